This is an optimization exercise on Yosys and OpenROAD, whose aim is small area, not a production implementation. RTL that was checked went through simulation tests only; none was proved equivalent to the original. Order is by start time. A run may have started before the one above it ended, and the first run may already hold edits. Not every run is shown, and edits may drop behaviour that the tests do not exercise. No functional check of the RTL was part of runs 2 to 4. No driver is modelled on the clock port, so clocking that relies on it looks cheaper here than on a real chip. No activity file was given, so power comes from the tool's default toggle rates.

==> flow/design.v <==
package Pipe_Buf_Reg_PKG;
    localparam int XLEN_W = 32;
    typedef enum logic [1:0] {
        WB_ALU_MEM = 2'b00,
        WB_PC4     = 2'b01,
        WB_IMM     = 2'b10,
        WB_PCIMM   = 2'b11
    } wb_sel_e;
    typedef struct packed {
        logic              RegWrite;
        logic              MemtoReg;
        logic [XLEN_W-1:0] Pc_Imm;
        logic [XLEN_W-1:0] Pc_Four;
        logic [XLEN_W-1:0] Imm_Out;
        logic [XLEN_W-1:0] Alu_Result;
        logic [XLEN_W-1:0] MemReadData;
        logic [4:0]        rd;
        logic [XLEN_W-1:0] Curr_Instr;
        wb_sel_e           RWSel;
    } mem_wb_reg;
endpackage
module wb_mux
#(
    parameter int XLEN = 32
) (
    input  Pipe_Buf_Reg_PKG::mem_wb_reg        wb_in,
    output logic [XLEN-1:0]  wb_data
);
    always_comb begin
        wb_data = wb_in.Alu_Result;
        unique case (wb_in.RWSel)
            Pipe_Buf_Reg_PKG::WB_ALU_MEM: wb_data = wb_in.MemtoReg ? wb_in.MemReadData
                                                 : wb_in.Alu_Result;
            Pipe_Buf_Reg_PKG::WB_PC4:     wb_data = wb_in.Pc_Four;
            Pipe_Buf_Reg_PKG::WB_IMM:     wb_data = wb_in.Imm_Out;
            Pipe_Buf_Reg_PKG::WB_PCIMM:   wb_data = wb_in.Pc_Imm;
            default:    wb_data = wb_in.Alu_Result;
        endcase
    end
endmodule
module wb_regfile
#(
    parameter int XLEN = 32,
    parameter int NREG = 32
) (
    input  logic            clk,
    input  logic            reset,
    input  Pipe_Buf_Reg_PKG::mem_wb_reg       wb_in,
    input  logic [4:0]      rs1_addr,
    input  logic [4:0]      rs2_addr,
    output logic [XLEN-1:0] rs1_data,
    output logic [XLEN-1:0] rs2_data,
    output logic [XLEN-1:0] wb_data,
    output logic [4:0]      wb_rd,
    output logic            wb_we
);
    logic [XLEN-1:0] regs_q [NREG];
    logic [XLEN-1:0] regs_d [NREG];
    wb_mux #(.XLEN(XLEN)) u_wb_mux (
        .wb_in   (wb_in),
        .wb_data (wb_data)
    );
    assign wb_rd = wb_in.rd;
    assign wb_we = wb_in.RegWrite && (wb_in.rd != 5'd0);
    always_comb begin
        for (int i = 0; i < NREG; i++) regs_d[i] = regs_q[i];
        if (wb_we) regs_d[wb_rd] = wb_data;
    end
    always_ff @(posedge clk or posedge reset) begin
        if (reset) begin
            for (int i = 0; i < NREG; i++) regs_q[i] <= '0;
        end else begin
            for (int i = 0; i < NREG; i++) regs_q[i] <= regs_d[i];
        end
    end
    always_comb begin
        rs1_data = '0;
        if (rs1_addr != 5'd0) begin
            if (wb_we && rs1_addr == wb_rd) rs1_data = wb_data;
            else                            rs1_data = regs_q[rs1_addr];
        end
    end
    always_comb begin
        rs2_data = '0;
        if (rs2_addr != 5'd0) begin
            if (wb_we && rs2_addr == wb_rd) rs2_data = wb_data;
            else                            rs2_data = regs_q[rs2_addr];
        end
    end
    logic unused_instr;
    assign unused_instr = ^wb_in.Curr_Instr;
endmodule
module wb_regfile_top
(
    input  logic        clk,
    input  logic        reset,
    input  logic        in_reg_write,
    input  logic        in_mem_to_reg,
    input  logic [1:0]  in_rw_sel,
    input  logic [4:0]  in_rd,
    input  logic [31:0] in_pc_imm,
    input  logic [31:0] in_pc_four,
    input  logic [31:0] in_imm_out,
    input  logic [31:0] in_alu_result,
    input  logic [31:0] in_mem_read_data,
    input  logic [4:0]  rs1_addr,
    input  logic [4:0]  rs2_addr,
    output logic [31:0] rs1_data,
    output logic [31:0] rs2_data,
    output logic [31:0] wb_data,
    output logic [4:0]  wb_rd,
    output logic        wb_we
);
    Pipe_Buf_Reg_PKG::mem_wb_reg wb_in;
    always_comb begin
        wb_in             = '0;
        wb_in.RegWrite    = in_reg_write;
        wb_in.MemtoReg    = in_mem_to_reg;
        wb_in.Pc_Imm      = in_pc_imm;
        wb_in.Pc_Four     = in_pc_four;
        wb_in.Imm_Out     = in_imm_out;
        wb_in.Alu_Result  = in_alu_result;
        wb_in.MemReadData = in_mem_read_data;
        wb_in.rd          = in_rd;
        wb_in.Curr_Instr  = 32'd0;
        wb_in.RWSel       = Pipe_Buf_Reg_PKG::wb_sel_e'(in_rw_sel);
    end
    wb_regfile #(.XLEN(32), .NREG(32)) u_wb_regfile (
        .clk      (clk),
        .reset    (reset),
        .wb_in    (wb_in),
        .rs1_addr (rs1_addr),
        .rs2_addr (rs2_addr),
        .rs1_data (rs1_data),
        .rs2_data (rs2_data),
        .wb_data  (wb_data),
        .wb_rd    (wb_rd),
        .wb_we    (wb_we)
    );
endmodule
==> flow/run.sh <==
#!/bin/bash
# synth_recipe.tcl (not shown) runs the flow's synth.tcl, then flattens the netlist and writes it again
# the make line also repeats each setting of config.mk as NAME=value (left out here)
make -C /OpenROAD-flow-scripts/flow DESIGN_CONFIG=/design/flow/config.mk WORK_HOME=/design/flow/orfs CLKGATE_MAP_FILE= SYNTH_SCRIPT=/design/flow/synth_recipe.tcl finish
==> flow/config.mk <==
export PLATFORM = sky130hd
export DESIGN_NAME = wb_regfile_top
export DESIGN_NICKNAME = wb_regfile_top
export VERILOG_FILES = /design/flow/design.v
export SDC_FILE = /design/flow/constraint.sdc
export NUM_CORES = 4
export LEC_CHECK = 0
export CAP_MARGIN = 20
export CORE_MARGIN = 2
export CORE_UTILIZATION = 30
export SLEW_MARGIN = 20
==> flow/constraint.sdc <==
create_clock -name core_clock -period 8.0 [get_ports {clk}]
set_input_delay 1.6000 -clock core_clock [delete_from_list [all_inputs] [get_ports {clk}]]
set_output_delay 1.6000 -clock core_clock [all_outputs]
set_load 0.01 [all_outputs]
==> impl_metrics.json, run 1 <==
{
  "drv_slew": 0,
  "finalSetupViolations": 0,
  "largest_reg_flops": 992,
  "timing.final.ws_setup_ns": 0.227,
  "firstDrtPassIters": 8,
  "cap_violations": 0,
  "synth.cell_area_sq_um": 51200,
  "maxSlewHeadroom": 0.102,
  "fp.dieW_um": 417,
  "utilization": 0.364,
  "grt_pass1_vias": 50600,
  "final_common_cell": "dfrtp_1",
  "place_hpwl_um": 210000,
  "cts.repair.resized": 0,
  "track_usage": 0.364,
  "synth_area_leader_cell": "dfrtp_1",
  "io_pins": 283,
  "antenna_found_initial": 30,
  "cts.sinks": 992,
  "cts_hold_buf": 0,
  "start_util": 0.302,
  "hold_ws_ns": 0.494,
  "startpoint_type": "primary input",
  "coreArea_sq_um": 169000,
  "post_drt_wl_per_cell_um": 39.9,
  "clockRootBuffer": "clkbuf_16",
  "fp.dieH_um": 417,
  "synthTopCellsByArea": "dfrtp_1 49%, a22oi_1 9.4%, a21oi_1 6.8%, nor2_1 5.5%, o21ai_0 4.0%",
  "rows": 151,
  "status": "complete, no violations",
  "vias_per_cell": 6.78,
  "regMostFlops": "u_wb_regfile.regs_q",
  "first_iter_violations": 11400,
  "vias": 55400,
  "synth_top_area_share": 0.485,
  "finClkSkew_ns": 0,
  "reg_top3": "u_wb_regfile.regs_q (992)",
  "min_period_ns": 7.77,
  "ys.flop_type": "dfrtp_1",
  "arrival_ns": 6.17,
  "clk_pin_slew_ns": 0.07,
  "ant_nets": 0,
  "synth_warnings": 5,
  "worstMarginPinSlew_ns": 1.34,
  "place_inst": 7930,
  "dp_slack_ns": 0.595,
  "numCtsBuffers": 109,
  "syn-num-nets": 5855,
  "synth_cells": 5674,
  "wirelength_um": 327000,
  "synth.ff_latch_count": 992,
  "worstSkewPairLatency_ns": 0.76,
  "hold_viol": 0,
  "rsz0062_at_grt": "false",
  "post-cts-setup-buffer-count": 0,
  "grt_max_degree": 168,
  "crit_type": "in -> out",
  "powerDensity_nw_per_um2": 262,
  "grt_pass1_wl_um": 438000,
  "final_net_count": 6011,
  "vdd_drop_max_mv": 0.171,
  "p_leak_nw": 26.0,
  "post-route-drc-count": 0,
  "avgSynthCellArea_sq_um": 9.02,
  "async_flop_share": 1.00,
  "htree_levels": 3,
  "cts_tree": "done",
  "end_kind": "primary output",
  "crit_fanout": 21,
  "fin_total_pwr_mw": 16.2,
  "areaGrowthSynthToFinish_pct": 20.6,
  "instances_no_fill": 8178,
  "finalCritPeriodShare": 0.972,
  "synth_edf_count": 0,
  "ys_types": 91,
  "drive_gt1_frac": 0.125,
  "dieArea_sq_um": 174000,
  "clk_path_buf_depth": 3,
  "port_buffers": 282,
  "hold_class": "reg -> reg",
  "final_cell_mix": "992 x dfrtp_1, 711 x nor2_1, 674 x a21oi_1, 642 x a22oi_1, 526 x nand2_1",
  "yosysSeqAreaShare": 0.485,
  "fmax_mhz": 129,
  "worstPathRequired_ns": 6.40,
  "gp_congestion": 1.06,
  "grt-ovfl-total": 0
}
[worst paths after layout]
check | from | end | slack [ns] | cells past startpoint
setup / recovery | rs1_addr[2] | rs1_data[11] | 0.23 | 11
hold / removal | u_wb_regfile.regs_q[16][3] | u_wb_regfile.regs_q[16][3] | 0.49 | 2
setup reg to reg | u_wb_regfile.regs_q[13][11] | u_wb_regfile.regs_q[13][11] | 7.04 | 2
hold reg to reg | u_wb_regfile.regs_q[16][3] | u_wb_regfile.regs_q[16][3] | 0.49 | 2
max in group asynchronous | reset | u_wb_regfile.regs_q[17][16] | 5.10 | 4
min in group asynchronous | reset | u_wb_regfile.regs_q[12][5] | 1.27 | 3
[critical path, stage by stage]
cell,delay (ns)
buf_4,0.36
buf_4,0.46
nand4b_1,0.89
nor2_4,0.42
buf_4,0.43
a22oi_1,0.19
nand4_1,0.26
nor2_1,0.08
a221oi_1,0.68
buf_4,0.22
clkdlybuf4s50_1,0.53
[metrics by stage]
step | setup TNS [ns] | cell area (sq um)
after CTS | 0 | 61400
after detailed placement | 0 | 57600
after floorplan | -7208.20 | 51200
after global routing | 0 | 61600
after global placement | 0 | 57600
final | 0 | 61700
[cell usage after synthesis, drive strengths merged, types with 46 or more instances]
cell,instances
nand3,92
a22oi,642
and3,78
clkbuf,288
nor3,55
nand2,537
mux2,51
dfrtp,992
buf,269
nor4,46
o21ai,409
a22o,91
mux2i,158
nor2,792
a21oi,699
a221oi,54
nand4,103
[layout make-up]
type                            instances  area, sq um
Tap cell                             2218         2780
Clock inverter                         58          721
Clock buffer                          143         3070
Antenna cell                           40          100
Inverter                               43          165
Multi-Input combinational cell       4082        24400
Timing Repair Buffer                  602         5670
Fill cell                           17100       108000
Sequential cell                       992        24800
[power breakdown]
| part | internal [mW] | switching, mW |
|---|---|---|
| sequential | 6.15 | 1.38 |
| combinational | 1.22 | 1.90 |
| clock | 3.13 | 2.38 |
[layer usage]
metal / GRT usage / share of wire / up-vias
met5: 0.00972 / 0.0013 / -
met4: 0.298 / 0.10 / 30
met3: 0.172 / 0.15 / 1926
met2: 0.497 / 0.40 / 5499
met1: 0.432 / 0.35 / 26900
li1: - / - / 21100
[kinds of logic after synthesis]
| family | after synthesis | share of synthesized area |
|---|---|---|
| and+or+nand+nor | 1805 | 0.161 |
| buffers and inverters | 600 | 0.0545 |
| xor gates and xnor gates | 10 | 0.00171 |
| muxes | 211 | 0.0430 |
| DFF | 992 | 0.485 |
| AOI/OAI and AO/OA | 2056 | 0.255 |
==> run 2, diff against run 1 <==
==> flow/design.v (replaced) <==
package Pipe_Buf_Reg_PKG;
    localparam int XLEN_W = 32;
    typedef enum logic [1:0] {
        WB_ALU_MEM = 2'b00,
        WB_PC4     = 2'b01,
        WB_IMM     = 2'b10,
        WB_PCIMM   = 2'b11
    } wb_sel_e;
    typedef struct packed {
        logic              RegWrite;
        logic              MemtoReg;
        logic [XLEN_W-1:0] Pc_Imm;
        logic [XLEN_W-1:0] Pc_Four;
        logic [XLEN_W-1:0] Imm_Out;
        logic [XLEN_W-1:0] Alu_Result;
        logic [XLEN_W-1:0] MemReadData;
        logic [4:0]        rd;
        logic [XLEN_W-1:0] Curr_Instr;
        wb_sel_e           RWSel;
    } mem_wb_reg;
endpackage
module wb_mux
#(
    parameter int XLEN = 32
) (
    input  Pipe_Buf_Reg_PKG::mem_wb_reg        wb_in,
    output logic [XLEN-1:0]  wb_data
);
    logic [4:0] s;
    always_comb begin
        s = '0;
        unique case (wb_in.RWSel)
            Pipe_Buf_Reg_PKG::WB_ALU_MEM: s = wb_in.MemtoReg ? 5'b00010 : 5'b00001;
            Pipe_Buf_Reg_PKG::WB_PC4:     s = 5'b00100;
            Pipe_Buf_Reg_PKG::WB_IMM:     s = 5'b01000;
            Pipe_Buf_Reg_PKG::WB_PCIMM:   s = 5'b10000;
            default:                      s = 5'b00001;
        endcase
    end
    for (genvar b = 0; b < XLEN; b++) begin : g_bit
        wb_rf_andor #(.N(5)) u_sel (
            .d ({wb_in.Pc_Imm[b], wb_in.Imm_Out[b], wb_in.Pc_Four[b],
                 wb_in.MemReadData[b], wb_in.Alu_Result[b]}),
            .s (s),
            .y (wb_data[b])
        );
    end
endmodule
module wb_rf_aoi222 (
    input  logic a0, b0, a1, b1, a2, b2,
    output logic y
);
    assign y = ~((a0 & b0) | (a1 & b1) | (a2 & b2));
endmodule
module wb_rf_andor
#(
    parameter int N = 32
) (
    input  logic [N-1:0] d,
    input  logic [N-1:0] s,
    output logic         y
);
    localparam int N3 = N / 3;
    localparam int NR = N - 3 * N3;
    logic [N3-1:0] n;
    for (genvar g = 0; g < N3; g++) begin : g_aoi3
        wb_rf_aoi222 u_aoi (
            .a0(d[3*g]),   .b0(s[3*g]),
            .a1(d[3*g+1]), .b1(s[3*g+1]),
            .a2(d[3*g+2]), .b2(s[3*g+2]),
            .y (n[g])
        );
    end
    logic [NR > 0 ? NR-1 : 0:0] r;
    if (NR > 0) begin : g_rest
        assign r = d[N-1:3*N3] & s[N-1:3*N3];
    end else begin : g_none
        assign r = 1'b0;
    end
    assign y = ~&n | (|r);
endmodule
module wb_regfile_top
(
    input  logic        clk,
    input  logic        reset,
    input  logic        in_reg_write,
    input  logic        in_mem_to_reg,
    input  logic [1:0]  in_rw_sel,
    input  logic [4:0]  in_rd,
    input  logic [31:0] in_pc_imm,
    input  logic [31:0] in_pc_four,
    input  logic [31:0] in_imm_out,
    input  logic [31:0] in_alu_result,
    input  logic [31:0] in_mem_read_data,
    input  logic [4:0]  rs1_addr,
    input  logic [4:0]  rs2_addr,
    output logic [31:0] rs1_data,
    output logic [31:0] rs2_data,
    output logic [31:0] wb_data,
    output logic [4:0]  wb_rd,
    output logic        wb_we
);
    localparam int XLEN = 32;
    localparam int NREG = 32;
    Pipe_Buf_Reg_PKG::mem_wb_reg wb_in;
    always_comb begin
        wb_in             = '0;
        wb_in.RegWrite    = in_reg_write;
        wb_in.MemtoReg    = in_mem_to_reg;
        wb_in.Pc_Imm      = in_pc_imm;
        wb_in.Pc_Four     = in_pc_four;
        wb_in.Imm_Out     = in_imm_out;
        wb_in.Alu_Result  = in_alu_result;
        wb_in.MemReadData = in_mem_read_data;
        wb_in.rd          = in_rd;
        wb_in.Curr_Instr  = 32'd0;
        wb_in.RWSel       = Pipe_Buf_Reg_PKG::wb_sel_e'(in_rw_sel);
    end
    wb_mux #(.XLEN(XLEN)) u_wb_mux (
        .wb_in   (wb_in),
        .wb_data (wb_data)
    );
    assign wb_rd = in_rd;
    assign wb_we = in_reg_write && (in_rd != 5'd0);
    logic [XLEN-1:0] regs_q [1:NREG-1];
    logic [NREG-1:1] valid_q;
    logic [NREG-1:1] we_dec;
    always_comb begin
        for (int i = 1; i < NREG; i++) we_dec[i] = wb_we && (in_rd == 5'(i));
    end
    always_ff @(posedge clk) begin
        for (int i = 1; i < NREG; i++)
            if (we_dec[i]) regs_q[i] <= wb_data;
    end
    always_ff @(posedge clk or posedge reset) begin
        if (reset) valid_q <= '0;
        else       valid_q <= valid_q | we_dec;
    end
    logic            hit1, hit2;
    logic [NREG-1:1] sel1, sel2;
    assign hit1 = wb_we && (rs1_addr == in_rd);
    assign hit2 = wb_we && (rs2_addr == in_rd);
    always_comb begin
        for (int i = 1; i < NREG; i++) begin
            sel1[i] = !hit1 && valid_q[i] && (rs1_addr == 5'(i));
            sel2[i] = !hit2 && valid_q[i] && (rs2_addr == 5'(i));
        end
    end
    for (genvar b = 0; b < XLEN; b++) begin : g_rd
        logic [NREG-1:0] col;
        always_comb begin
            col[0] = wb_data[b];
            for (int i = 1; i < NREG; i++) col[i] = regs_q[i][b];
        end
        wb_rf_andor #(.N(NREG)) u_rd1 (.d(col), .s({sel1, hit1}), .y(rs1_data[b]));
        wb_rf_andor #(.N(NREG)) u_rd2 (.d(col), .s({sel2, hit2}), .y(rs2_data[b]));
    end
endmodule
--- a/flow/config.mk
+++ b/flow/config.mk
@@ -9,3 +9,4 @@
 export CORE_MARGIN = 2
-export CORE_UTILIZATION = 30
+export CORE_UTILIZATION = 65
 export SLEW_MARGIN = 20
+export SYNTH_HIERARCHICAL = 1
==> run 2 against run 1 <==
Against the previous run: first-iteration DRC count decreased by 15%; via count shrank 40%; die area down 62%; critical endpoint is now rs2_data[14]; worst setup slack improved by 0.13 ns; still clean on timing, DRC and antenna; register-to-register slack gained 0.06 ns; sequential power down 18%; worst hold slack improved by 0.011 ns; global-route usage is 9.2 points higher; critical path type unchanged; power decreased by 25%; clock power decreased by 13%.
==> impl_metrics.json, run 2 <==
{
  "pwr-share-clk": 0.396,
  "place_hpwl_um": 88300,
  "synth_warnings": 9,
  "min_period_ns": 7.64,
  "clk_pin_slew_ns": 0.06,
  "arrival_ns": 6.04,
  "cap_violations": 0,
  "syn-num-nets": 2536,
  "end_kind": "primary output",
  "htree_levels": 3,
  "rsz0062_at_grt": "false",
  "start_util": 0.658,
  "io_pins": 283,
  "fin_total_pwr_mw": 12.2,
  "final_net_count": 3035,
  "final_cell_mix": "992 x edfxtp_1, 672 x a222oi_1, 282 x clkdlybuf4s50_1, 150 x nand2_1, 141 x buf_4",
  "combPwrFrac": 0.099,
  "path_delay_family": "buffers and inverters",
  "vias": 33200,
  "grt_pass1_wl_um": 217000,
  "crit_buf_inv": 4,
  "startpoint_type": "primary input",
  "crit_type": "in -> out",
  "hold_class": "reg -> reg",
  "wirelength_um": 155000,
  "seqPwrFrac": 0.505,
  "post-route-drc-count": 0,
  "numCtsBuffers": 99,
  "powerDensity_nw_per_um2": 242,
  "grt_pass1_vias": 32100,
  "status": "complete, no violations",
  "largest_reg_flops": 992,
  "ant_nets": 0,
  "utilization": 0.797,
  "dp_slack_ns": 0.488,
  "fmax_mhz": 131,
  "grt-ovfl-total": 0,
  "grt_max_degree": 64,
  "fp.dieW_um": 257,
  "clk_path_buf_depth": 3,
  "drv_slew": 0,
  "p_sw_frac": 0.232,
  "fp.dieH_um": 257,
  "maxSlewHeadroom": 0.256,
  "cts.repair.resized": 0,
  "worstMarginPinSlew_ns": 1.11,
  "dieArea_sq_um": 65900,
  "p_switching_mw": 2.82,
  "gp_congestion": 0.997,
  "fin_setup_tns_ns": 0,
  "synth_cells": 2355,
  "coreArea_sq_um": 63100,
  "avgSynthCellArea_sq_um": 17.6,
  "crit_fanout": 32,
  "clockRootBuffer": "clkbuf_16",
  "dpl_cell_area_sq_um": 46900,
  "post_drt_wl_per_cell_um": 40.9,
  "cts_hold_buf": 0,
  "vias_per_cell": 8.77,
  "first_iter_violations": 9694,
  "rows": 92,
  "vdd_drop_max_mv": 0.231,
  "worstPathRequired_ns": 6.40,
  "regMostFlops": "regs_q",
  "slowest_stage": "clkdlybuf4s50_1",
  "post-cts-setup-buffer-count": 0,
  "antenna-diode-count": 0,
  "finalSetupViolations": 0,
  "cts.sinks": 1023,
  "synth.cell_area_sq_um": 41500,
  "areaGrowthSynthToFinish_pct": 21.1,
  "cp_cell_sequence": "clkdlybuf4s50_1 > xnor2_1 > nand4_1 > nor2_1 > buf_4 > nor4_2 > buf_4 > a222oi_1 > nand4_1 > or4_4 > clkdlybuf4s50_1",
  "p_int_mw": 9.35,
  "p_leak_nw": 15.9,
  "firstDrtPassIters": 17,
  "track_usage": 0.456,
  "reg_top3": "regs_q (992), valid_q (31)",
  "fillers": 3513,
  "final_common_cell": "edfxtp_1",
  "hold_viol": 0,
  "worstSkewPairLatency_ns": 0.66,
  "antenna_found_initial": 1,
  "drive_gt1_frac": 0.163,
  "max_stage_delay_ns": 0.76,
  "port_buffers": 282,
  "finClkSkew_ns": 0,
  "timing.final.ws_setup_ns": 0.355,
  "finalCritPeriodShare": 0.956,
  "fin_area_sq_um": 50200,
  "cts_tree": "done"
}
run 2: cell type report:
type                    count  area [sq um]  area share
multi-input cells        1303         11400       0.226
repair buffers            425          3920      0.0780
well taps                 846          1060      0.0211
clock buffers             117          2590      0.0515
inverters                   2          7.51    0.000149
flip-flops and latches   1023         30600       0.608
clock inverters            65           731      0.0145
run 2: path summary, 6_finish.rpt:
| kind | start | endpoint | slack (ns) | depth (start not counted) |
|---|---|---|---|---|
| setup reg to reg | valid_q[27] | valid_q[27] | 7.10 | 1 |
| setup / recovery | in_rd[3] | rs2_data[14] | 0.36 | 11 |
| min in group asynchronous | reset | valid_q[28] | 1.07 | 2 |
| max in group asynchronous | reset | valid_q[15] | 6.29 | 3 |
| hold reg to reg | valid_q[12] | valid_q[12] | 0.50 | 1 |
| hold / removal | valid_q[12] | valid_q[12] | 0.50 | 1 |
run 2: power groups by stage:
stage	clock (mW)	combinational, mW	sequential (mW)
5_1_grt	5.00	1.22	6.15
3_5_place_dp	0	1.15	6.26
4_1_cts	4.80	1.16	6.15
2_1_floorplan	0	0.499	6.24
6_report	4.82	1.20	6.15
3_3_place_gp	0	1.12	6.25
run 2: routing by layer:
layer  share of wire  GRT usage
met1            0.30      0.584
met2            0.44      0.671
met3            0.18      0.139
met4           0.089      0.319
met5         0.00010          0
run 2: stage by stage:
step           instances  hold slack (ns)
4_1_cts             3780            0.501
2_1_floorplan       2355            0.455
6_report            3781            0.504
3_5_place_dp        3598            0.483
5_1_grt             3781            0.514
3_3_place_gp        3598            0.476
==> run 3, diff against run 2 <==
==> flow/flow/run.sh (new file) <==
#!/bin/bash
# Layout flow: the standard ORFS flow, with three changes that only
# affect how much buffering is added:
#  - each port gets a minimum-size buffer (buf_1) instead of the default
#    pick made by buffer_ports;
#  - clock tree synthesis uses smaller clock buffers and no dummy loads.
# Every tool's output goes to standard.log in this folder (and ORFS's own
# per-step logs under orfs/logs).
set -e
export BUFFER_PORTS_ARGS="-buffer_cell sky130_fd_sc_hd__buf_1"
export CTS_ARGS="-sink_clustering_enable -repair_clock_nets -dont_use_dummy_load -buf_list sky130_fd_sc_hd__clkbuf_8"
bash standard.sh > standard.log 2>&1
==> flow/standard.sh (new file) <==
#!/bin/bash
# synth_recipe.tcl (not shown) runs the flow's synth.tcl, then flattens the netlist and writes it again
# the make line also repeats each setting of config.mk as NAME=value (left out here)
make -C /OpenROAD-flow-scripts/flow DESIGN_CONFIG=/design/flow/config.mk WORK_HOME=/design/flow/orfs CLKGATE_MAP_FILE= SYNTH_SCRIPT=/design/flow/synth_recipe.tcl "${@:-finish}"
removed: flow/run.sh
==> run 3 against run 2 <==
Against the previous run: still clean; first-iteration DRC count is 0.87% lower; clock power is 27% lower; register-to-register slack better by 0.04 ns; core utilization is 4.7 points lower; worst hold slack worse by 0.0013 ns; largest cell class unchanged.
==> impl_metrics.json, run 3 <==
{
  "startpoint_type": "primary input",
  "dieArea_sq_um": 65900,
  "finClkSkew_ns": 0,
  "drv_slew": 0,
  "arrival_ns": 5.62,
  "fp.dieW_um": 257,
  "hold_class": "reg -> reg",
  "vias": 33400,
  "port_buffers": 282,
  "finalSetupViolations": 0,
  "clk_path_buf_depth": 3,
  "timing.rr.start": "valid_q[27]",
  "clockRootBuffer": "clkbuf_8",
  "final_net_count": 3093,
  "status": "complete, no violations",
  "post-cts-setup-buffer-count": 0,
  "fmax_mhz": 139,
  "rows": 92,
  "grt_pass1_wl_um": 219000,
  "grt_pass1_vias": 32300,
  "hold_viol": 0,
  "ant_nets": 0,
  "synth_warnings": 9,
  "multiInputGateArea_sq_um": 11400,
  "reg_top3": "regs_q (992), valid_q (31)",
  "vias_per_cell": 8.89,
  "antenna_found_initial": 2,
  "final_cell_mix": "992 x edfxtp_1, 672 x a222oi_1, 281 x buf_1, 157 x clkbuf_8, 150 x nand2_1",
  "cts.repair.resized": 0,
  "min_period_ns": 7.22,
  "register_area_sq_um": 30600,
  "worstSkewPairLatency_ns": 0.75,
  "fin_setup_tns_ns": 0,
  "track_usage": 0.472,
  "io_pins": 283,
  "htree_levels": 4,
  "place_hpwl_um": 89000,
  "synth.cell_area_sq_um": 41500,
  "syn-num-nets": 2536,
  "fp.dieH_um": 257,
  "rr_endpoint": "valid_q[27]",
  "final_common_cell": "edfxtp_1",
  "gp_congestion": 0.996,
  "crit_start": "in_rd[1]",
  "min_to": "valid_q[3]",
  "finalCritPeriodShare": 0.902,
  "grt-ovfl-total": 0,
  "clk_pin_slew_ns": 0.04,
  "vdd_drop_max_mv": 0.196,
  "drive_gt1_frac": 0.169,
  "worstMarginPinSlew_ns": 1.07,
  "fillers": 3856,
  "areaGrowthSynthToFinish_pct": 14.0,
  "cap_violations": 0,
  "maxSlewHeadroom": 0.278,
  "hold_start": "valid_q[3]",
  "timing.final.ws_setup_ns": 0.782,
  "worstPathRequired_ns": 6.40,
  "wirelength_um": 159000,
  "cts_hold_buf": 0,
  "post-route-drc-count": 0,
  "rrSetupSlack_ns": 7.14,
  "first_iter_violations": 9610,
  "firstDrtPassIters": 15,
  "r2r_cells": 1,
  "rsz0062_at_grt": "false",
  "end_kind": "primary output",
  "crit_type": "in -> out",
  "dp_slack_ns": 0.947,
  "start_util": 0.658,
  "avgSynthCellArea_sq_um": 17.6,
  "numCtsBuffers": 157,
  "whs_path_depth": 1,
  "cts.sinks": 1023,
  "largest_reg_flops": 992,
  "synth_cells": 2355,
  "cts_tree": "done",
  "crit_fanout": 27,
  "coreArea_sq_um": 63100,
  "p_leak_nw": 14.6,
  "grt_max_degree": 35,
  "regMostFlops": "regs_q",
  "post_drt_wl_per_cell_um": 42.3,
  "powerDensity_nw_per_um2": 226,
  "fin_total_pwr_mw": 10.7
}
[run 3: cell types whose count changed in the layout (fill, tap and decap cells not counted), sizes merged, moves of 4 or more]
| cell | before | now |
|---|---|---|
| bufinv | 15 | 0 |
| diode | 0 | 4 |
| clkdlybuf4s50 | 282 | 0 |
| clkinv | 45 | 0 |
| buf | 143 | 424 |
| clkbuf | 117 | 158 |
[run 3: power by group]
| group | switching [mW] | internal, mW | total (mW) |
|---|---|---|---|
| logic | 0.718 | 0.306 | 1.02 |
| clock network | 1.81 | 1.72 | 3.53 |
| registers | 0.0663 | 6.08 | 6.15 |
| total | 2.59 | 8.11 | 10.7 |
[run 3: layout make-up]
cell class	instances	share of cell area
antenna	4	0.000212
timing repair buffer	425	0.0451
multi-input combinational	1303	0.240
clock buffer	157	0.0457
inverter	2	0.000159
sequential	1023	0.646
tap	846	0.0224
[run 3: how the worst max path moves through the flow]
stage / slack [ns] / endpoint / cells past startpoint
floorplan: 0.92 / rs1_data[0] / 9
global placement: 1.07 / rs1_data[0] / 11
detailed placement: 0.95 / rs1_data[30] / 11
CTS: 0.93 / rs1_data[30] / 11
global route: 0.76 / rs1_data[19] / 11
finish: 0.78 / rs1_data[19] / 11
[run 3: stage by stage]
stage,util,std cells,hold WS [ns],area (sq um)
after floorplan,-,2355,0.455,41500
after global placement,0.716,3599,0.476,45100
after detailed placement,0.716,3599,0.480,45100
after CTS,0.750,3756,0.493,47300
after global routing,0.750,3757,0.518,47300
final,0.750,3760,0.503,47300
[run 3: critical path: stages]
cell and delay, ns:
buf_1 0.26, or2_1 0.69, o41ai_4 0.17, nor3_4 0.30, buf_4 0.46, nor4_2 0.22
buf_4 0.37, a222oi_1 0.38, nand4_1 0.35, or4_4 0.64, buf_1 0.16
[run 3: layer usage]
layer  vias to the layer above  track usage  wire [um]
li1                      12600            -          -
met1                     16000        0.606      47500
met2                      4083        0.680      68600
met3                       810        0.169      29900
met4                         0        0.318      12800
met5                         -      0.00512          0
==> run 4, diff against run 3 <==
--- a/flow/flow/run.sh
+++ b/flow/flow/run.sh
@@ -10,3 +10,3 @@
 export BUFFER_PORTS_ARGS="-buffer_cell sky130_fd_sc_hd__buf_1"
-export CTS_ARGS="-sink_clustering_enable -repair_clock_nets -dont_use_dummy_load -buf_list sky130_fd_sc_hd__clkbuf_8"
+export CTS_ARGS="-sink_clustering_enable -repair_clock_nets -dont_use_dummy_load -buf_list sky130_fd_sc_hd__clkbuf_4"
 bash standard.sh > standard.log 2>&1
--- a/flow/config.mk
+++ b/flow/config.mk
@@ -7,6 +7,6 @@
 export LEC_CHECK = 0
-export CAP_MARGIN = 20
+export CAP_MARGIN = 0
 export CORE_MARGIN = 2
-export CORE_UTILIZATION = 65
-export SLEW_MARGIN = 20
+export CORE_UTILIZATION = 45
+export SLEW_MARGIN = 0
 export SYNTH_HIERARCHICAL = 1
==> run 4 against run 3 <==
Against the previous run: routed wire length is 9.7% higher; global-route usage shrank 11 points; sequential power barely moved; largest power group unchanged; die area is 44% higher; register-to-register slack about the same; still clean.
==> impl_metrics.json, run 4 <==
{
  "cp_cell_sequence": "buf_1 > or2_1 > o41ai_4 > nor3_4 > buf_4 > nor4_4 > buf_4 > a222oi_1 > nand2_1 > or4_4 > buf_1",
  "finalCritPeriodShare": 0.940,
  "worstSkewPairLatency_ns": 1.12,
  "finClkSkew_ns": 0,
  "regMostFlops": "regs_q",
  "maxSlewHeadroom": 0.0474,
  "rr_endpoint": "valid_q[1]",
  "cts_tree": "done",
  "fp.dieH_um": 308,
  "gp_congestion": 0.909,
  "final_net_count": 3221,
  "track_usage": 0.361,
  "whs_path_depth": 1,
  "post-cts-setup-buffer-count": 0,
  "rsz0062_at_grt": "false",
  "clk_pin_slew_ns": 0.06,
  "min_period_ns": 7.52,
  "port_buffers": 282,
  "synth_warnings": 9,
  "vdd_drop_max_mv": 0.140,
  "syn-num-nets": 2536,
  "dp_slack_ns": 0.696,
  "hold_viol": 0,
  "areaGrowthSynthToFinish_pct": 15.1,
  "synth_cells": 2355,
  "grt_pass1_vias": 34000,
  "io_pins": 283,
  "worstPathRequired_ns": 6.40,
  "firstDrtPassIters": 14,
  "timing.rr.start": "valid_q[1]",
  "post-route-drc-count": 0,
  "drv_slew": 0,
  "antenna_found_initial": 10,
  "arrival_ns": 5.92,
  "crit_fanout": 32,
  "powerDensity_nw_per_um2": 223,
  "grt_max_degree": 35,
  "cap_violations": 0,
  "cts.repair.resized": 0,
  "vias": 34000,
  "final_common_cell": "edfxtp_1",
  "grt_pass1_wl_um": 239000,
  "first_iter_violations": 8425,
  "coreArea_sq_um": 91500,
  "worstMarginPinSlew_ns": 1.43,
  "clockRootBuffer": "clkbuf_4",
  "crit_type": "in -> out",
  "dieArea_sq_um": 94700,
  "clk_path_buf_depth": 4,
  "numCtsBuffers": 283,
  "p_leak_nw": 14.8,
  "cts.sinks": 1023,
  "final_cell_mix": "992 x edfxtp_1, 672 x a222oi_1, 283 x clkbuf_4, 281 x buf_1, 150 x nand2_1",
  "cts_hold_buf": 0,
  "fp.dieW_um": 308,
  "drive_gt1_frac": 0.206,
  "wirelength_um": 174000,
  "place_hpwl_um": 93700,
  "min_to": "valid_q[25]",
  "max_stage_delay_ns": 0.86,
  "timing.final.ws_setup_ns": 0.484,
  "ant_nets": 0,
  "fin_setup_tns_ns": 0,
  "avgSynthCellArea_sq_um": 17.6,
  "reg_top3": "regs_q (992), valid_q (31)",
  "rrSetupSlack_ns": 7.15,
  "post_drt_wl_per_cell_um": 41.2,
  "rows": 111,
  "start_util": 0.453,
  "slowest_stage": "nor3_4",
  "htree_levels": 5,
  "finalSetupViolations": 0,
  "status": "complete, no violations",
  "r2r_cells": 1,
  "grt-ovfl-total": 0,
  "fmax_mhz": 133,
  "synth.cell_area_sq_um": 41500,
  "largest_reg_flops": 992,
  "end_kind": "primary output",
  "startpoint_type": "primary input",
  "hold_start": "valid_q[25]",
  "hold_class": "reg -> reg",
  "vias_per_cell": 8.02
}
## run 4: cell type report
type | instances | area (sq um)
Antenna cell | 11 | 27.5
Tap cell | 1186 | 1480
Clock buffer | 283 | 2120
Sequential cell | 1023 | 30600
Timing Repair Buffer | 427 | 2150
Fill cell | 7541 | 43800
Multi-Input combinational cell | 1303 | 11400
Inverter | 2 | 7.51
## run 4: routing by layer
metal / share of wire / GRT usage
met1: 0.32 / 0.434
met2: 0.44 / 0.541
met3: 0.17 / 0.151
met4: 0.064 / 0.216
met5: 0.0023 / 0.0253
## run 4: through the flow
stage	std cells	utilization	power (mW)	hold slack [ns]	cell area [sq um]
after floorplan	2355	-	6.74	0.455	41500
after global placement	3941	0.498	7.21	0.484	45600
after detailed placement	3941	0.498	7.24	0.482	45600
after CTS	4224	0.521	10.7	0.498	47700
after global routing	4232	0.522	11.0	0.523	47700
final	4235	0.522	10.7	0.507	47700
## run 4: worst max-delay path, delay by kind of cell
family | cells | cell delay, ns
AND/OR/NAND/NOR | 5 | 2.31
buffers and inverters | 4 | 1.25
AO/OA/AOI/OAI | 2 | 0.63
## run 4: power breakdown
group	internal (mW)	leakage [nW]	total [mW]	switching, mW
registers	6.08	8.88	6.15	0.0669
logic	0.306	4.65	1.01	0.703
clock network	1.61	1.30	3.51	1.90
total	8.00	14.8	10.7	2.67
## run 4: how the worst max path moves through the flow
stage / startpoint / end / slack [ns] / cells past startpoint
6_report: in_rd[0] / rs1_data[10] / 0.48 / 11
5_1_grt: in_rd[0] / rs1_data[10] / 0.44 / 11
4_1_cts: in_rd[0] / rs1_data[10] / 0.67 / 11
3_5_place_dp: in_rd[0] / rs1_data[10] / 0.70 / 11
3_3_place_gp: in_rd[1] / rs1_data[14] / 0.84 / 11
2_1_floorplan: in_rd[1] / rs1_data[0] / 0.92 / 9
==> run 5, diff against run 4 <==
--- a/flow/design.v
+++ b/flow/design.v
@@ -54,2 +54,20 @@
 endmodule
+module wb_rf_nand
+#(
+    parameter int N = 4
+) (
+    input  logic [N-1:0] a,
+    output logic         y
+);
+    assign y = ~&a;
+endmodule
+module wb_rf_or
+#(
+    parameter int N = 4
+) (
+    input  logic [N-1:0] a,
+    output logic         y
+);
+    assign y = |a;
+endmodule
 module wb_rf_andor
@@ -64,3 +82,5 @@
     localparam int NR = N - 3 * N3;
-    logic [N3-1:0] n;
+    localparam int T  = N3 + NR;
+    localparam int NQ = (T + 3) / 4;
+    logic [T-1:0] n;
     for (genvar g = 0; g < N3; g++) begin : g_aoi3
@@ -73,9 +93,16 @@
     end
-    logic [NR > 0 ? NR-1 : 0:0] r;
-    if (NR > 0) begin : g_rest
-        assign r = d[N-1:3*N3] & s[N-1:3*N3];
-    end else begin : g_none
-        assign r = 1'b0;
+    for (genvar g = 0; g < NR; g++) begin : g_nand1
+        wb_rf_nand #(.N(2)) u_nand (.a({d[3*N3+g], s[3*N3+g]}), .y(n[N3+g]));
     end
-    assign y = ~&n | (|r);
+    if (NQ == 1) begin : g_one
+        wb_rf_nand #(.N(T)) u_nand (.a(n), .y(y));
+    end else begin : g_tree
+        logic [NQ-1:0] q;
+        for (genvar g = 0; g < NQ; g++) begin : g_nand
+            localparam int LO = 4 * g;
+            localparam int HI = (4 * g + 3 < T) ? 4 * g + 3 : T - 1;
+            wb_rf_nand #(.N(HI - LO + 1)) u_nand (.a(n[HI:LO]), .y(q[g]));
+        end
+        wb_rf_or #(.N(NQ)) u_or (.a(q), .y(y));
+    end
 endmodule
@@ -139,3 +166,3 @@
     logic            hit1, hit2;
-    logic [NREG-1:1] sel1, sel2;
+    logic [NREG-1:1] rd_ok, sel1, sel2;
     assign hit1 = wb_we && (rs1_addr == in_rd);
@@ -144,4 +171,5 @@
         for (int i = 1; i < NREG; i++) begin
-            sel1[i] = !hit1 && valid_q[i] && (rs1_addr == 5'(i));
-            sel2[i] = !hit2 && valid_q[i] && (rs2_addr == 5'(i));
+            rd_ok[i] = valid_q[i] && !we_dec[i];
+            sel1[i]  = rd_ok[i] && (rs1_addr == 5'(i));
+            sel2[i]  = rd_ok[i] && (rs2_addr == 5'(i));
         end
==> flow/flow/run.sh (replaced) <==
#!/bin/bash
# Layout flow: the standard ORFS flow, with three changes that only
# affect how much buffering is added:
#  - each port gets a minimum-size buffer (buf_1) instead of the default
#    pick made by buffer_ports;
#  - clock tree synthesis uses smaller clock buffers, larger sink clusters
#    and no dummy loads.
# Every tool's output goes to standard.log in this folder (and ORFS's own
# per-step logs under orfs/logs).
set -e
export BUFFER_PORTS_ARGS="-buffer_cell sky130_fd_sc_hd__buf_1"
export CTS_ARGS="-sink_clustering_enable -repair_clock_nets -dont_use_dummy_load -buf_list sky130_fd_sc_hd__clkbuf_8 -sink_clustering_size 16 -sink_clustering_max_diameter 80"
bash standard.sh > standard.log 2>&1
--- a/flow/config.mk
+++ b/flow/config.mk
@@ -7,6 +7,6 @@
 export LEC_CHECK = 0
-export CAP_MARGIN = 0
+export CAP_MARGIN = 20
 export CORE_MARGIN = 2
-export CORE_UTILIZATION = 45
-export SLEW_MARGIN = 0
+export CORE_UTILIZATION = 65
+export SLEW_MARGIN = 20
 export SYNTH_HIERARCHICAL = 1
==> run 5 against run 4 <==
Against the previous run: worst hold slack worse by 0.035 ns; global-route usage up 7.4 points; combinational power about the same; largest cell class unchanged.
==> impl_metrics.json, run 5 <==
{
  "syn-num-nets": 2601,
  "max_stage_delay_ns": 0.74,
  "grt_pass1_vias": 31200,
  "crit_fanout": 32,
  "worstMarginPinSlew_ns": 1.05,
  "worstSkewPairLatency_ns": 0.68,
  "firstDrtPassIters": 15,
  "final_common_cell": "edfxtp_1",
  "ant_nets": 0,
  "place_hpwl_um": 81600,
  "coreArea_sq_um": 62900,
  "end_kind": "primary output",
  "finalSetupViolations": 0,
  "htree_levels": 3,
  "numCtsBuffers": 74,
  "reg_top3": "regs_q (992), valid_q (31)",
  "synth_warnings": 9,
  "port_buffers": 282,
  "antenna_found_initial": 11,
  "grt_max_degree": 35,
  "cts_tree": "done",
  "grt-ovfl-total": 0,
  "dp_slack_ns": 1.29,
  "dieArea_sq_um": 65400,
  "finClkSkew_ns": 0,
  "vdd_drop_max_mv": 0.151,
  "post-cts-setup-buffer-count": 0,
  "synth_cells": 2420,
  "wirelength_um": 146000,
  "min_period_ns": 6.94,
  "post_drt_wl_per_cell_um": 39.0,
  "rsz0062_at_grt": "false",
  "finalCritPeriodShare": 0.867,
  "first_iter_violations": 8897,
  "fin_total_pwr_mw": 9.51,
  "track_usage": 0.435,
  "final_cell_mix": "992 x edfxtp_1, 672 x a222oi_1, 282 x buf_1, 198 x nand2_1, 193 x nand4_1",
  "vias": 32000,
  "crit_buf_inv": 3,
  "path_delay_family": "simple AND/OR/NAND/NOR gates",
  "io_pins": 283,
  "arrival_ns": 5.34,
  "startpoint_type": "primary input",
  "vias_per_cell": 8.57,
  "fp.dieH_um": 256,
  "cts_hold_buf": 0,
  "start_util": 0.655,
  "maxSlewHeadroom": 0.298,
  "powerDensity_nw_per_um2": 208,
  "areaGrowthSynthToFinish_pct": 11.1,
  "largest_reg_flops": 992,
  "cap_violations": 0,
  "timing.final.ws_setup_ns": 1.06,
  "clk_path_buf_depth": 3,
  "final_net_count": 3065,
  "post-route-drc-count": 0,
  "slowest_stage": "nand4b_1",
  "fp.dieW_um": 256,
  "p_leak_nw": 13.6,
  "drv_slew": 0,
  "clockRootBuffer": "clkbuf_8",
  "crit_type": "in -> out",
  "cts.repair.resized": 0,
  "status": "complete, no violations",
  "cp_cell_sequence": "buf_1 > nand4b_1 > o21ai_0 > nor3_2 > buf_4 > a222oi_1 > nand4_1 > or3_1 > buf_1",
  "fin_area_sq_um": 45700,
  "worstPathRequired_ns": 6.40,
  "fin_setup_tns_ns": 0,
  "gp_congestion": 0.976,
  "rows": 92,
  "crit_top_cell": "buf_1",
  "cts.sinks": 1023,
  "drive_gt1_frac": 0.121,
  "avgSynthCellArea_sq_um": 17.0,
  "hold_class": "reg -> reg",
  "fmax_mhz": 144,
  "regMostFlops": "regs_q",
  "dpl_cell_area_sq_um": 44700,
  "grt_pass1_wl_um": 206000,
  "synth.cell_area_sq_um": 41200,
  "hold_viol": 0,
  "clk_pin_slew_ns": 0.09
}
==> run 5: cell types whose count changed in the layout (fill, tap and decap cells not counted), sizes merged, moves of 32 or more <==
| cell | delta |
|---|---|
| a22o | -64 |
| nand4 | +62 |
| nand2 | +48 |
| or3 | +65 |
| nor4 | -34 |
| nor3 | +39 |
| clkbuf | -210 |
| or4 | -64 |
| a22oi | -32 |
==> run 5: per-stage QoR <==
stage	utilization	hold slack (ns)	std cells
floorplan	-	0.432	2420
global placement	0.711	0.445	3654
detailed placement	0.711	0.445	3654
CTS	0.728	0.473	3728
global route	0.728	0.482	3729
finish	0.728	0.472	3731
==> run 5: layout make-up <==
| class | instances | area (sq um) |
|---|---|---|
| inverter | 2 | 7.51 |
| sequential | 1023 | 30600 |
| timing repair buffer | 416 | 2060 |
| antenna | 3 | 7.51 |
| tap | 846 | 1060 |
| multi-input combinational | 1367 | 11000 |
| fill | 4009 | 17100 |
| clock buffer | 74 | 1020 |
==> run 5: report_power, final <==
part           internal [mW]  switching (mW)  leakage, nW
Combinational          0.258           0.722         4.22
Clock                  0.833            1.57        0.532
Sequential              6.07          0.0498         8.88
Total                   7.16            2.34         13.6
==> run 5: routing by layer <==
| metal | vias up | routed length (um) | track usage | part of all wire |
|---|---|---|---|---|
| li1 | 12500 | - | - | - |
| met1 | 15400 | 46800 | 0.573 | 0.32 |
| met2 | 3491 | 64800 | 0.656 | 0.45 |
| met3 | 626 | 26200 | 0.154 | 0.18 |
| met4 | 6 | 7680 | 0.202 | 0.053 |
| met5 | - | 48 | 0 | 0.00033 |
==> run 5: final timing paths <==
check | slack, ns | end | cells after the start | start
setup reg to reg | 7.19 | valid_q[6] | 1 | valid_q[6]
max in group asynchronous | 6.65 | valid_q[28] | 3 | reset
min in group asynchronous | 0.96 | valid_q[4] | 3 | reset
setup / recovery | 1.06 | rs2_data[11] | 9 | in_rd[1]
hold reg to reg | 0.47 | valid_q[2] | 1 | valid_q[2]
hold / removal | 0.47 | valid_q[2] | 1 | valid_q[2]
==> run 6, diff against run 5 <==
--- a/flow/design.v
+++ b/flow/design.v
@@ -63,2 +63,25 @@
 endmodule
+module wb_rf_and
+#(
+    parameter int N = 2
+) (
+    input  logic [N-1:0] a,
+    output logic         y
+);
+    assign y = &a;
+endmodule
+module wb_rf_predec
+#(
+    parameter bit USE_EN = 1'b1
+) (
+    input  logic [4:0] a,
+    input  logic       en,
+    output logic [3:0] lo,
+    output logic [7:0] hi
+);
+    always_comb begin
+        for (int k = 0; k < 4; k++) lo[k] = (en || !USE_EN) && (a[1:0] == 2'(k));
+        for (int j = 0; j < 8; j++) hi[j] = (a[4:2] == 3'(j));
+    end
+endmodule
 module wb_rf_or
@@ -154,4 +177,9 @@
     logic [NREG-1:1] we_dec;
-    always_comb begin
-        for (int i = 1; i < NREG; i++) we_dec[i] = wb_we && (in_rd == 5'(i));
+    logic [3:0] w_lo, r1_lo, r2_lo;
+    logic [7:0] w_hi, r1_hi, r2_hi;
+    wb_rf_predec #(.USE_EN(1'b1)) u_pd_w  (.a(in_rd),    .en(in_reg_write), .lo(w_lo),  .hi(w_hi));
+    wb_rf_predec #(.USE_EN(1'b0)) u_pd_r1 (.a(rs1_addr), .en(1'b0),         .lo(r1_lo), .hi(r1_hi));
+    wb_rf_predec #(.USE_EN(1'b0)) u_pd_r2 (.a(rs2_addr), .en(1'b0),         .lo(r2_lo), .hi(r2_hi));
+    for (genvar i = 1; i < NREG; i++) begin : g_we
+        wb_rf_and #(.N(2)) u_we (.a({w_lo[i%4], w_hi[i/4]}), .y(we_dec[i]));
     end
@@ -170,7 +198,7 @@
     always_comb begin
-        for (int i = 1; i < NREG; i++) begin
-            rd_ok[i] = valid_q[i] && !we_dec[i];
-            sel1[i]  = rd_ok[i] && (rs1_addr == 5'(i));
-            sel2[i]  = rd_ok[i] && (rs2_addr == 5'(i));
-        end
+        for (int i = 1; i < NREG; i++) rd_ok[i] = valid_q[i] && !we_dec[i];
+    end
+    for (genvar i = 1; i < NREG; i++) begin : g_sel
+        wb_rf_and #(.N(3)) u_sel1 (.a({r1_lo[i%4], r1_hi[i/4], rd_ok[i]}), .y(sel1[i]));
+        wb_rf_and #(.N(3)) u_sel2 (.a({r2_lo[i%4], r2_hi[i/4], rd_ok[i]}), .y(sel2[i]));
     end
==> run 6 against run 5 <==
Against the previous run: worst setup slack better by 0.27 ns; clock skew stayed put; non-clock buffer count is 2 higher; core utilization is 0.51 points lower; power is 0.23% lower; register-to-register slack hardly changed; worst hold slack worse by 0.0051 ns; die area is 0.13% higher; synthesized cell count is 1.1% lower; clock-buffer cell count is 1 lower; largest power group unchanged; flip-flop and latch count stayed put.
==> impl_metrics.json, run 6 <==
{
  "ant_nets": 0,
  "fp.dieW_um": 256,
  "avgSynthCellArea_sq_um": 17.2,
  "finalCritPeriodShare": 0.834,
  "reg_top3": "regs_q (992), valid_q (31)",
  "start_util": 0.656,
  "clk_path_buf_depth": 3,
  "synth.cell_area_sq_um": 41200,
  "first_iter_violations": 8792,
  "grt_pass1_wl_um": 210000,
  "drv_slew": 0,
  "grt_max_degree": 35,
  "crit_start": "in_rd[2]",
  "vdd_drop_max_mv": 0.154,
  "fp.dieH_um": 256,
  "regMostFlops": "regs_q",
  "io_pins": 283,
  "fillers": 4017,
  "gp_congestion": 0.961,
  "synth_cells": 2394,
  "grt_pass1_vias": 31500,
  "post_drt_wl_per_cell_um": 39.8,
  "coreArea_sq_um": 62900,
  "crit_fanout": 22,
  "post-cts-setup-buffer-count": 0,
  "combPwrFrac": 0.102,
  "worstPathRequired_ns": 6.40,
  "final_net_count": 3063,
  "fmax_mhz": 150,
  "fin_setup_tns_ns": 0,
  "p_switching_mw": 2.32,
  "status": "complete, no violations",
  "rsz0062_at_grt": "false",
  "cts.sinks": 1023,
  "maxSlewHeadroom": 0.180,
  "arrival_ns": 5.07,
  "worstSkewPairLatency_ns": 0.71,
  "p_int_mw": 7.16,
  "final_common_cell": "edfxtp_1",
  "clockRootBuffer": "clkbuf_8",
  "track_usage": 0.444,
  "htree_levels": 3,
  "seqPwrFrac": 0.645,
  "post-route-drc-count": 0,
  "p_leak_nw": 14.1,
  "final_cell_mix": "992 x edfxtp_1, 672 x a222oi_1, 282 x buf_1, 192 x nand2_1, 192 x nand4_1",
  "cap_violations": 0,
  "vias_per_cell": 8.67,
  "powerDensity_nw_per_um2": 209,
  "hold_start": "valid_q[21]",
  "cts_hold_buf": 0,
  "cts.repair.resized": 0,
  "finalSetupViolations": 0,
  "startpoint_type": "primary input",
  "timing.rr.start": "valid_q[3]",
  "drive_gt1_frac": 0.102,
  "largest_reg_flops": 992,
  "firstDrtPassIters": 15,
  "pwr-share-clk": 0.253,
  "cts_tree": "done",
  "areaGrowthSynthToFinish_pct": 10.2,
  "grt-ovfl-total": 0,
  "dp_slack_ns": 1.40,
  "min_period_ns": 6.67,
  "finClkSkew_ns": 0,
  "antenna_found_initial": 13,
  "rows": 92,
  "dieArea_sq_um": 65500,
  "p_sw_frac": 0.245,
  "numCtsBuffers": 73,
  "vias": 32300,
  "hold_ws_ns": 0.467,
  "timing.final.ws_setup_ns": 1.33,
  "port_buffers": 282,
  "wirelength_um": 148000,
  "crit_type": "in -> out",
  "syn-num-nets": 2575,
  "clk_pin_slew_ns": 0.11,
  "hold_viol": 0,
  "end_kind": "primary output",
  "hold_class": "reg -> reg",
  "place_hpwl_um": 84700,
  "worstMarginPinSlew_ns": 1.23,
  "synth_warnings": 11
}
[run 6: final timing paths]
path,to,slack (ns),depth (start not counted)
worst max-delay path,rs1_data[14],1.33,10
worst min-delay path,valid_q[21],0.47,1
worst max register to register,valid_q[3],7.20,1
worst min register to register,valid_q[21],0.47,1
max in group asynchronous,valid_q[30],6.70,3
min in group asynchronous,valid_q[13],0.95,3
[run 6: final cells by class]
| class | count | area, sq um | area share |
|---|---|---|---|
| sequential | 1023 | 30600 | 0.673 |
| antenna | 5 | 12.5 | 0.000275 |
| multi-input combinational | 1364 | 10700 | 0.235 |
| clock buffer | 73 | 1000 | 0.0221 |
| tap | 846 | 1060 | 0.0233 |
| inverter | 2 | 7.51 | 0.000165 |
| timing repair buffer | 418 | 2090 | 0.0459 |
[run 6: worst max-delay path: stages]
cell and delay (ns):
buf_1 0.41, nor3b_1 0.45, and2_2 0.24, nor2b_1 0.05, and3_1 0.34, buf_4 0.32
a222oi_1 0.53, nand4_1 0.42, or3_1 0.53, buf_1 0.16
[run 6: layer usage]
metal  up-vias  share of wire  global-route usage
met5         -        0.00077             0.00365
met4         8          0.060               0.228
met3       681           0.19               0.158
met2      3705           0.44               0.658
met1     15500           0.31               0.586
li1      12400              -                   -
[run 6: power by group through the flow]
stage	logic [mW]	registers, mW	clock network (mW)
after floorplan	0.446	6.23	0
after global placement	0.882	6.23	0
after detailed placement	0.909	6.24	0
after CTS	0.911	6.12	2.39
after global routing	0.990	6.13	2.55
final	0.964	6.12	2.40
[run 6: metrics by stage]
stage                     utilization  cells  total power [mW]  cell area, sq um
after CTS                       0.722   3726              9.42             45400
final                           0.723   3731              9.48             45400
after global placement          0.706   3652              7.11             44400
after global routing            0.723   3727              9.67             45400
after detailed placement        0.707   3653              7.15             44400
after floorplan                     -   2394              6.68             41200
==> run 7, diff against run 6 <==
--- a/flow/flow/run.sh
+++ b/flow/flow/run.sh
@@ -11,3 +11,3 @@
 export BUFFER_PORTS_ARGS="-buffer_cell sky130_fd_sc_hd__buf_1"
-export CTS_ARGS="-sink_clustering_enable -repair_clock_nets -dont_use_dummy_load -buf_list sky130_fd_sc_hd__clkbuf_8 -sink_clustering_size 16 -sink_clustering_max_diameter 80"
+export CTS_ARGS="-sink_clustering_enable -repair_clock_nets -dont_use_dummy_load -buf_list sky130_fd_sc_hd__clkbuf_8 -sink_clustering_size 14 -sink_clustering_max_diameter 60"
 bash standard.sh > standard.log 2>&1
==> run 7 against run 6 <==
Against the previous run: final cell count grew 0.29%; clock skew is the same; sequential power is essentially flat; design area grew 0.33%; via count grew 0.39%; fmax grew 0.28%; power grew 1.6%.
==> impl_metrics.json, run 7 <==
{
  "drv_slew": 0,
  "p_leak_nw": 14.2,
  "largest_reg_flops": 992,
  "dieArea_sq_um": 65500,
  "finalSetupViolations": 0,
  "antenna_found_initial": 12,
  "end_kind": "primary output",
  "numCtsBuffers": 84,
  "hold_viol": 0,
  "final_net_count": 3074,
  "post_drt_wl_per_cell_um": 39.8,
  "place_hpwl_um": 84700,
  "clk_path_buf_depth": 3,
  "final_cell_mix": "992 x edfxtp_1, 672 x a222oi_1, 282 x buf_1, 192 x nand2_1, 192 x nand4_1",
  "arrival_ns": 5.05,
  "vias": 32500,
  "synth.cell_area_sq_um": 41200,
  "cts_hold_buf": 0,
  "cap_violations": 0,
  "worstSkewPairLatency_ns": 0.66,
  "clk_pin_slew_ns": 0.07,
  "maxSlewHeadroom": 0.248,
  "port_buffers": 282,
  "fmax_mhz": 150,
  "synth_cells": 2394,
  "htree_levels": 3,
  "min_period_ns": 6.65,
  "cts_tree": "done",
  "track_usage": 0.445,
  "syn-num-nets": 2575,
  "clockRootBuffer": "clkbuf_8",
  "hold_class": "reg -> reg",
  "fillers": 4009,
  "io_pins": 283,
  "ant_nets": 0,
  "drive_gt1_frac": 0.105,
  "coreArea_sq_um": 62900,
  "timing.final.ws_setup_ns": 1.35,
  "areaGrowthSynthToFinish_pct": 10.6,
  "rows": 92,
  "first_iter_violations": 8927,
  "grt_max_degree": 35,
  "finalCritPeriodShare": 0.832,
  "vias_per_cell": 8.68,
  "finClkSkew_ns": 0,
  "fin_setup_tns_ns": 0,
  "powerDensity_nw_per_um2": 211,
  "avgSynthCellArea_sq_um": 17.2,
  "synth_warnings": 11,
  "start_util": 0.656,
  "post-cts-setup-buffer-count": 0,
  "cts.sinks": 1023,
  "post-route-drc-count": 0,
  "grt-ovfl-total": 0,
  "reg_top3": "regs_q (992), valid_q (31)",
  "regMostFlops": "regs_q",
  "vdd_drop_max_mv": 0.147,
  "cts.repair.resized": 0,
  "grt_pass1_wl_um": 210000,
  "rsz0062_at_grt": "false",
  "startpoint_type": "primary input",
  "worstMarginPinSlew_ns": 1.13,
  "crit_type": "in -> out",
  "firstDrtPassIters": 15,
  "fp.dieW_um": 256,
  "hold_ws_ns": 0.462,
  "final_common_cell": "edfxtp_1",
  "dp_slack_ns": 1.40,
  "grt_pass1_vias": 31700,
  "wirelength_um": 149000,
  "fp.dieH_um": 256,
  "status": "complete, no violations",
  "crit_fanout": 22,
  "gp_congestion": 0.961,
  "worstPathRequired_ns": 6.40
}
==> run 7: layout make-up <==
| class | count | area, sq um | area share |
|---|---|---|---|
| multi-input cells | 1364 | 10700 | 0.235 |
| repair buffers | 418 | 2090 | 0.0458 |
| flip-flops and latches | 1023 | 30600 | 0.671 |
| inverters | 2 | 7.51 | 0.000165 |
| clock buffers | 84 | 1160 | 0.0254 |
| diodes | 5 | 12.5 | 0.000275 |
| well taps | 846 | 1060 | 0.0232 |
==> run 7: report_power, final <==
| part | internal [mW] | switching, mW |
|---|---|---|
| logic | 0.267 | 0.700 |
| registers | 6.07 | 0.0479 |
| clock network | 0.940 | 1.61 |
| total | 7.28 | 2.36 |
==> run 7: metal layers <==
metal	GRT usage	vias to the layer above	wire length, um	share of wire
met5	0	-	52	0.00035
met4	0.237	4	9490	0.064
met3	0.157	736	28100	0.19
met2	0.657	3704	64500	0.43
met1	0.586	15600	46700	0.31
li1	-	12500	-	-
==> run 7: metrics by stage <==
stage / util / area (sq um) / std cells / total power, mW
4_1_cts: 0.725 / 45600 / 3737 / 9.56
3_3_place_gp: 0.706 / 44400 / 3652 / 7.11
3_5_place_dp: 0.707 / 44400 / 3653 / 7.15
6_report: 0.725 / 45600 / 3742 / 9.64
5_1_grt: 0.725 / 45600 / 3738 / 9.82
2_1_floorplan: - / 41200 / 2394 / 6.68
==> run 7: path summary, 6_finish.rpt <==
| check | startpoint | end | slack (ns) | cells after the start |
|---|---|---|---|---|
| min in group asynchronous | reset | valid_q[13] | 0.98 | 3 |
| setup / recovery | in_rd[2] | rs1_data[14] | 1.35 | 10 |
| hold reg to reg | valid_q[29] | valid_q[29] | 0.46 | 1 |
| hold / removal | valid_q[29] | valid_q[29] | 0.46 | 1 |
| setup reg to reg | valid_q[3] | valid_q[3] | 7.21 | 1 |
| max in group asynchronous | reset | valid_q[10] | 6.67 | 3 |
==> run 7: critical path: stages <==
cell      delay, ns
buf_1          0.41
nor3b_1        0.44
and2_2         0.23
nor2b_1        0.05
and3_1         0.33
buf_4          0.32
a222oi_1       0.51
nand4_1        0.43
or3_1          0.54
buf_1          0.17
==> run 8, diff against run 7 <==
--- a/flow/config.mk
+++ b/flow/config.mk
@@ -9,3 +9,3 @@
 export CORE_MARGIN = 2
-export CORE_UTILIZATION = 65
+export CORE_UTILIZATION = 75
 export SLEW_MARGIN = 20
==> run 8 against run 7 <==
Against the previous run: still clean on timing, DRC and antenna; first-iteration DRC count up 15%; combinational power is 1% lower; worst hold slack got worse by 0.0030 ns; critical path depth did not move; core utilization up 11 points; fmax fell by 3.5%; clock power hardly changed; final cell count fell by 4.1%; area after synthesis did not move; via count up 2.6%; clock skew is the same; worst setup slack worse by 0.24 ns; highest routed layer unchanged.
==> impl_metrics.json, run 8 <==
{
  "startpoint_type": "primary input",
  "dieArea_sq_um": 56900,
  "htree_levels": 3,
  "syn-num-nets": 2575,
  "hold_ws_ns": 0.459,
  "fin_area_sq_um": 45300,
  "place_inst": 3497,
  "final_cell_mix": "992 x edfxtp_1, 672 x a222oi_1, 282 x buf_1, 192 x nand2_1, 192 x nand4_1",
  "cts_tree": "done",
  "areaGrowthSynthToFinish_pct": 10.0,
  "register_area_sq_um": 30600,
  "crit_cells": 10,
  "largest_reg_flops": 992,
  "hold_start": "valid_q[21]",
  "crit_type": "in -> out",
  "clk_pin_slew_ns": 0.06,
  "maxSlewHeadroom": 0.229,
  "place_hpwl_um": 80800,
  "slowest_stage": "nor3b_1",
  "port_buffers": 282,
  "end_kind": "primary output",
  "fmax_mhz": 145,
  "drv_slew": 0,
  "p_leak_nw": 14.2,
  "drive_gt1_frac": 0.104,
  "worstMarginPinSlew_ns": 1.15,
  "cts.sinks": 1023,
  "vdd_drop_max_mv": 0.190,
  "cts.repair.resized": 0,
  "crit_fanout": 32,
  "timing.rr.start": "valid_q[30]",
  "numCtsBuffers": 84,
  "track_usage": 0.514,
  "dpl_cell_area_sq_um": 44200,
  "status": "complete, no violations",
  "instances_no_fill": 3590,
  "utilization": 0.838,
  "synth_warnings": 11,
  "cap_violations": 0,
  "dp_slack_ns": 1.49,
  "vias": 33300,
  "rr_endpoint": "valid_q[30]",
  "min_to": "valid_q[21]",
  "timing.final.ws_setup_ns": 1.11,
  "multiInputGateArea_sq_um": 10700,
  "io_pins": 283,
  "grt_pass1_vias": 32700,
  "rows": 85,
  "whs_path_depth": 1,
  "crit_buf_inv": 3,
  "clk_path_buf_depth": 3,
  "grt-ovfl-total": 0,
  "cp_cell_sequence": "buf_1 > nor3b_1 > and2_2 > nor2b_1 > and3_1 > buf_4 > a222oi_1 > nand4_1 > or3_1 > buf_1",
  "rrSetupSlack_ns": 7.21,
  "gp_congestion": 0.951,
  "firstDrtPassIters": 22,
  "finalSetupViolations": 0,
  "start_util": 0.762,
  "final_common_cell": "edfxtp_1",
  "powerDensity_nw_per_um2": 212,
  "r2r_cells": 1,
  "finalCritPeriodShare": 0.862,
  "hold_viol": 0,
  "fin_setup_tns_ns": 0,
  "grt_pass1_wl_um": 208000,
  "crit_top_cell": "buf_1",
  "first_iter_violations": 10300,
  "regMostFlops": "regs_q",
  "wirelength_um": 148000,
  "hold_class": "reg -> reg",
  "cts_hold_buf": 0,
  "finClkSkew_ns": 0,
  "avgSynthCellArea_sq_um": 17.2,
  "synth_cells": 2394,
  "path_delay_family": "simple AND/OR/NAND/NOR gates",
  "post-route-drc-count": 0,
  "ant_nets": 0,
  "synth.cell_area_sq_um": 41200,
  "min_period_ns": 6.89,
  "fp.dieH_um": 238,
  "post-cts-setup-buffer-count": 0,
  "post_drt_wl_per_cell_um": 41.1,
  "rsz0062_at_grt": "false",
  "clockRootBuffer": "clkbuf_8",
  "vias_per_cell": 9.28,
  "worstSkewPairLatency_ns": 0.71,
  "fin_total_pwr_mw": 9.60,
  "grt_max_degree": 35,
  "reg_top3": "regs_q (992), valid_q (31)",
  "max_stage_delay_ns": 0.96,
  "worstPathRequired_ns": 6.40,
  "coreArea_sq_um": 54100,
  "antenna_found_initial": 12,
  "arrival_ns": 5.29,
  "fillers": 2639,
  "fp.dieW_um": 238,
  "final_net_count": 3068
}
-- run 8: worst max path at each step --
stage | from | to | slack (ns)
after CTS | in_rd[1] | rs2_data[23] | 1.48
final | in_rd[0] | rs2_data[23] | 1.11
after floorplan | in_rw_sel[0] | rs1_data[0] | 1.66
after global routing | in_rd[0] | rs2_data[25] | 1.19
after global placement | in_rd[0] | rs1_data[6] | 1.66
after detailed placement | in_rw_sel[0] | rs1_data[27] | 1.49
-- run 8: metal layers --
| metal | wire (um) | GRT usage |
|---|---|---|
| met1 | 41700 | 0.633 |
| met4 | 11900 | 0.317 |
| met2 | 63200 | 0.747 |
| met5 | 187 | 0.0199 |
| met3 | 30700 | 0.234 |
-- run 8: layout make-up --
| cell class | instances | share of cell area |
|---|---|---|
| Clock buffer | 84 | 0.0255 |
| Sequential cell | 1023 | 0.674 |
| Multi-Input combinational cell | 1364 | 0.236 |
| Antenna cell | 9 | 0.000497 |
| Inverter | 2 | 0.000166 |
| Tap cell | 696 | 0.0192 |
| Timing Repair Buffer | 412 | 0.0449 |
-- run 8: power by group --
group	switching, mW	internal, mW
Clock	1.59	0.939
Combinational	0.691	0.265
Sequential	0.0501	6.07
==> run 9, diff against run 8 <==
--- a/flow/config.mk
+++ b/flow/config.mk
@@ -7,6 +7,6 @@
 export LEC_CHECK = 0
-export CAP_MARGIN = 20
+export CAP_MARGIN = 0
 export CORE_MARGIN = 2
-export CORE_UTILIZATION = 75
-export SLEW_MARGIN = 20
+export CORE_UTILIZATION = 65
+export SLEW_MARGIN = 0
 export SYNTH_HIERARCHICAL = 1
==> run 9 against run 8 <==
Against the previous run: still clean; clock-buffer cell count unchanged; register-to-register slack about the same; area after synthesis unchanged; first-iteration DRC count down 11%; die area is 15% higher; worst hold slack got worse by 0.0012 ns; combinational power up 1%.
==> impl_metrics.json, run 9 <==
{
  "fmax_mhz": 149,
  "arrival_ns": 5.13,
  "crit_type": "in -> out",
  "place_inst": 3652,
  "worstSkewPairLatency_ns": 0.64,
  "vias_per_cell": 8.64,
  "worstPathRequired_ns": 6.40,
  "crit_fanout": 34,
  "cts_hold_buf": 0,
  "dpl_cell_area_sq_um": 44400,
  "vdd_drop_max_mv": 0.156,
  "avgSynthCellArea_sq_um": 17.2,
  "fp.dieW_um": 256,
  "p_leak_nw": 14.2,
  "wirelength_um": 149000,
  "cts.repair.resized": 0,
  "status": "complete, no violations",
  "post-route-drc-count": 0,
  "powerDensity_nw_per_um2": 211,
  "firstDrtPassIters": 14,
  "coreArea_sq_um": 62900,
  "vias": 32300,
  "synth.cell_area_sq_um": 41200,
  "grt_pass1_vias": 31600,
  "ant_nets": 0,
  "largest_reg_flops": 992,
  "hold_class": "reg -> reg",
  "final_net_count": 3073,
  "hold_viol": 0,
  "cap_violations": 0,
  "finClkSkew_ns": 0,
  "min_period_ns": 6.73,
  "io_pins": 283,
  "cts_tree": "done",
  "grt_max_degree": 35,
  "antenna_found_initial": 16,
  "p_switching_mw": 2.35,
  "startpoint_type": "primary input",
  "synth_warnings": 11,
  "rrSetupSlack_ns": 7.21,
  "fp.dieH_um": 256,
  "place_hpwl_um": 84700,
  "crit_start": "in_rw_sel[0]",
  "r2r_cells": 1,
  "post_drt_wl_per_cell_um": 39.7,
  "gp_congestion": 0.961,
  "utilization": 0.725,
  "fin_setup_tns_ns": 0,
  "combPwrFrac": 0.100,
  "rr_endpoint": "valid_q[3]",
  "clk_pin_slew_ns": 0.08,
  "syn-num-nets": 2575,
  "drv_slew": 0,
  "final_cell_mix": "992 x edfxtp_1, 672 x a222oi_1, 282 x buf_1, 192 x nand2_1, 192 x nand4_1",
  "fin_area_sq_um": 45600,
  "reg_top3": "regs_q (992), valid_q (31)",
  "seqPwrFrac": 0.636,
  "regMostFlops": "regs_q",
  "grt-ovfl-total": 0,
  "fin_total_pwr_mw": 9.63,
  "maxSlewHeadroom": 0.0913,
  "clockRootBuffer": "clkbuf_8",
  "rows": 92,
  "timing.rr.start": "valid_q[3]",
  "first_iter_violations": 9119,
  "numCtsBuffers": 84,
  "finalCritPeriodShare": 0.841,
  "rsz0062_at_grt": "false",
  "final_common_cell": "edfxtp_1",
  "p_int_mw": 7.28,
  "instances_no_fill": 3740,
  "crit_end": "rs1_data[0]",
  "areaGrowthSynthToFinish_pct": 10.5,
  "pwr-share-clk": 0.264,
  "clk_path_buf_depth": 3,
  "post-cts-setup-buffer-count": 0,
  "end_kind": "primary output",
  "drive_gt1_frac": 0.105,
  "finalSetupViolations": 0,
  "worstMarginPinSlew_ns": 1.36,
  "synth_cells": 2394,
  "p_sw_frac": 0.244,
  "dieArea_sq_um": 65500,
  "track_usage": 0.446,
  "cts.sinks": 1023,
  "start_util": 0.656,
  "port_buffers": 282,
  "htree_levels": 3,
  "grt_pass1_wl_um": 210000
}
run 9: changes by cell type in the layout (fill, tap and decap cells not counted), moves of 2 or more:
cell     delta
buf_4       +5
diode_2     -5
and3_1      +2
and3_2      -2
run 9: layout make-up:
type | count | area, sq um
sequential | 1023 | 30600
fill | 4027 | 17300
multi-input combinational | 1364 | 10700
timing repair buffer | 417 | 2070
clock buffer | 84 | 1160
tap | 846 | 1060
antenna | 4 | 10.0
inverter | 2 | 7.51
run 9: per-layer routing:
metal	track usage	part of all wire	up-vias
met2	0.664	0.44	3699
li1	-	-	12500
met1	0.584	0.31	15400
met4	0.233	0.057	10
met3	0.158	0.19	681
met5	0	0.00036	-
run 9: worst min-delay path by stage:
| stage | start | end | slack [ns] | cells past startpoint |
|---|---|---|---|---|
| after floorplan | valid_q[10] | valid_q[10] | 0.43 | 1 |
| after global placement | valid_q[14] | valid_q[14] | 0.44 | 1 |
| after detailed placement | valid_q[24] | valid_q[24] | 0.44 | 1 |
| after CTS | valid_q[24] | valid_q[24] | 0.46 | 1 |
| after global routing | valid_q[24] | valid_q[24] | 0.47 | 1 |
| final | valid_q[24] | valid_q[24] | 0.46 | 1 |
run 9: worst max-delay path, cell delays in order:
cell and delay [ns]:
buf_1 0.24, nor3_2 0.09, buf_4 0.26, a222oi_1 0.37, nand3_1 1.00, a222oi_1 0.69, nand4_1 0.24, or3_1 0.45
buf_1 0.16
run 9: per-stage QoR:
stage	setup slack, ns	hold WS, ns
after floorplan	1.66	0.428
after global placement	1.32	0.440
after detailed placement	1.13	0.441
after CTS	1.13	0.460
after global routing	1.10	0.472
final	1.27	0.458
run 9: power by group through the flow:
stage / sequential (mW) / clock, mW / combinational (mW)
floorplan: 6.23 / 0 / 0.446
global placement: 6.23 / 0 / 0.882
detailed placement: 6.24 / 0 / 0.908
CTS: 6.12 / 2.53 / 0.910
global route: 6.13 / 2.71 / 0.989
finish: 6.12 / 2.54 / 0.966
==> run 10, diff against run 9 <==
==> flow/flow/run.sh (replaced) <==
#!/bin/bash
# Layout flow: the standard ORFS flow, with changes that only affect
# how much buffering is added:
#  - each port gets a minimum-size buffer (buf_1) instead of the default
#    pick made by buffer_ports;
#  - the repair during timing-driven global placement may use only buf_1,
#    buf_2 and buf_4 (flow/pre_gpl.tcl);
#  - clock tree synthesis uses clkbuf_8 buffers, larger sink clusters and
#    no dummy loads.
# Every tool's output goes to standard.log in this folder (and ORFS's own
# per-step logs under orfs/logs).
set -e
export BUFFER_PORTS_ARGS="-buffer_cell sky130_fd_sc_hd__buf_1"
export PRE_GLOBAL_PLACE_TCL="$PWD/flow/pre_gpl.tcl"
export CTS_ARGS="-sink_clustering_enable -repair_clock_nets -dont_use_dummy_load -buf_list sky130_fd_sc_hd__clkbuf_8 -sink_clustering_size 14 -sink_clustering_max_diameter 60"
bash standard.sh > standard.log 2>&1
==> flow/flow/pre_gpl.tcl (new file) <==
# Run before global placement: leave only buf_1, buf_2 and buf_4 as buffers
# for the repair that timing-driven placement does, so that it sizes its
# buffers to the load instead of using a larger one everywhere.
set keep {sky130_fd_sc_hd__buf_1 sky130_fd_sc_hd__buf_2 sky130_fd_sc_hd__buf_4}
set du {}
foreach c [get_lib_cells {sky130_fd_sc_hd__buf_* sky130_fd_sc_hd__clkbuf_* sky130_fd_sc_hd__clkdlybuf* sky130_fd_sc_hd__dlygate* sky130_fd_sc_hd__bufbuf_* sky130_fd_sc_hd__dlymetal* sky130_fd_sc_hd__bufinv_*}] {
  if {[lsearch $keep [get_name $c]] < 0} { lappend du $c }
}
set_dont_use $du
--- a/flow/config.mk
+++ b/flow/config.mk
@@ -7,6 +7,6 @@
 export LEC_CHECK = 0
-export CAP_MARGIN = 0
+export CAP_MARGIN = 20
 export CORE_MARGIN = 2
 export CORE_UTILIZATION = 65
-export SLEW_MARGIN = 0
+export SLEW_MARGIN = 20
 export SYNTH_HIERARCHICAL = 1
==> run 10 against run 9 <==
Against the previous run: clock-buffer cell count down 1; largest power group unchanged; design area down 0.79%; register-to-register slack got worse by 0.02 ns; clock power barely moved; sequential power about the same; critical path type unchanged; power about the same.
==> impl_metrics.json, run 10 <==
{
  "r2r_cells": 1,
  "cap_violations": 0,
  "synth_cells": 2394,
  "fp.dieW_um": 256,
  "fp.dieH_um": 256,
  "crit_start": "in_rd[0]",
  "crit_buf_inv": 3,
  "worstPathRequired_ns": 6.40,
  "drv_slew": 0,
  "powerDensity_nw_per_um2": 213,
  "fmax_mhz": 138,
  "hold_start": "valid_q[11]",
  "clk_pin_slew_ns": 0.06,
  "maxUsedRoutingLayer": "met5",
  "wirelength_um": 149000,
  "gp_congestion": 0.975,
  "finalCritPeriodShare": 0.908,
  "largest_reg_flops": 992,
  "min_to": "valid_q[11]",
  "vdd_drop_max_mv": 0.140,
  "max_stage_delay_ns": 0.90,
  "drive_gt1_frac": 0.0963,
  "dieArea_sq_um": 65500,
  "status": "complete, no violations",
  "fillers": 4091,
  "rrSetupSlack_ns": 7.19,
  "timing.rr.start": "valid_q[1]",
  "ant_nets": 0,
  "finClkSkew_ns": 0,
  "areaGrowthSynthToFinish_pct": 9.65,
  "path_delay_family": "simple AND/OR/NAND/NOR gates",
  "synth_warnings": 11,
  "reg_top3": "regs_q (992), valid_q (31)",
  "rsz0062_at_grt": "false",
  "final_cell_mix": "992 x edfxtp_1, 672 x a222oi_1, 316 x buf_1, 192 x nand2_1, 192 x nand4_1",
  "rr_endpoint": "valid_q[1]",
  "dpl_cell_area_sq_um": 44000,
  "end_kind": "primary output",
  "cts.repair.resized": 0,
  "whs_path_depth": 1,
  "wirelength_met1_um": 46600,
  "hold_viol": 0,
  "cts_hold_buf": 0,
  "worstMarginPinSlew_ns": 1.21,
  "grt_pass1_wl_um": 211000,
  "min_period_ns": 7.26,
  "io_pins": 283,
  "wl_met3_um": 27800,
  "rows": 92,
  "final_common_cell": "edfxtp_1",
  "post-route-drc-count": 0,
  "slowest_stage": "nor3b_1",
  "crit_top_cell": "buf_1",
  "hold_class": "reg -> reg",
  "crit_fanout": 22,
  "vias_per_cell": 8.72,
  "wl_met2_um": 66900,
  "clockRootBuffer": "clkbuf_8",
  "fin_setup_tns_ns": 0,
  "coreArea_sq_um": 62900,
  "vias": 32500,
  "post-cts-setup-buffer-count": 0,
  "htree_levels": 3,
  "post_drt_wl_per_cell_um": 40.0,
  "crit_type": "in -> out",
  "p_leak_nw": 14.0,
  "numCtsBuffers": 83,
  "grt-ovfl-total": 0,
  "fin_area_sq_um": 45200,
  "track_usage": 0.445,
  "synth.cell_area_sq_um": 41200,
  "syn-num-nets": 2575,
  "maxSlewHeadroom": 0.190,
  "arrival_ns": 5.66,
  "place_hpwl_um": 92700,
  "grt_max_degree": 34,
  "port_buffers": 282,
  "cts.sinks": 1023,
  "cts_tree": "done",
  "antenna_found_initial": 16,
  "regMostFlops": "regs_q",
  "finalSetupViolations": 0,
  "cp_cell_sequence": "buf_1 > nor3b_1 > and2_2 > nor2b_1 > and3_1 > buf_1 > a222oi_1 > nand4_1 > or3_1 > buf_1",
  "worstSkewPairLatency_ns": 0.66,
  "avgSynthCellArea_sq_um": 17.2,
  "grt_pass1_vias": 31300,
  "start_util": 0.656,
  "final_net_count": 3069,
  "clk_path_buf_depth": 3,
  "firstDrtPassIters": 17,
  "startpoint_type": "primary input",
  "first_iter_violations": 9395
}
## run 10: changes by cell type in the layout (fill, tap and decap cells not counted), moves of 2 or more
cell,before,now
and3_1,63,48
and3_2,3,18
buf_1,282,316
buf_2,0,81
buf_4,135,13
buf_6,0,2
clkbuf_2,0,2
diode_2,4,2
nand3_1,32,34
nand3_2,2,0
## run 10: stage by stage
step           total power, mW  std cells   util  hold WS, ns  setup slack, ns
2_1_floorplan             6.68       2394      -        0.428             1.66
3_3_place_gp              7.12       3647  0.700        0.442             1.20
3_5_place_dp              7.15       3647  0.700        0.440             1.06
4_1_cts                   9.55       3730  0.719        0.459             1.05
5_1_grt                   9.82       3733  0.719        0.479            0.854
6_report                  9.63       3734  0.719        0.458            0.736
## run 10: cell type report
cell class                      instances  area, sq um  share of cell area
Antenna cell                            2         5.00            0.000111
Timing Repair Buffer                  414         1720              0.0381
Multi-Input combinational cell       1364        10700               0.237
Sequential cell                      1023        30600               0.676
Clock buffer                           83         1140              0.0253
Inverter                                2         7.51            0.000166
Tap cell                              846         1060              0.0234
## run 10: where the power goes
part           total [mW]  internal [mW]  switching (mW)
combinational       0.967          0.252           0.715
sequential           6.13           6.08          0.0497
clock                2.53          0.929            1.61
total                9.63           7.26            2.37
## run 10: worst max path at each step
stage | endpoint | slack, ns | cells past startpoint
after floorplan | rs1_data[0] | 1.66 | 6
after global placement | rs2_data[17] | 1.20 | 10
after detailed placement | rs2_data[29] | 1.06 | 10
after CTS | rs2_data[29] | 1.05 | 10
after global routing | rs1_data[23] | 0.85 | 10
final | rs2_data[29] | 0.74 | 10
## run 10: routing by layer
| metal | up-vias | track usage |
|---|---|---|
| li1 | 12500 | - |
| met1 | 15700 | 0.585 |
| met2 | 3718 | 0.682 |
| met3 | 649 | 0.153 |
| met4 | 14 | 0.197 |
| met5 | - | 0 |
==> run 11, diff against run 10 <==
--- a/flow/design.v
+++ b/flow/design.v
@@ -63,2 +63,12 @@
 endmodule
+module wb_rf_nand_aoi22
+#(
+    parameter int K = 2
+) (
+    input  logic [K-1:0] n,
+    input  logic         a0, b0, a1, b1,
+    output logic         y
+);
+    assign y = ~(&n & ~((a0 & b0) | (a1 & b1)));
+endmodule
 module wb_rf_and
@@ -105,4 +115,5 @@
     localparam int NR = N - 3 * N3;
-    localparam int T  = N3 + NR;
-    localparam int NQ = (T + 3) / 4;
+    localparam int T  = N3 + (NR == 1 ? 1 : 0);
+    localparam int TX = T + (NR == 2 ? 1 : 0);
+    localparam int NQ = (TX + 3) / 4;
     logic [T-1:0] n;
@@ -116,14 +127,23 @@
     end
-    for (genvar g = 0; g < NR; g++) begin : g_nand1
-        wb_rf_nand #(.N(2)) u_nand (.a({d[3*N3+g], s[3*N3+g]}), .y(n[N3+g]));
-    end
-    if (NQ == 1) begin : g_one
-        wb_rf_nand #(.N(T)) u_nand (.a(n), .y(y));
-    end else begin : g_tree
-        logic [NQ-1:0] q;
-        for (genvar g = 0; g < NQ; g++) begin : g_nand
-            localparam int LO = 4 * g;
-            localparam int HI = (4 * g + 3 < T) ? 4 * g + 3 : T - 1;
+    if (NR == 1) begin : g_nand1
+        wb_rf_nand #(.N(2)) u_nand (.a({d[N-1], s[N-1]}), .y(n[T-1]));
+    end
+    logic [NQ-1:0] q;
+    for (genvar g = 0; g < NQ; g++) begin : g_nand
+        localparam int LO = 4 * g;
+        localparam int HI = (4 * g + 3 < TX) ? 4 * g + 3 : TX - 1;
+        if (NR == 2 && g == NQ - 1) begin : g_last
+            wb_rf_nand_aoi22 #(.K(HI - LO)) u_nand (
+                .n (n[HI-1:LO]),
+                .a0(d[N-2]), .b0(s[N-2]),
+                .a1(d[N-1]), .b1(s[N-1]),
+                .y (q[g])
+            );
+        end else begin : g_plain
             wb_rf_nand #(.N(HI - LO + 1)) u_nand (.a(n[HI:LO]), .y(q[g]));
         end
+    end
+    if (NQ == 1) begin : g_one
+        assign y = q[0];
+    end else begin : g_or
         wb_rf_or #(.N(NQ)) u_or (.a(q), .y(y));
==> run 11 against run 10 <==
Against the previous run: still clean; routed wire length down 2.8%; power down 0.13%; core utilization down 0.097 points; sequential power about the same; combinational power down 2.5%; worst setup slack better by 0.14 ns; first-iteration DRC count down 4.8%; flip-flop and latch count unchanged; fmax up 2.0%; non-clock buffer count up 12; via count down 1.7%.
==> impl_metrics.json, run 11 <==
{
  "status": "complete, no violations",
  "grt_max_degree": 34,
  "clk_path_buf_depth": 3,
  "post-route-drc-count": 0,
  "cap_violations": 0,
  "register_area_sq_um": 30600,
  "synth_warnings": 11,
  "reg_top3": "regs_q (992), valid_q (31)",
  "instances_no_fill": 3650,
  "finClkSkew_ns": 0,
  "dpl_cell_area_sq_um": 44000,
  "final_net_count": 2985,
  "wirelength_um": 145000,
  "post_drt_wl_per_cell_um": 39.7,
  "crit_type": "in -> out",
  "grt-ovfl-total": 0,
  "arrival_ns": 5.52,
  "hold_class": "reg -> reg",
  "areaGrowthSynthToFinish_pct": 9.82,
  "fp.dieW_um": 255,
  "cts_hold_buf": 0,
  "utilization": 0.718,
  "ant_nets": 0,
  "gp_congestion": 1.00,
  "multiInputGateArea_sq_um": 10600,
  "synth_cells": 2298,
  "final_cell_mix": "992 x edfxtp_1, 672 x a222oi_1, 322 x buf_1, 128 x nand4_1, 96 x a22oi_1",
  "finalSetupViolations": 0,
  "io_pins": 283,
  "firstDrtPassIters": 15,
  "vias_per_cell": 8.76,
  "rsz0062_at_grt": "false",
  "cts.repair.resized": 0,
  "hold_viol": 0,
  "first_iter_violations": 8943,
  "post-cts-setup-buffer-count": 0,
  "powerDensity_nw_per_um2": 213,
  "htree_levels": 3,
  "drive_gt1_frac": 0.0971,
  "cts.sinks": 1023,
  "worstPathRequired_ns": 6.40,
  "numCtsBuffers": 83,
  "fmax_mhz": 140,
  "avgSynthCellArea_sq_um": 17.9,
  "crit_fanout": 19,
  "regMostFlops": "regs_q",
  "clk_pin_slew_ns": 0.07,
  "vias": 32000,
  "finalCritPeriodShare": 0.890,
  "final_common_cell": "edfxtp_1",
  "synth.cell_area_sq_um": 41100,
  "coreArea_sq_um": 62900,
  "end_kind": "primary output",
  "dieArea_sq_um": 65300,
  "largest_reg_flops": 992,
  "cts_tree": "done",
  "place_inst": 3564,
  "port_buffers": 282,
  "fillers": 4114,
  "worstSkewPairLatency_ns": 0.66,
  "track_usage": 0.432,
  "place_hpwl_um": 89500,
  "maxSlewHeadroom": 0.120,
  "vdd_drop_max_mv": 0.183,
  "antenna_found_initial": 10,
  "fin_setup_tns_ns": 0,
  "fin_area_sq_um": 45100,
  "clockRootBuffer": "clkbuf_8",
  "min_period_ns": 7.12,
  "drv_slew": 0,
  "worstMarginPinSlew_ns": 1.32,
  "startpoint_type": "primary input",
  "grt_pass1_vias": 30900,
  "start_util": 0.654,
  "syn-num-nets": 2479,
  "fp.dieH_um": 255,
  "p_leak_nw": 14.1,
  "grt_pass1_wl_um": 205000,
  "rows": 92
}
==> run 11: final timing paths <==
check	start	to	slack [ns]	cells after the start
min	valid_q[10]	valid_q[10]	0.47	1
max reg2reg	valid_q[17]	valid_q[17]	7.20	1
min in group asynchronous	reset	valid_q[23]	0.96	2
max in group asynchronous	reset	valid_q[4]	5.58	3
max	in_rd[0]	rs1_data[24]	0.88	11
min reg2reg	valid_q[10]	valid_q[10]	0.47	1
==> run 11: area by class of cell <==
class,instances,area share
flip-flops and latches,1023,0.677
multi-input cells,1268,0.234
repair buffers,426,0.0398
clock buffers,83,0.0253
well taps,846,0.0235
inverters,2,0.000166
diodes,2,0.000111
==> run 11: power by group <==
group | switching [mW] | total [mW] | internal [mW]
Sequential | 0.0502 | 6.13 | 6.08
Clock | 1.62 | 2.55 | 0.929
Combinational | 0.692 | 0.943 | 0.251
Total | 2.36 | 9.61 | 7.26
==> run 11: metrics by stage <==
stage / setup WS, ns / power (mW) / hold slack (ns)
2_1_floorplan: 1.71 / 6.67 / 0.428
3_3_place_gp: 1.31 / 7.10 / 0.443
5_1_grt: 0.778 / 9.82 / 0.482
3_5_place_dp: 1.20 / 7.13 / 0.442
4_1_cts: 1.18 / 9.55 / 0.461
6_report: 0.878 / 9.61 / 0.465
==> run 11: metal layers <==
layer  GRT usage  up-vias  wire, um
met2       0.653     3608     65100
li1            -    12300         -
met1       0.581    15500     45800
met3       0.135      618     26600
met5           0        -        43
met4       0.201        6      7390
==> run 11: critical path: stages <==
cell      delay, ns
buf_1          0.18
nor3b_1        0.80
buf_1          0.21
and2_2         0.17
nor2b_1        0.05
and3_1         0.44
buf_2          0.49
a222oi_1       0.44
nand4_1        0.41
or3_1          0.54
buf_1          0.16
==> run 12, diff against run 11 <==
--- a/flow/flow/run.sh
+++ b/flow/flow/run.sh
@@ -14,3 +14,3 @@
 export PRE_GLOBAL_PLACE_TCL="$PWD/flow/pre_gpl.tcl"
-export CTS_ARGS="-sink_clustering_enable -repair_clock_nets -dont_use_dummy_load -buf_list sky130_fd_sc_hd__clkbuf_8 -sink_clustering_size 14 -sink_clustering_max_diameter 60"
+export CTS_ARGS="-sink_clustering_enable -repair_clock_nets -dont_use_dummy_load -buf_list sky130_fd_sc_hd__clkbuf_8 -sink_clustering_size 16 -sink_clustering_max_diameter 60"
 bash standard.sh > standard.log 2>&1
==> run 12 against run 11 <==
Against the previous run: largest cell class unchanged; critical path depth is 1 lower; clock power is 5% lower; critical path type unchanged; final cell count is 0.19% lower; clock skew stayed put.
==> impl_metrics.json, run 12 <==
{
  "status": "complete, no violations",
  "register_area_sq_um": 30600,
  "cts.sinks": 1023,
  "cts_hold_buf": 0,
  "multiInputGateArea_sq_um": 10600,
  "fmax_mhz": 140,
  "synth.cell_area_sq_um": 41100,
  "final_cell_mix": "992 x edfxtp_1, 672 x a222oi_1, 322 x buf_1, 128 x nand4_1, 96 x a22oi_1",
  "dieArea_sq_um": 65300,
  "vias_per_cell": 8.71,
  "worstPathRequired_ns": 6.40,
  "drive_gt1_frac": 0.0948,
  "hold_ws_ns": 0.463,
  "hold_class": "reg -> reg",
  "whs_path_depth": 1,
  "largest_reg_flops": 992,
  "cts_tree": "done",
  "synth_cells": 2298,
  "fp.dieH_um": 255,
  "antenna_found_initial": 13,
  "grt_pass1_vias": 30700,
  "start_util": 0.654,
  "avgSynthCellArea_sq_um": 17.9,
  "rr_endpoint": "valid_q[17]",
  "min_period_ns": 7.14,
  "powerDensity_nw_per_um2": 211,
  "arrival_ns": 5.54,
  "crit_type": "in -> out",
  "finalCritPeriodShare": 0.892,
  "grt_pass1_wl_um": 204000,
  "fin_setup_tns_ns": 0,
  "finalSetupViolations": 0,
  "firstDrtPassIters": 15,
  "drv_slew": 0,
  "cts.repair.resized": 0,
  "reg_top3": "regs_q (992), valid_q (31)",
  "areaGrowthSynthToFinish_pct": 9.56,
  "ant_nets": 0,
  "min_to": "valid_q[10]",
  "post-route-drc-count": 0,
  "maxUsedRoutingLayer": "met5",
  "gp_congestion": 1.00,
  "worstMarginPinSlew_ns": 1.29,
  "maxSlewHeadroom": 0.142,
  "vias": 31700,
  "hold_viol": 0,
  "wl_met2_um": 65200,
  "track_usage": 0.432,
  "clk_pin_slew_ns": 0.06,
  "numCtsBuffers": 75,
  "crit_fanout": 17,
  "end_kind": "primary output",
  "port_buffers": 282,
  "fillers": 4129,
  "grt-ovfl-total": 0,
  "wirelength_um": 145000,
  "p_leak_nw": 14.0,
  "timing.rr.start": "valid_q[17]",
  "place_hpwl_um": 89500,
  "cap_violations": 0,
  "post-cts-setup-buffer-count": 0,
  "startpoint_type": "primary input",
  "rsz0062_at_grt": "false",
  "final_common_cell": "edfxtp_1",
  "regMostFlops": "regs_q",
  "io_pins": 283,
  "coreArea_sq_um": 62900,
  "worstSkewPairLatency_ns": 0.66,
  "clk_path_buf_depth": 3,
  "hold_start": "valid_q[10]",
  "finClkSkew_ns": 0,
  "post_drt_wl_per_cell_um": 39.7,
  "syn-num-nets": 2479,
  "vdd_drop_max_mv": 0.161,
  "fp.dieW_um": 255,
  "r2r_cells": 1,
  "rrSetupSlack_ns": 7.19,
  "wl_met3_um": 25900,
  "first_iter_violations": 8967,
  "clockRootBuffer": "clkbuf_8",
  "grt_max_degree": 34,
  "final_net_count": 2977,
  "htree_levels": 3,
  "wirelength_met1_um": 46000,
  "rows": 92,
  "synth_warnings": 11
}
## run 12: routing by layer
metal	vias up	track usage
met5	-	0
met2	3538	0.653
met1	15300	0.586
met3	585	0.125
met4	4	0.203
li1	12300	-
## run 12: layout make-up
type                    instances  area share
diodes                          3    0.000167
flip-flops and latches       1023       0.679
repair buffers                426      0.0399
well taps                     846      0.0235
multi-input cells            1268       0.235
inverters                       2    0.000167
clock buffers                  75      0.0229
## run 12: worst max-delay path, stage by stage
cell and delay [ns]:
buf_1 0.17, nor3b_1 0.82, and2_2 0.47, nor2b_1 0.10, and3_1 0.49, buf_2 0.44
a222oi_1 0.37, nand4_1 0.37, or3_1 0.53, buf_1 0.16
## run 12: stage by stage
step                worst slack, ns  total power [mW]  area [sq um]  cells   util
floorplan                      1.71              6.67         41100   2298      -
global placement               1.31              7.10         44000   3564  0.700
detailed placement             1.20              7.13         44000   3564  0.700
CTS                            1.19              9.43         45000   3639  0.716
global route                  0.774              9.69         45000   3641  0.716
finish                        0.861              9.50         45000   3643  0.716
## run 12: where the power goes
part	internal (mW)	switching [mW]
registers	6.08	0.0500
logic	0.251	0.693
clock network	0.844	1.59
total	7.17	2.33
## run 12: how the worst max path moves through the flow
stage | from | end | slack, ns | depth (start not counted)
global placement | in_rd[0] | rs2_data[21] | 1.31 | 10
floorplan | in_rd[2] | rs1_data[0] | 1.71 | 6
CTS | in_rd[1] | rs1_data[25] | 1.19 | 11
detailed placement | in_rd[1] | rs1_data[25] | 1.20 | 11
finish | in_rd[1] | rs2_data[12] | 0.86 | 10
global route | in_rd[0] | rs1_data[31] | 0.77 | 10
==> run 13, diff against run 12 <==
--- a/flow/flow/run.sh
+++ b/flow/flow/run.sh
@@ -2,3 +2,3 @@
 # Layout flow: the standard ORFS flow, with changes that only affect
-# how much buffering is added:
+# how much buffering is added and how large the cells are:
 #  - each port gets a minimum-size buffer (buf_1) instead of the default
@@ -8,3 +8,5 @@
 #  - clock tree synthesis uses clkbuf_8 buffers, larger sink clusters and
-#    no dummy loads.
+#    no dummy loads;
+#  - after clock tree synthesis, cells on paths with positive slack are
+#    downsized to recover area (flow/post_cts.tcl).
 # Every tool's output goes to standard.log in this folder (and ORFS's own
@@ -14,2 +16,3 @@
 export PRE_GLOBAL_PLACE_TCL="$PWD/flow/pre_gpl.tcl"
+export POST_CTS_TCL="$PWD/flow/post_cts.tcl"
 export CTS_ARGS="-sink_clustering_enable -repair_clock_nets -dont_use_dummy_load -buf_list sky130_fd_sc_hd__clkbuf_8 -sink_clustering_size 16 -sink_clustering_max_diameter 60"
==> flow/flow/post_cts.tcl (new file) <==
# Run at the end of clock tree synthesis, after its timing repair: downsize
# cells on paths with positive slack (within the same cell footprint) to
# recover area, then legalize the placement again.
estimate_parasitics -placement
repair_timing -recover_power 100 -match_cell_footprint -verbose
detailed_placement
check_placement -verbose
report_design_area
==> run 13 against run 12 <==
Against the previous run: still clean; via count is 0.99% higher; die area unchanged; sequential share of layout area is 0.75 points lower; design area rose by 1.1%; sequential power hardly changed; worst setup slack got worse by 0.48 ns; clock-buffer cell count stayed put; final cell count grew 0.71%.
==> impl_metrics.json, run 13 <==
{
  "status": "complete, no violations",
  "hold_viol": 0,
  "worstSkewPairLatency_ns": 0.66,
  "fin_area_sq_um": 45500,
  "p_int_mw": 7.18,
  "worstMarginPinSlew_ns": 1.32,
  "arrival_ns": 6.02,
  "drv_slew": 0,
  "start_util": 0.654,
  "fp.dieH_um": 255,
  "dpl_cell_area_sq_um": 44000,
  "grt_max_degree": 34,
  "reg_top3": "regs_q (992), valid_q (31)",
  "synth_cells": 2298,
  "wirelength_met1_um": 46800,
  "hold_class": "reg -> reg",
  "finalCritPeriodShare": 0.952,
  "grt_pass1_wl_um": 205000,
  "drive_gt1_frac": 0.0943,
  "finClkSkew_ns": 0,
  "avgSynthCellArea_sq_um": 17.9,
  "coreArea_sq_um": 62900,
  "regMostFlops": "regs_q",
  "gp_congestion": 1.00,
  "final_cell_mix": "992 x edfxtp_1, 672 x a222oi_1, 329 x buf_1, 128 x nand4_1, 96 x a22oi_1",
  "grt-ovfl-total": 0,
  "min_period_ns": 7.62,
  "vdd_drop_max_mv": 0.162,
  "end_kind": "primary output",
  "maxSlewHeadroom": 0.121,
  "port_buffers": 282,
  "rsz0062_at_grt": "false",
  "p_leak_nw": 14.2,
  "fmax_mhz": 131,
  "wl_met2_um": 65800,
  "first_iter_violations": 9066,
  "crit_fanout": 19,
  "p_sw_frac": 0.245,
  "synth.cell_area_sq_um": 41100,
  "cap_violations": 0,
  "syn-num-nets": 2479,
  "finalSetupViolations": 0,
  "combPwrFrac": 0.100,
  "post-route-drc-count": 0,
  "io_pins": 283,
  "antenna_found_initial": 13,
  "fin_setup_tns_ns": 0,
  "firstDrtPassIters": 15,
  "cts_tree": "done",
  "grt_pass1_vias": 30700,
  "vias_per_cell": 8.73,
  "startpoint_type": "primary input",
  "dieArea_sq_um": 65300,
  "areaGrowthSynthToFinish_pct": 10.8,
  "synth_warnings": 11,
  "multiInputGateArea_sq_um": 10500,
  "maxUsedRoutingLayer": "met5",
  "wirelength_um": 145000,
  "cts.sinks": 1023,
  "rows": 92,
  "crit_type": "in -> out",
  "final_common_cell": "edfxtp_1",
  "slowest_stage": "and2_0",
  "pwr-share-clk": 0.256,
  "fin_total_pwr_mw": 9.51,
  "fillers": 4085,
  "register_area_sq_um": 30600,
  "crit_top_cell": "buf_1",
  "wl_met3_um": 25600,
  "seqPwrFrac": 0.644,
  "place_hpwl_um": 89500,
  "post_drt_wl_per_cell_um": 39.5,
  "vias": 32000,
  "final_net_count": 3004,
  "largest_reg_flops": 992,
  "ant_nets": 0,
  "powerDensity_nw_per_um2": 209,
  "max_stage_delay_ns": 0.92,
  "worstPathRequired_ns": 6.40,
  "cp_cell_sequence": "buf_1 > and3b_1 > and2_0 > nor2b_1 > and3_1 > buf_2 > a222oi_1 > nand4_1 > or3_1 > buf_1",
  "track_usage": 0.432,
  "p_switching_mw": 2.33,
  "clk_pin_slew_ns": 0.06,
  "fp.dieW_um": 255
}
==> run 13: critical path: cells and delay by family <==
kind            cells  cell delay (ns)
compound gates      1             0.36
simple gates        6             3.15
buf+inv             3             0.89
==> run 13: power groups by stage <==
| stage | clock network (mW) | logic [mW] | registers, mW |
|---|---|---|---|
| global route | 2.59 | 0.981 | 6.13 |
| detailed placement | 0 | 0.891 | 6.24 |
| global placement | 0 | 0.867 | 6.24 |
| finish | 2.43 | 0.950 | 6.13 |
| floorplan | 0 | 0.446 | 6.23 |
==> run 13: worst paths after layout <==
check                       startpoint            to  slack (ns)  cells after the start
min in group asynchronous        reset   valid_q[23]        0.94                      2
min reg2reg                valid_q[10]   valid_q[10]        0.46                      1
max reg2reg                valid_q[17]   valid_q[17]        7.19                      1
min                        valid_q[10]   valid_q[10]        0.46                      1
max in group asynchronous        reset    valid_q[4]        5.60                      3
max                           in_rd[1]  rs2_data[31]        0.38                     10
==> run 13: layer usage <==
layer  vias up  global-route usage
met5         -                   0
met4         4               0.202
met3       551               0.124
met2      3550               0.654
met1     15600               0.587
li1      12300                   -
==> run 13: final cells by class <==
type	count	area share
sequential	1023	0.671
clock buffer	75	0.0227
antenna	2	0.000110
timing repair buffer	453	0.0511
multi-input combinational	1268	0.231
inverter	2	0.000165
tap	846	0.0232
==> run 13: through the flow <==
step                      worst slack (ns)  cells   util  hold slack (ns)
after floorplan                       1.71   2298      -            0.428
after global placement                1.31   3564  0.700            0.443
after detailed placement              1.20   3564  0.700            0.442
after global routing                 0.431   3668  0.724            0.482
final                                0.384   3669  0.725            0.462

## separate check: timing with driven ports
How much do the figures lean on ideal ports? The routed layouts below were timed once more, with nothing changed but the port constraints. Step 1 assumes that a clkbuf_16 drives the clock port and a buf_2 every other input. Step 2 times the ports against the registers' clock, not the clock port: input delays grow and output delays shrink by t, the midpoint of the rising clock arrivals with the driver on. a / b / c = ideal / step 1 / step 2; a / b = the first two.
| run | t (ns) | setup slack, ns | worst setup path after step 2 | cell pins on the clock port's net |
|---|---|---|---|---|
| run 1 | 0.874 | 0.227 / 0.204 / 0.204 | input to output | 1 |
| run 2 | 0.744 | 0.355 / 0.327 / 0.327 | input to output | 1 |
| run 3 | 0.859 | 0.782 / 0.758 / 0.758 | input to output | 1 |
| run 4 | 1.161 | 0.484 / 0.460 / 0.460 | input to output | 1 |
| run 5 | 0.759 | 1.060 / 1.032 / 1.032 | input to output | 1 |
| run 6 | 0.760 | 1.328 / 1.300 / 1.300 | input to output | 1 |
| run 7 | 0.756 | 1.346 / 1.320 / 1.320 | input to output | 1 |
| run 8 | 0.768 | 1.105 / 1.084 / 1.084 | input to output | 1 |
| run 9 | 0.755 | 1.271 / 1.246 / 1.246 | input to output | 1 |
| run 10 | 0.767 | 0.736 / 0.713 / 0.713 | input to output | 1 |
| run 11 | 0.755 | 0.878 / 0.854 / 0.854 | input to output | 1 |
| run 12 | 0.761 | 0.861 / 0.834 / 0.834 | input to output | 1 |
| run 13 | 0.756 | 0.384 / 0.352 / 0.352 | input to output | 1 |
After both steps setup and hold are still met in every run listed. For run 13, which loses most, drivers alone change the setup slack by -0.032 ns; drivers and shift together by -0.032 ns.
